From an optimization exercise on the open Yosys and OpenROAD flow, aimed at small area, a short achievable clock period and few clock cycles per item; shortcuts taken in it are not production practice. The RTL was checked by simulation tests, not by an equivalence proof against the original design. Runs are listed by start time; runs that overlapped did not see each other's results, and the first one shown may already differ from the original design. The series may have gaps, and a smaller design here may also do less where the tests do not look.

==> flow/design.v <==
package mm8_pkg;
  localparam int DataDepth = 256;
  localparam int MemAw     = $clog2(DataDepth);
  typedef enum logic [1:0] {
    HOST_EXEC   = 2'd0,
    HOST_MEM_WR = 2'd1,
    HOST_MEM_RD = 2'd2,
    HOST_REG_RD = 2'd3
  } host_op_t;
  localparam logic [3:0] OPC_RTYPE = 4'd0;
  localparam logic [3:0] OPC_JUMP  = 4'd2;
  localparam logic [3:0] OPC_ADDI  = 4'd4;
  localparam logic [3:0] OPC_BEQ   = 4'd8;
  localparam logic [3:0] OPC_LW    = 4'd11;
  localparam logic [3:0] OPC_SW    = 4'd15;
  localparam logic [2:0] FN_ADD = 3'd0;
  localparam logic [2:0] FN_SUB = 3'd2;
  localparam logic [2:0] FN_AND = 3'd4;
  localparam logic [2:0] FN_OR  = 3'd5;
  typedef struct packed {
    logic [7:0]       next_pc;
    logic             reg_wr;
    logic [2:0]       dest;
    logic [7:0]       value;
    logic             load;           
    logic             mem_wr;
    logic [MemAw-1:0] mem_addr;
    logic [7:0]       mem_wdata;
    logic             mem_to_rdata;   
    logic             ovf;
    logic [7:0]       rdata;
  } exe_res_t;
  function automatic logic [MemAw-1:0] mem_index(input logic [7:0] addr);
    mem_index = addr[MemAw-1:0];
  endfunction
endpackage
module mm8_exe (
  input  mm8_pkg::host_op_t host_op,
  input  logic [15:0]       instr,
  input  logic [7:0]        host_addr,
  input  logic [7:0]        host_data,
  input  logic [7:0]        pc,
  input  logic [7:0]        src_a,
  input  logic [7:0]        src_b,
  output mm8_pkg::exe_res_t res
);
  logic [3:0] opc;
  logic [2:0] rt;
  logic [2:0] rd;
  logic [2:0] funct;
  logic [8:0] simm;
  logic [8:0] a9;
  logic [8:0] b9;
  logic [8:0] sum_ab;
  logic [8:0] diff_ab;
  logic [8:0] sum_ai;
  logic [8:0] r_val;
  logic       r_chk;
  assign opc     = instr[15:12];
  assign rt      = instr[8:6];
  assign rd      = instr[5:3];
  assign funct   = instr[2:0];
  assign simm    = {{3{instr[5]}}, instr[5:0]};
  assign a9      = {src_a[7], src_a};
  assign b9      = {src_b[7], src_b};
  assign sum_ab  = a9 + b9;
  assign diff_ab = a9 - b9;
  assign sum_ai  = a9 + simm;
  always_comb begin
    r_chk = 1'b0;
    case (funct)
      mm8_pkg::FN_ADD: begin
        r_val = sum_ab;
        r_chk = 1'b1;
      end
      mm8_pkg::FN_SUB: begin
        r_val = diff_ab;
        r_chk = 1'b1;
      end
      mm8_pkg::FN_AND: r_val = {1'b0, src_a & src_b};
      mm8_pkg::FN_OR:  r_val = {1'b0, src_a | src_b};
      default:         r_val = 9'd0;
    endcase
  end
  always_comb begin
    res              = '0;
    res.next_pc      = pc;
    res.mem_addr     = mm8_pkg::mem_index(host_addr);
    res.mem_wdata    = host_data;
    case (host_op)
      mm8_pkg::HOST_MEM_WR: res.mem_wr = 1'b1;
      mm8_pkg::HOST_MEM_RD: res.mem_to_rdata = 1'b1;
      mm8_pkg::HOST_REG_RD: res.rdata = src_a;
      mm8_pkg::HOST_EXEC: begin
        res.next_pc = pc + 8'd1;
        case (opc)
          mm8_pkg::OPC_RTYPE: begin
            if (r_chk && (r_val[8] ^ r_val[7])) begin
              res.ovf = 1'b1;
            end else begin
              res.reg_wr = 1'b1;
              res.dest   = rd;
              res.value  = r_val[7:0];
            end
          end
          mm8_pkg::OPC_ADDI: begin
            if (sum_ai[8] ^ sum_ai[7]) begin
              res.ovf = 1'b1;
            end else begin
              res.reg_wr = 1'b1;
              res.dest   = rt;
              res.value  = sum_ai[7:0];
            end
          end
          mm8_pkg::OPC_LW: begin
            if (sum_ai[8] ^ sum_ai[7]) begin
              res.ovf = 1'b1;
            end else begin
              res.reg_wr   = 1'b1;
              res.dest     = rt;
              res.load     = 1'b1;
              res.mem_addr = mm8_pkg::mem_index(sum_ai[7:0]);
            end
          end
          mm8_pkg::OPC_SW: begin
            if (sum_ai[8] ^ sum_ai[7]) begin
              res.ovf = 1'b1;
            end else begin
              res.mem_wr    = 1'b1;
              res.mem_addr  = mm8_pkg::mem_index(sum_ai[7:0]);
              res.mem_wdata = src_b;
            end
          end
          mm8_pkg::OPC_BEQ: begin
            if (diff_ab[8] ^ diff_ab[7]) begin
              res.ovf = 1'b1;
            end else if (diff_ab == 9'd0) begin
              res.next_pc = pc + 8'd1 + simm[7:0];
            end
          end
          mm8_pkg::OPC_JUMP: res.next_pc = instr[7:0];
          default: ;
        endcase
      end
      default: ;
    endcase
  end
endmodule
module mini_mips8_instruction_execute (
  input  logic              clk,
  input  logic              rst_n,
  input  logic              in_valid,
  output logic              in_ready,
  input  logic [1:0]        in_op,
  input  logic [15:0]       in_instr_word,
  input  logic [7:0]        in_host_addr,
  input  logic signed [7:0] in_host_data,
  output logic              out_valid,
  input  logic              out_ready,
  output logic [7:0]        out_next_pc,
  output logic              out_reg_write_done,
  output logic [2:0]        out_reg_dest,
  output logic signed [7:0] out_reg_value,
  output logic              out_mem_write_done,
  output logic              out_alu_overflow,
  output logic signed [7:0] out_read_data
);
  logic [7:0]                   rf_ram_r [8];
  logic [7:0]                   rf_vld_r;
  logic [7:0]                   dm_ram_r [mm8_pkg::DataDepth];
  logic [mm8_pkg::DataDepth-1:0] dm_vld_r;
  logic              s1_v_r, s1_v_nxt;
  mm8_pkg::host_op_t s1_op_r;
  logic [15:0]       s1_instr_r;
  logic [7:0]        s1_haddr_r;
  logic [7:0]        s1_hdata_r;
  logic [2:0]        s1_ia_r, s1_ib_r;
  logic [7:0]        rf_qa_r, rf_qb_r;
  logic [7:0]        pc_r;
  logic              s2_v_r, s2_v_nxt;
  mm8_pkg::exe_res_t s2_res_r;
  logic [7:0]        mem_q_r;
  logic              w_v_r;
  logic [2:0]        w_dest_r;
  logic [7:0]        w_val_r;
  logic              out_valid_r, out_valid_nxt;
  logic [7:0]        out_next_pc_r;
  logic              out_reg_write_r;
  logic [2:0]        out_reg_dest_r;
  logic [7:0]        out_reg_value_r;
  logic              out_mem_write_r;
  logic              out_ovf_r;
  logic [7:0]        out_rdata_r;
  logic              in_acc, s1_adv, s2_adv;
  mm8_pkg::host_op_t in_op_e;
  logic [2:0]        in_ia, in_ib;
  logic [7:0]        src_a, src_b;
  logic [7:0]        s2_val, s2_rdata;
  mm8_pkg::exe_res_t exe_res;
  assign s2_adv   = s2_v_r && (!out_valid_r || out_ready);
  assign s1_adv   = s1_v_r && (!s2_v_r || s2_adv);
  assign in_ready = !s1_v_r || s1_adv;
  assign in_acc   = in_valid && in_ready;
  assign in_op_e = mm8_pkg::host_op_t'(in_op);
  assign in_ia   = (in_op_e == mm8_pkg::HOST_REG_RD) ? in_host_addr[2:0] : in_instr_word[11:9];
  assign in_ib   = in_instr_word[8:6];
  assign s1_v_nxt      = in_acc ? 1'b1 : (s1_adv ? 1'b0 : s1_v_r);
  assign s2_v_nxt      = s1_adv ? 1'b1 : (s2_adv ? 1'b0 : s2_v_r);
  assign out_valid_nxt = s2_adv ? 1'b1 : (out_ready ? 1'b0 : out_valid_r);
  assign s2_val   = s2_res_r.load ? mem_q_r : s2_res_r.value;
  assign s2_rdata = s2_res_r.mem_to_rdata ? mem_q_r : s2_res_r.rdata;
  always_comb begin
    if (s2_v_r && s2_res_r.reg_wr && (s2_res_r.dest == s1_ia_r)) begin
      src_a = s2_val;
    end else if (w_v_r && (w_dest_r == s1_ia_r)) begin
      src_a = w_val_r;
    end else begin
      src_a = rf_qa_r;
    end
    if (s2_v_r && s2_res_r.reg_wr && (s2_res_r.dest == s1_ib_r)) begin
      src_b = s2_val;
    end else if (w_v_r && (w_dest_r == s1_ib_r)) begin
      src_b = w_val_r;
    end else begin
      src_b = rf_qb_r;
    end
  end
  mm8_exe u_exe (
    .host_op   (s1_op_r),
    .instr     (s1_instr_r),
    .host_addr (s1_haddr_r),
    .host_data (s1_hdata_r),
    .pc        (pc_r),
    .src_a     (src_a),
    .src_b     (src_b),
    .res       (exe_res)
  );
  always_ff @(posedge clk) begin
    if (!rst_n) begin
      s1_v_r      <= 1'b0;
      s2_v_r      <= 1'b0;
      out_valid_r <= 1'b0;
      w_v_r       <= 1'b0;
      pc_r        <= 8'd0;
      rf_vld_r    <= '0;
      dm_vld_r    <= '0;
    end else begin
      s1_v_r      <= s1_v_nxt;
      s2_v_r      <= s2_v_nxt;
      out_valid_r <= out_valid_nxt;
      if (s1_adv) begin
        pc_r <= exe_res.next_pc;
        if (exe_res.mem_wr) begin
          dm_vld_r[exe_res.mem_addr] <= 1'b1;
        end
      end
      if (s2_adv && s2_res_r.reg_wr) begin
        rf_vld_r[s2_res_r.dest] <= 1'b1;
        w_v_r                   <= 1'b1;
      end
    end
  end
  always_ff @(posedge clk) begin
    if (in_acc) begin
      rf_qa_r <= rf_vld_r[in_ia] ? rf_ram_r[in_ia] : 8'd0;
      rf_qb_r <= rf_vld_r[in_ib] ? rf_ram_r[in_ib] : 8'd0;
    end
    if (s2_adv && s2_res_r.reg_wr) begin
      rf_ram_r[s2_res_r.dest] <= s2_val;
      w_dest_r                <= s2_res_r.dest;
      w_val_r                 <= s2_val;
    end
  end
  always_ff @(posedge clk) begin
    if (s1_adv) begin
      if (exe_res.mem_wr) begin
        dm_ram_r[exe_res.mem_addr] <= exe_res.mem_wdata;
      end
      mem_q_r <= dm_vld_r[exe_res.mem_addr] ? dm_ram_r[exe_res.mem_addr] : 8'd0;
    end
  end
  always_ff @(posedge clk) begin
    if (in_acc) begin
      s1_op_r    <= in_op_e;
      s1_instr_r <= in_instr_word;
      s1_haddr_r <= in_host_addr;
      s1_hdata_r <= in_host_data;
      s1_ia_r    <= in_ia;
      s1_ib_r    <= in_ib;
    end
    if (s1_adv) begin
      s2_res_r <= exe_res;
    end
    if (s2_adv) begin
      out_next_pc_r   <= s2_res_r.next_pc;
      out_reg_write_r <= s2_res_r.reg_wr;
      out_reg_dest_r  <= s2_res_r.dest;
      out_reg_value_r <= s2_res_r.reg_wr ? s2_val : 8'd0;
      out_mem_write_r <= s2_res_r.mem_wr;
      out_ovf_r       <= s2_res_r.ovf;
      out_rdata_r     <= s2_rdata;
    end
  end
  assign out_valid          = out_valid_r;
  assign out_next_pc        = out_next_pc_r;
  assign out_reg_write_done = out_reg_write_r;
  assign out_reg_dest       = out_reg_dest_r;
  assign out_reg_value      = out_reg_value_r;
  assign out_mem_write_done = out_mem_write_r;
  assign out_alu_overflow   = out_ovf_r;
  assign out_read_data      = out_rdata_r;
endmodule
==> flow/run.sh <==
#!/bin/bash
# synth_recipe.tcl (not shown) runs the flow's synth.tcl, then flattens the netlist and writes it again
# the make line also repeats each setting of config.mk as NAME=value (left out here)
make -C /OpenROAD-flow-scripts/flow DESIGN_CONFIG=/design/flow/config.mk WORK_HOME=/design/flow/orfs CLKGATE_MAP_FILE= SYNTH_SCRIPT=/design/flow/synth_recipe.tcl finish
==> flow/config.mk <==
export PLATFORM = sky130hd
export DESIGN_NAME = mini_mips8_instruction_execute
export DESIGN_NICKNAME = mini_mips8_instruction_execute
export VERILOG_FILES = /design/flow/design.v
export SDC_FILE = /design/flow/constraint.sdc
export NUM_CORES = 4
export LEC_CHECK = 0
export CAP_MARGIN = 20
export CORE_MARGIN = 2
export CORE_UTILIZATION = 40
export SLEW_MARGIN = 20
==> flow/constraint.sdc <==
create_clock -name core_clock -period 7.0 [get_ports {clk}]
set_input_delay 1.4000 -clock core_clock [delete_from_list [all_inputs] [get_ports {clk}]]
set_output_delay 1.4000 -clock core_clock [all_outputs]
set_load 0.01 [all_outputs]
==> reports/results.ini, run 1 <==
[synth]
syn_avg_cell_area_um2=18.0
postSynthCellCount=5570
synthFlopType=edfxtp_1
ys_warn_count=2
synth_edf_count=2243
ys_types=69
syn_nets=5660
synth.cell_area_um2=100000
synth.ff_latch_count=2519
ys_seq_area_frac=0.729
postSynth.asyncResetShare=0

[clocking]
clk_latency_ns=0.89
holdBufCountCts=0
clk_pin_slew_ns=0.06
cts-htree-levels=4
cts.sinks=2519
cts_buffer_depth=3
numCtsBuffers=241
cts-root-buf=clkbuf_16
tritoncts=done

[timing]
post-route-period-util=0.980
setup_viol=0
period_minus_slack_ns=6.86
tightest_slew_ns=1.19
finalClockSkew_ns=0.0742
relSlewSlack=0.205
finalHoldViolCount=0
max_freq_ghz=0.146
slew_violations=0
rsz0062_at_grt=true

[layout]
final_common_cell=edfxtp_1
post-route-util=0.474
final_cell_mix=edfxtp_1, mux4_2, buf_4, nand2_1, nor2_1
drive_above_1_share=0.264
final_nets=6236
syn2layout_area_growth_pct=17.7

[global_route]
grt_max_degree=156
antenna_found_initial=8
grt_use_total=0.204
first_global_vias=55168
gr-total-overflow=0
grt_pass1_wl_um=386000

[critical_path]
r2r_slack_ns=0.14
rr_endpoint=mem_q_r[5]
worstRegToRegCells=25
critical_path_required_ns=7.60
reg2reg_from=s1_ia_r[2]
endpoint=mem_q_r[5]
critPathKind=reg -> reg
endpoint_kind=register
startpoint_type=register
crit_fanout=12
critical_path.startpoint=s1_ia_r[2]
critPathArrivalTime_ns=7.46

[flow_run]
maxCapViolations=0

[floorplanning]
rows=183
die_h_um=504
start_util=0.402
die_x_um=504
die_area_um2=254000
core_um2=249000
io_pins=70

[worst_hold_path]
holdCritPathClass=reg -> reg

[placed_design]
finalWeightedCongestion=0.860
dp_hpwl_um=165000
portBuffers=69

[outcome]
status=no timing/DRC/antenna violations

[drt]
drtAntennaViolNets=0
avgRoutedWirePerCell_um=27.6
wl_um=268000
drt_first_pass_iters=5
drc_errors=0
drtIter0Drc=6391
vias_per_cell=5.75
num_vias=55635

-- state kept, by name, summed over array words and instances, names as in the netlist, 2 cells and up --
register / flops
dm_ram_r: 2048
dm_vld_r: 256
rf_ram_r: 64
s2_res_r: 32
s1_instr_r: 13
mem_q_r: 8
out_next_pc_r: 8
out_rdata_r: 8
out_reg_value_r: 8
pc_r: 8
rf_qa_r: 8
rf_qb_r: 8
rf_vld_r: 8
s1_haddr_r: 8
s1_hdata_r: 8
w_val_r: 8
out_reg_dest_r: 3
s1_ia_r: 3
w_dest_r: 3
s1_op_r: 2
-- metrics by stage --
step | instance area [um2] | std cells | worst slack, ns | hold WS [ns] | setup TNS (ns)
floorplan | 100000 | 5570 | -0.0626 | 0.400 | -92.53
global placement | 109000 | 9180 | -0.431 | 0.402 | -1.06
detailed placement | 109000 | 9183 | -0.429 | 0.405 | -1.32
CTS | 117000 | 9630 | 0.00115 | 0.420 | 0
global route | 118000 | 9680 | -0.0369 | 0.425 | -0.0512
finish | 118000 | 9682 | 0.141 | 0.418 | 0
-- worst min path at each step --
stage,from,endpoint,slack (ns),cells after the start
after floorplan,s2_res_r[26],out_mem_write_r,0.40,0
after global placement,s2_res_r[26],out_mem_write_r,0.40,0
after detailed placement,s2_res_r[42],out_next_pc_r[2],0.41,0
after CTS,s2_res_r[45],out_next_pc_r[5],0.42,0
after global routing,s2_res_r[45],out_next_pc_r[5],0.43,0
final,s2_res_r[45],out_next_pc_r[5],0.42,0
-- area by class of cell --
class / count / area [um2]
diodes: 2 / 5.00
clock buffers: 295 / 6360
clock inverters: 152 / 1670
fillers: 20778 / 131000
inverters: 53 / 251
multi-input cells: 2646 / 25800
flip-flops and latches: 2519 / 72900
well taps: 3330 / 4170
repair buffers: 682 / 6610
repair inverters: 3 / 28.8
-- synth_stat cells (17+ instances only) --
cell,instances,area (um2)
a21oi_1,186,931
o21ai_0,191,956
buf_4,41,308
nor3_1,25,125
inv_1,47,176
nor2_1,335,1260
a22oi_1,288,2160
and2_1,28,175
edfxtp_1,2243,67400
nor4_1,30,188
buf_1,27,101
a311oi_1,17,149
a31oi_1,30,188
a22o_1,38,333
o21a_1,24,180
nand2_1,401,1510
o21ai_1,64,320
and3_1,41,257
buf_2,92,460
xor2_1,18,158
buf_6,17,191
clkbuf_1,173,649
mux2_2,22,248
nor2b_1,28,175
xnor2_1,27,236
nand3_1,49,245
mux4_2,594,13400
dfxtp_1,276,5530
mux2i_1,36,360
ha_1,48,601
-- repair_timing --
item | CTS | global route
gates cloned | 0 | 12
setup buffers | 0 | 39
gates resized for setup | 13 | 62
pin swaps | 0 | 6
setup endpoints to repair | 8 | 81
-- cell families (layout without fill, tap and decap cells) --
group	count (synthesis)	after routing	share of synthesized area
other	0	2	0
adders and majority gates	52	52	0.00680
DFF	2519	2519	0.729
buffers and inverters	405	1185	0.0194
AOI/OAI and AO/OA	921	921	0.0593
muxes	653	653	0.140
xor gates and xnor gates	45	45	0.00394
and+or+nand+nor	975	975	0.0420
-- per-layer routing --
layer  vias to the layer above  GRT usage  share of wire
li1                      23600          -              -
met2                      2272      0.326           0.47
met5                         -          0        0.00018
met1                     29354      0.290           0.42
met3                       403     0.0336          0.075
met4                         6     0.0572          0.030
-- critical path, stage by stage, from the launching register on --
cell       delay [ns]
edfxtp_1         0.42
xor2_1           0.21
nor4_4           0.35
buf_2            0.28
nor2_1           0.07
a21oi_1          0.26
inv_1            0.17
ha_1             0.39
o21a_1           0.14
o21a_1           0.17
o22ai_1          0.23
xnor2_2          0.21
ha_4             0.28
or3_4            0.38
nor3_2           0.26
a21oi_4          0.07
bufinv_16        0.28
buf_16           0.22
buf_4            0.15
clkbuf_16        0.18
mux4_2           0.30
a22oi_1          0.35
a21oi_1          0.14
or4_4            0.57
a31oi_1          0.26
a31oi_4          0.20
Testbench counts, summed over its fixed seeds: cycles 20,024, items 20,000.
Power of run 1 is not shown: the default activity estimate is doubtful for this run.
==> run 2: changes to the inputs <==
==> flow/design.v (replaced) <==
package mm8_pkg;
  localparam logic [1:0] HOST_EXEC   = 2'd0;
  localparam logic [1:0] HOST_MEM_WR = 2'd1;
  localparam logic [1:0] HOST_MEM_RD = 2'd2;
  localparam logic [1:0] HOST_REG_RD = 2'd3;
  localparam logic [3:0] OPC_RTYPE = 4'd0;
  localparam logic [3:0] OPC_JUMP  = 4'd2;
  localparam logic [3:0] OPC_ADDI  = 4'd4;
  localparam logic [3:0] OPC_BEQ   = 4'd8;
  localparam logic [3:0] OPC_LW    = 4'd11;
  localparam logic [3:0] OPC_SW    = 4'd15;
  localparam logic [2:0] FN_ADD = 3'd0;
  localparam logic [2:0] FN_SUB = 3'd2;
  localparam logic [2:0] FN_AND = 3'd4;
  localparam logic [2:0] FN_OR  = 3'd5;
  function automatic logic [15:0] pack_item(input logic [1:0] op, input logic [15:0] instr,
                                            input logic [7:0] haddr, input logic [7:0] hdata);
    pack_item = (op == HOST_EXEC) ? instr : {haddr[7:4], haddr[2:0], haddr[3], hdata};
  endfunction
  function automatic logic [7:0] item_haddr(input logic [15:0] p);
    item_haddr = {p[15:12], p[8], p[11:9]};
  endfunction
  typedef struct packed {
    logic       rtype;      
    logic       rzero;      
    logic       fn_sub;     
    logic       fn_and;
    logic       fn_or;
    logic       addi;
    logic       lw;
    logic       sw;
    logic       beq;
    logic       jump;
    logic       exec;       
    logic       hmem;       
    logic       mwr;        
    logic       mrd;        
    logic       rrd;        
  } ctl_t;
endpackage
module mm8_exe (
  input  mm8_pkg::ctl_t ctl,
  input  logic [7:0]    a,          
  input  logic [7:0]    b,          
  input  logic [7:0]    imm,        
  output logic          wr,         
  output logic          ovf,
  output logic [7:0]    val,        
  output logic [7:0]    addr,       
  output logic          memwr,
  output logic          taken       
);
  logic       sub, use_imm, addsub;
  logic [7:0] bop, lres;
  logic [8:0] sum;
  assign sub     = (ctl.rtype & ctl.fn_sub) | ctl.beq;
  assign use_imm = ctl.addi | ctl.lw | ctl.sw;
  assign addsub  = ctl.rtype & ~ctl.fn_and & ~ctl.fn_or;
  assign bop     = use_imm ? {{2{imm[5]}}, imm[5:0]} : (sub ? ~b : b);
  assign sum     = {a[7], a} + {bop[7], bop} + {8'd0, sub};
  assign ovf     = (sum[8] ^ sum[7]) & (addsub | use_imm | ctl.beq);
  assign lres    = ctl.fn_and ? (a & b) : (a | b);
  always_comb begin
    val = 8'd0;
    if (ctl.rtype)            val = (ctl.fn_and | ctl.fn_or) ? lres : sum[7:0];
    else if (ctl.addi)        val = sum[7:0];
    else if (ctl.sw | ctl.mwr) val = b;
    else if (ctl.rrd)         val = a;
  end
  assign wr    = (ctl.rtype | ctl.rzero | ctl.addi | ctl.lw) & ~ovf;
  assign addr  = ctl.hmem ? a : sum[7:0];
  assign memwr = ctl.mwr | (ctl.sw & ~ovf);
  assign taken = ctl.beq & (a == b);
endmodule
module mini_mips8_instruction_execute (
  input  logic              clk,
  input  logic              rst_n,
  input  logic              in_valid,
  output logic              in_ready,
  input  logic [1:0]        in_op,
  input  logic [15:0]       in_instr_word,
  input  logic [7:0]        in_host_addr,
  input  logic signed [7:0] in_host_data,
  output logic              out_valid,
  input  logic              out_ready,
  output logic [7:0]        out_next_pc,
  output logic              out_reg_write_done,
  output logic [2:0]        out_reg_dest,
  output logic signed [7:0] out_reg_value,
  output logic              out_mem_write_done,
  output logic              out_alu_overflow,
  output logic signed [7:0] out_read_data
);
  logic rst_r;           
  logic        sk_e;     
  logic [1:0]  sk_op;
  logic [15:0] sk_p;
  logic        r_v;
  logic [1:0]  r_op;
  logic [15:0] r_p;
  logic        e_v;
  mm8_pkg::ctl_t        e_ctl;
  logic [7:0]  e_a, e_b, e_imm;
  logic [2:0]  e_dest;
  logic        e_fma, e_fwa, e_fmb, e_fwb;    
  logic        m_v;
  logic        m_wr, m_load, m_memwr, m_mrd, m_rrd, m_ovf, m_taken, m_jump, m_exec;
  logic [2:0]  m_dest;
  logic [7:0]  m_val, m_addr, m_pcimm;
  logic        o_v, o_wr, o_memwr, o_ovf;
  logic [2:0]  o_dest;
  logic [7:0]  o_val, o_rdata, pc;
  logic [7:0]    rf [8];
  logic [2047:0] dm;
  logic        acc, adv, r_go, r_ld, haz;
  assign adv  = ~o_v | out_ready;
  assign acc  = in_valid & sk_e;
  assign r_go = r_v & adv & ~haz;
  assign r_ld = ~r_v | r_go;
  always_ff @(posedge clk) begin
    rst_r <= ~rst_n;
    if (!rst_n) begin
      sk_e <= 1'b1;
      r_v  <= 1'b0;
      e_v  <= 1'b0;
      m_v  <= 1'b0;
      o_v  <= 1'b0;
      pc   <= 8'd0;
    end else begin
      sk_e <= sk_e ? (r_ld | ~in_valid) : r_ld;
      if (r_ld) r_v <= ~sk_e | in_valid;
      if (adv) begin
        e_v <= r_go;
        m_v <= e_v;
        o_v <= m_v;
        if (m_v && m_exec) begin
          if (m_jump)       pc <= m_pcimm;
          else if (m_taken) pc <= pc + 8'd1 + {{2{m_pcimm[5]}}, m_pcimm[5:0]};
          else              pc <= pc + 8'd1;
        end
      end
    end
  end
  always_ff @(posedge clk) begin
    if (sk_e) begin
      sk_op <= in_op;
      sk_p  <= mm8_pkg::pack_item(in_op, in_instr_word, in_host_addr, in_host_data);
    end
    if (r_ld) begin
      r_op <= sk_e ? in_op : sk_op;
      r_p  <= sk_e ? mm8_pkg::pack_item(in_op, in_instr_word, in_host_addr, in_host_data) : sk_p;
    end
  end
  mm8_pkg::ctl_t       r_ctl;
  logic       r_exec, r_rop, r_rfn, r_usea, r_useb, r_wrc;
  logic [2:0] r_rs, r_rt, r_dest;
  logic [7:0] r_a, r_b;
  assign r_exec = (r_op == mm8_pkg::HOST_EXEC);
  assign r_rop  = r_exec && (r_p[15:12] == mm8_pkg::OPC_RTYPE);
  assign r_rfn  = (r_p[2:0] == mm8_pkg::FN_ADD) || (r_p[2:0] == mm8_pkg::FN_SUB) ||
                  (r_p[2:0] == mm8_pkg::FN_AND) || (r_p[2:0] == mm8_pkg::FN_OR);
  always_comb begin
    r_ctl        = '0;
    r_ctl.rtype  = r_rop & r_rfn;
    r_ctl.rzero  = r_rop & ~r_rfn;
    r_ctl.fn_sub = (r_p[2:0] == mm8_pkg::FN_SUB);
    r_ctl.fn_and = (r_p[2:0] == mm8_pkg::FN_AND);
    r_ctl.fn_or  = (r_p[2:0] == mm8_pkg::FN_OR);
    r_ctl.addi   = r_exec && (r_p[15:12] == mm8_pkg::OPC_ADDI);
    r_ctl.lw     = r_exec && (r_p[15:12] == mm8_pkg::OPC_LW);
    r_ctl.sw     = r_exec && (r_p[15:12] == mm8_pkg::OPC_SW);
    r_ctl.beq    = r_exec && (r_p[15:12] == mm8_pkg::OPC_BEQ);
    r_ctl.jump   = r_exec && (r_p[15:12] == mm8_pkg::OPC_JUMP);
    r_ctl.exec   = r_exec;
    r_ctl.hmem   = (r_op == mm8_pkg::HOST_MEM_WR) || (r_op == mm8_pkg::HOST_MEM_RD);
    r_ctl.mwr    = (r_op == mm8_pkg::HOST_MEM_WR);
    r_ctl.mrd    = (r_op == mm8_pkg::HOST_MEM_RD);
    r_ctl.rrd    = (r_op == mm8_pkg::HOST_REG_RD);
  end
  assign r_rs   = r_p[11:9];
  assign r_rt   = r_p[8:6];
  assign r_dest = r_rop ? r_p[5:3] : r_p[8:6];
  assign r_usea = r_ctl.rtype | r_ctl.addi | r_ctl.lw | r_ctl.sw | r_ctl.beq | r_ctl.rrd;
  assign r_useb = r_ctl.rtype | r_ctl.sw | r_ctl.beq;
  assign r_wrc  = e_ctl.rtype | e_ctl.rzero | e_ctl.addi | e_ctl.lw;
  assign haz = e_v & e_ctl.lw & ((r_usea & (e_dest == r_rs)) | (r_useb & (e_dest == r_rt)));
  assign r_a = r_ctl.hmem ? mm8_pkg::item_haddr(r_p) :
               (o_v & o_wr & (o_dest == r_rs)) ? o_val : rf[r_rs];
  assign r_b = r_ctl.mwr ? r_p[7:0] :
               (o_v & o_wr & (o_dest == r_rt)) ? o_val : rf[r_rt];
  always_ff @(posedge clk) begin
    if (adv) begin
      e_ctl  <= r_ctl;
      e_a    <= r_a;
      e_b    <= r_b;
      e_imm  <= r_p[7:0];
      e_dest <= r_dest;
      e_fma  <= r_usea & e_v & r_wrc & (e_dest == r_rs);
      e_fmb  <= r_useb & e_v & r_wrc & (e_dest == r_rt);
      e_fwa  <= r_usea & m_v & m_wr & (m_dest == r_rs);
      e_fwb  <= r_useb & m_v & m_wr & (m_dest == r_rt);
    end
  end
  logic [7:0] x_a, x_b, x_val, x_addr;
  logic       x_wr, x_ovf, x_memwr, x_taken;
  assign x_a = (e_fma & m_wr) ? m_val : (e_fwa ? o_val : e_a);
  assign x_b = (e_fmb & m_wr) ? m_val : (e_fwb ? o_val : e_b);
  mm8_exe u_exe (
    .ctl   (e_ctl),
    .a     (x_a),
    .b     (x_b),
    .imm   (e_imm),
    .wr    (x_wr),
    .ovf   (x_ovf),
    .val   (x_val),
    .addr  (x_addr),
    .memwr (x_memwr),
    .taken (x_taken)
  );
  always_ff @(posedge clk) begin
    if (adv) begin
      m_wr    <= x_wr;
      m_load  <= e_ctl.lw;
      m_memwr <= x_memwr;
      m_mrd   <= e_ctl.mrd;
      m_rrd   <= e_ctl.rrd;
      m_ovf   <= x_ovf;
      m_taken <= x_taken;
      m_jump  <= e_ctl.jump;
      m_exec  <= e_ctl.exec;
      m_dest  <= e_dest;
      m_val   <= x_val;
      m_addr  <= x_addr;
      m_pcimm <= e_imm;
    end
  end
  logic [7:0] dm_q, dm_wd;
  logic       dm_we;
  assign dm_q  = dm[{m_addr, 3'b000} +: 8];
  assign dm_we = m_v & m_memwr;
  assign dm_wd = rst_r ? 8'd0 : m_val;
  for (genvar i = 0; i < 256; i++) begin : g_dm
    always_ff @(posedge clk) begin
      if (rst_r || (dm_we && (m_addr == 8'(i)))) dm[8*i +: 8] <= dm_wd;
    end
  end
  always_ff @(posedge clk) begin
    if (adv) begin
      o_wr    <= m_wr;
      o_dest  <= m_wr ? m_dest : 3'd0;
      o_val   <= m_wr ? (m_load ? dm_q : m_val) : 8'd0;
      o_memwr <= m_memwr;
      o_ovf   <= m_ovf;
      o_rdata <= m_mrd ? dm_q : (m_rrd ? m_val : 8'd0);
    end
  end
  logic [7:0] rf_wd;
  assign rf_wd = rst_r ? 8'd0 : o_val;
  for (genvar j = 0; j < 8; j++) begin : g_rf
    always_ff @(posedge clk) begin
      if (rst_r || (o_v && o_wr && (o_dest == 3'(j)))) rf[j] <= rf_wd;
    end
  end
  assign in_ready           = sk_e;
  assign out_valid          = o_v;
  assign out_next_pc        = pc;
  assign out_reg_write_done = o_wr;
  assign out_reg_dest       = o_dest;
  assign out_reg_value      = o_val;
  assign out_mem_write_done = o_memwr;
  assign out_alu_overflow   = o_ovf;
  assign out_read_data      = o_rdata;
endmodule
==> run 2 against run 1 <==
Effect of this change: still clean on timing, DRC and antenna; routed wire length is 12% lower; worst hold slack better by 0.0024 ns; setup slack better by 1.6 ns; final cell count shrank 19%; global-route usage fell by 0.11 points; maximum frequency up 31%; non-clock buffer count fell by 508; critical path type unchanged; highest routed layer is now met4.
==> reports/results.ini, run 2 <==
[outcome]
status=no timing/DRC/antenna violations

[clocking]
numCtsBuffers=227  ; -5.8%
tritoncts=done
clk_latency_ns=0.88  ; about the same
cts_buffer_depth=3  ; unchanged
cts-root-buf=clkbuf_16
holdBufCountCts=0  ; unchanged
postCtsResizedCells=0  ; -13
cts-htree-levels=4  ; unchanged
postCtsSetupRepairBufs=0  ; unchanged
clk_pin_slew_ns=0.06  ; about the same
cts.sinks=2266  ; -10%

[synth]
ys_warn_count=3  ; +1
synth.cell_area_um2=91300  ; -8.7%
synth.top_cell.area_share=0.735  ; +0.0614
postSynth.asyncResetShare=0  ; unchanged
ys_types=67  ; -2.9%
ys_seq_area_frac=0.742  ; +0.0132
synthFlopType=edfxtp_1
synth.ff_latch_count=2266  ; -10%
yosysMostFrequentCell=edfxtp_1
syn_avg_cell_area_um2=20.4  ; +14%
synthTopCellsByArea=edfxtp_1, mux4_2, a21o_1, mux2i_1, dfxtp_1
synth_edf_count=2234  ; -0.40%
yosys.area.top_type=edfxtp_1
synthTopCellsByCount=edfxtp_1, mux4_2, a21o_1
postSynthCellCount=4472  ; -20%
syn_nets=4548  ; -20%

[critical_path]
critical_path_required_ns=7.57  ; -0.03 ns
crit_fanout=16  ; +4
reg2reg_from=m_addr[0]
cp_slowest_stage_delay_ns=1.12  ; +0.55 ns
critical-path-top-delay-family=multiplexers
crit_chain=buf_4 > buf_4 > mux4_2 > mux4_2 > a22oi_1 > nand3_1 > nor3b_1 > mux2i_1
endpoint_kind=register
cp_slowest_cell=edfxtp_1
critical_path.startpoint=m_addr[0]
startpoint_type=register
critPathArrivalTime_ns=5.79  ; -1.67 ns
critPathKind=reg -> reg
path_buf_inv=2  ; -4

[flow_run]
maxCapViolations=0  ; unchanged

[timing]
rsz0062_at_grt=false
finalClockSkew_ns=0.0718  ; -0.00241 ns
setup_viol=0  ; unchanged
tightest_slew_ns=1.17  ; -0.0195 ns
slew_violations=0  ; unchanged
max_freq_ghz=0.192  ; +31%
period_minus_slack_ns=5.22  ; -1.64 ns
relSlewSlack=0.220  ; +0.0146
finalHoldViolCount=0  ; unchanged
post-route-period-util=0.746  ; -0.234

[layout]
final_common_cell=edfxtp_1
syn2layout_area_growth_pct=13.3
largest_reg_flops=2048  ; unchanged
top_register=dm
drive_above_1_share=0.233  ; -0.0313
fin_area_um2=103000  ; -12%
stdcell_count=7798  ; -19%
final_cell_mix=edfxtp_1, mux4_2, a21o_1, clkbuf_16, nand2_1
largestRegisters=dm (2048), rf (64)
fillers=18758  ; -9.7%
final_nets=4671  ; -25%

[drt]
vias_per_cell=5.88  ; +2.4%
avgRoutedWirePerCell_um=30.3  ; +9.7%
num_vias=45873  ; -18%
drtAntennaViolNets=0  ; unchanged
drc_errors=0  ; unchanged
drt_first_pass_iters=6  ; +1
wl_um=236000  ; -12%
drtIter0Drc=5781  ; -9.5%

[worst_hold_path]
holdCritPathClass=reg -> reg
min-delay-start=e_ctl[5]

[floorplanning]
rows=175  ; -4.4%
start_util=0.402  ; about the same
io_pins=70  ; unchanged
die_h_um=482  ; -4.4%
die_area_um2=232000  ; -8.7%
die_x_um=482  ; -4.4%
core_um2=227000  ; -8.7%

[global_route]
use_met2=0.312  ; -0.0142
grt_util_met1=0.294  ; +0.00383
met3_usage=0.0402  ; +0.00657
grt_max_degree=257  ; +65%
first_global_vias=45496  ; -18%
grt_pass1_wl_um=339000  ; -12%
grt_use_total=0.203  ; -0.00108
gr-total-overflow=0  ; unchanged
antenna_found_initial=5  ; -3
grt-busiest-layer=met2

[placed_design]
dp_hpwl_um=140000  ; -15%
portBuffers=69  ; unchanged
finalWeightedCongestion=0.848  ; -1.4%
dp.cells=7373  ; -20%
placed_cell_area_um2=95800  ; -12%

[run 2: changes by cell type after synthesis, moves of 23 or more]
| cell | before | now |
|---|---|---|
| a21o_1 | 9 | 267 |
| a31oi_1 | 30 | 7 |
| nor2_1 | 335 | 132 |
| mux2i_1 | 36 | 111 |
| dfxtp_1 | 276 | 32 |
| a21oi_1 | 186 | 99 |
| nand2_1 | 401 | 162 |
| o21ai_1 | 64 | 1 |
| buf_2 | 92 | 61 |
| clkbuf_1 | 173 | 147 |
| and3_1 | 41 | 8 |
| a22o_1 | 38 | 7 |
| a22oi_1 | 288 | 44 |
| o21ai_0 | 191 | 73 |
[run 2: worst register-to-register path, cell delays in order, from the launching register on]
cell and delay (ns):
edfxtp_1 1.12, buf_4 0.49, buf_4 0.39, mux4_2 0.56, mux4_2 0.48, a22oi_1 0.86
nand3_1 0.16, nor3b_1 0.72, mux2i_1 0.16
[run 2: cells by family after synthesis]
kind of cell	Yosys count	synth area share
AOI/OAI and AO/OA	613	0.0460
xor gates and xnor gates	44	0.00422
adders and majority gates	38	0.00545
buffers and inverters	330	0.0163
DFF	2266	0.742
muxes	738	0.164
and+or+nand+nor	443	0.0220
[run 2: through the flow]
stage	util	TNS, ns	hold slack (ns)	setup slack [ns]
6_report	0.456	0	0.420	1.78
5_1_grt	0.456	0	0.421	1.67
3_3_place_gp	0.422	0	0.403	1.87
2_1_floorplan	-	-2750.59	0.400	-1.34
4_1_cts	0.455	0	0.412	1.85
3_5_place_dp	0.422	0	0.405	1.88
[run 2: path summary, 6_finish.rpt]
kind / endpoint / cells past startpoint / slack, ns
worst max-delay path: o_rdata[5] / 8 / 1.78
worst min-delay path: m_jump / 0 / 0.42
worst max register to register: o_rdata[5] / 8 / 1.78
worst min register to register: m_jump / 0 / 0.42
[run 2: area by class of cell]
type / instances / area [um2] / share of cell area
Inverter: 50 / 198 / 0.00191
Clock buffer: 279 / 5980 / 0.0578
Tap cell: 3009 / 3760 / 0.0364
Timing Repair Buffer: 174 / 1790 / 0.0173
Sequential cell: 2266 / 67700 / 0.655
Antenna cell: 1 / 2.50 / 0.0000242
Clock inverter: 143 / 1630 / 0.0158
Multi-Input combinational cell: 1876 / 22400 / 0.216
[run 2: per-layer routing]
metal  wire length, um  vias up
met1             99800    24532
met4              7180        0
met2            109000     2105
met3             20000      387
met5                 0        -
li1                  -    18849
Testbench counts for the RTL of run 2, summed over its fixed seeds: cycles 20,390, items 20,000.
Power of run 2 is not shown: the default activity estimate is doubtful for this run.
==> run 3: changes to the inputs <==
--- a/flow/design.v
+++ b/flow/design.v
@@ -239,9 +239,16 @@
   assign dm_q  = dm[{m_addr, 3'b000} +: 8];
   assign dm_we = m_v & m_memwr;
   assign dm_wd = rst_r ? 8'd0 : m_val;
+  logic [15:0] dm_hi, dm_lo;
+  always_comb begin
+    for (int j = 0; j < 16; j++) begin
+      dm_hi[j] = rst_r | (dm_we & (m_addr[7:4] == 4'(j)));
+      dm_lo[j] = rst_r | (m_addr[3:0] == 4'(j));
+    end
+  end
   for (genvar i = 0; i < 256; i++) begin : g_dm
     always_ff @(posedge clk) begin
-      if (rst_r || (dm_we && (m_addr == 8'(i)))) dm[8*i +: 8] <= dm_wd;
+      if (dm_hi[i/16] && dm_lo[i%16]) dm[8*i +: 8] <= dm_wd;
     end
   end
   always_ff @(posedge clk) begin
--- a/flow/config.mk
+++ b/flow/config.mk
@@ -5,7 +5,11 @@
 export SDC_FILE = /design/flow/constraint.sdc
 export NUM_CORES = 4
 export LEC_CHECK = 0
+export ABC_CLOCK_PERIOD_IN_PS = 3000
 export CAP_MARGIN = 20
 export CORE_MARGIN = 2
 export CORE_UTILIZATION = 40
+export CTS_CLUSTER_DIAMETER = 100
+export CTS_CLUSTER_SIZE = 30
+export SETUP_SLACK_MARGIN = 4.0
 export SLEW_MARGIN = 20
==> run 3 against run 2 <==
Effect of this change: still clean; global-route usage increased by 1.5 points; synthesized cell count increased by 2.6%; cell area increased by 0.60%; sequential share of layout area decreased by 0.37 points; die area decreased by 0.74%; routed wire length increased by 8.7%; critical endpoint is now o_rdata[3].
==> reports/results.ini, run 3 <==
[outcome]
status=no timing/DRC/antenna violations

[floorplanning]
rows=174  ; -0.57%
io_pins=70  ; unchanged
die_x_um=480  ; -0.37%
die_area_um2=230000  ; -0.74%
die_h_um=480  ; -0.37%
core_um2=225000  ; -0.86%
start_util=0.403  ; +0.000472

[synth]
synth.cell_area_um2=90600  ; -0.74%
syn_avg_cell_area_um2=19.7  ; -3.3%
synth.top_cell.area_share=0.740  ; +0.00550
ys_seq_area_frac=0.747  ; +0.00555
yosysMostFrequentCell=edfxtp_1
synth_edf_count=2234  ; unchanged
postSynthCellCount=4590  ; +2.6%
yosys.area.top_type=edfxtp_1
synthTopCellsByArea=edfxtp_1, mux4_2, mux2i_1, nor2_1, a21oi_1
ys_warn_count=3  ; unchanged
synth.ff_latch_count=2266  ; unchanged
synthFlopType=edfxtp_1
syn_nets=4666  ; +2.6%
synthTopCellsByCount=edfxtp_1, mux4_2, nor2_1
postSynth.asyncResetShare=0  ; unchanged
ys_types=71  ; +6.0%

[drt]
drc_errors=0  ; unchanged
num_vias=47535  ; +3.6%
drt_first_pass_iters=5  ; -1
drtAntennaViolNets=0  ; unchanged
drtIter0Drc=6653  ; +15%
wl_um=257000  ; +8.7%
avgRoutedWirePerCell_um=32.6  ; +7.6%
vias_per_cell=6.04  ; +2.6%

[global_route]
use_met2=0.344  ; +0.0322
gr-total-overflow=0  ; unchanged
grt_util_met1=0.312  ; +0.0179
grt_pass1_wl_um=359000  ; +5.9%
grt_max_degree=189  ; -26%
grt_use_total=0.218  ; +0.0153
met3_usage=0.0398  ; -0.000332
grt-busiest-layer=met2
antenna_found_initial=7  ; +2
first_global_vias=45986  ; +1.1%

[layout]
drive_above_1_share=0.306  ; +0.0725
post-route-util=0.462  ; +0.00671
syn2layout_area_growth_pct=14.8
final_common_cell=edfxtp_1
largest_reg_flops=2048  ; unchanged
final_cell_mix=edfxtp_1, mux4_2, buf_4, nor2_4, mux2i_1
top_register=dm
final_nets=4925  ; +5.4%
diodes=0  ; -1
largestRegisters=dm (2048), rf (64)

[critical_path]
critPathKind=reg -> reg
critPathArrivalTime_ns=4.10  ; -1.69 ns
critical_path_required_ns=7.52  ; -0.05 ns
worstRegToRegCells=12  ; +4
endpoint_kind=register
crit_fanout=7  ; -9
startpoint_type=register

[worst_hold_path]
whs_path_depth=0  ; unchanged
holdCritPathClass=reg -> reg

[placed_design]
dp_hpwl_um=151000  ; +7.8%
pre_cts_slack_ns=1.80  ; -0.0818 ns
finalWeightedCongestion=0.873  ; +3.0%
portBuffers=69  ; unchanged

[clocking]
clk_latency_ns=0.80  ; -0.08 ns
numCtsBuffers=89  ; -61%
cts_buffer_depth=3  ; unchanged
holdBufCountCts=0  ; unchanged
cts-root-buf=clkbuf_16
cts-htree-levels=3  ; -1
cts.sinks=2266  ; unchanged
clk_pin_slew_ns=0.12  ; +0.06 ns
tritoncts=done

[flow_run]
maxCapViolations=0  ; unchanged

[timing]
finalClockSkew_ns=0.0361  ; -0.0357 ns
tightest_slew_ns=1.19  ; +0.0203 ns
tns_ns=0  ; unchanged
post-route-period-util=0.512  ; -0.234
period_minus_slack_ns=3.58  ; -1.64 ns
max_freq_ghz=0.279  ; +46%
finalHoldViolCount=0  ; unchanged
fin_ws_ns=3.42  ; +1.64 ns
rsz0062_at_grt=true
slew_violations=0  ; unchanged
setup_viol=0  ; unchanged
relSlewSlack=0.205  ; -0.0143

-- run 3: kinds of logic (layout without fill, tap and decap cells) --
kind of cell	Yosys count	in the layout	synth area share
flops	2266	2266	0.747
mux	762	762	0.161
simple gates	725	726	0.0356
compound gates	440	440	0.0306
buf+inv	315	607	0.0161
xor+xnor	44	44	0.00425
fa+ha+maj	38	38	0.00549
-- run 3: worst paths after layout --
path	from	to	slack, ns
worst max-delay path	m_addr[0]	o_rdata[3]	3.42
worst min-delay path	e_imm[6]	m_pcimm[6]	0.43
worst max register to register	m_addr[0]	o_rdata[3]	3.42
worst min register to register	e_imm[6]	m_pcimm[6]	0.43
-- run 3: final cells by class --
class / instances / area [um2]
clock buffer: 103 / 2370
clock inverter: 22 / 236
fill: 18611 / 121000
inverter: 49 / 188
multi-input combinational: 2010 / 24300
sequential: 2266 / 67800
tap: 2992 / 3740
timing repair buffer: 433 / 5520
-- run 3: routing by layer --
metal,vias up,share of wire
met4,4,0.029
met5,-,0.00011
li1,19205,-
met3,337,0.093
met2,2349,0.47
met1,25640,0.41
-- run 3: per-stage QoR --
stage	area [um2]	hold WS (ns)	cells
after floorplan	90800	0.400	4590
after global placement	95300	0.403	7508
after detailed placement	95400	0.405	7511
after CTS	102000	0.433	7772
after global routing	104000	0.440	7875
final	104000	0.431	7875
-- run 3: timing repair --
| item | in CTS | in global routing |
|---|---|---|
| cloned | 29 | 6 |
| pin swaps | 45 | 85 |
| endpoints found under the setup margin | 2842 | 1748 |
| setup buffers | 107 | 97 |
| resized for setup | 693 | 122 |
-- run 3: worst max-delay path, cell delays in order, from the launching register on --
cell and delay [ns]:
edfxtp_1 0.40, buf_12 0.16, buf_16 0.16, buf_16 0.15
buf_4 0.16, mux4_2 0.55, mux2i_4 0.28, nor4_1 0.08
a41oi_1 0.23, o21ai_1 0.13, or4_4 0.61, nor4_4 0.26
mux2i_1 0.13
Testbench counts for the RTL of run 3, summed over its fixed seeds: cycles 20,390, items 20,000.
Power of run 3 is not shown: the default activity estimate is doubtful for this run.
==> run 4: changes to the inputs <==
--- a/flow/design.v
+++ b/flow/design.v
@@ -51,24 +51,45 @@
   output logic          taken       
 );
   logic       sub, use_imm, addsub;
-  logic [7:0] bop, lres;
-  logic [8:0] sum;
+  logic [7:0] bop, lres, sum, p, g;
+  logic [8:0] c;
   assign sub     = (ctl.rtype & ctl.fn_sub) | ctl.beq;
   assign use_imm = ctl.addi | ctl.lw | ctl.sw;
   assign addsub  = ctl.rtype & ~ctl.fn_and & ~ctl.fn_or;
   assign bop     = use_imm ? {{2{imm[5]}}, imm[5:0]} : (sub ? ~b : b);
-  assign sum     = {a[7], a} + {bop[7], bop} + {8'd0, sub};
-  assign ovf     = (sum[8] ^ sum[7]) & (addsub | use_imm | ctl.beq);
-  assign lres    = ctl.fn_and ? (a & b) : (a | b);
+  assign p = a ^ bop;
+  assign g = a & bop;
+  always_comb begin
+    logic [7:0] gg, pp, g1, p1, g2, p2, g4;
+    gg = g;
+    pp = p;
+    gg[0] = g[0] | (p[0] & sub);
+    for (int i = 0; i < 8; i++) begin
+      g1[i] = (i >= 1) ? (gg[i] | (pp[i] & gg[i-1])) : gg[i];
+      p1[i] = (i >= 1) ? (pp[i] & pp[i-1]) : pp[i];
+    end
+    for (int i = 0; i < 8; i++) begin
+      g2[i] = (i >= 2) ? (g1[i] | (p1[i] & g1[i-2])) : g1[i];
+      p2[i] = (i >= 2) ? (p1[i] & p1[i-2]) : p1[i];
+    end
+    for (int i = 0; i < 8; i++) begin
+      g4[i] = (i >= 4) ? (g2[i] | (p2[i] & g2[i-4])) : g2[i];
+    end
+    c[0] = sub;
+    for (int i = 0; i < 8; i++) c[i+1] = g4[i];
+  end
+  assign sum = p ^ c[7:0];
+  assign ovf  = (c[8] ^ c[7]) & (addsub | use_imm | ctl.beq);
+  assign lres = ctl.fn_and ? (a & b) : (a | b);
   always_comb begin
     val = 8'd0;
-    if (ctl.rtype)            val = (ctl.fn_and | ctl.fn_or) ? lres : sum[7:0];
-    else if (ctl.addi)        val = sum[7:0];
+    if (ctl.rtype)             val = (ctl.fn_and | ctl.fn_or) ? lres : sum;
+    else if (ctl.addi)         val = sum;
     else if (ctl.sw | ctl.mwr) val = b;
-    else if (ctl.rrd)         val = a;
+    else if (ctl.rrd)          val = a;
   end
   assign wr    = (ctl.rtype | ctl.rzero | ctl.addi | ctl.lw) & ~ovf;
-  assign addr  = ctl.hmem ? a : sum[7:0];
+  assign addr  = ctl.hmem ? a : sum;
   assign memwr = ctl.mwr | (ctl.sw & ~ovf);
   assign taken = ctl.beq & (a == b);
 endmodule
@@ -106,7 +127,8 @@
   logic        m_v;
   logic        m_wr, m_load, m_memwr, m_mrd, m_rrd, m_ovf, m_taken, m_jump, m_exec;
   logic [2:0]  m_dest;
-  logic [7:0]  m_val, m_addr, m_pcimm;
+  logic [7:0]  m_val, m_pcimm;
+  logic [15:0] m_lo, m_hi;      
   logic        o_v, o_wr, o_memwr, o_ovf;
   logic [2:0]  o_dest;
   logic [7:0]  o_val, o_rdata, pc;
@@ -230,25 +252,33 @@
       m_exec  <= e_ctl.exec;
       m_dest  <= e_dest;
       m_val   <= x_val;
-      m_addr  <= x_addr;
+      m_lo    <= 16'd1 << x_addr[3:0];
+      m_hi    <= 16'd1 << x_addr[7:4];
       m_pcimm <= e_imm;
     end
   end
-  logic [7:0] dm_q, dm_wd;
-  logic       dm_we;
-  assign dm_q  = dm[{m_addr, 3'b000} +: 8];
+  logic [7:0]  dm_q;
+  logic        dm_we;
+  logic [7:0]  dm_grp [16];    
+  logic [15:0] dm_hw, dm_lw;   
+  logic [7:0]  dm_wd [16];     
   assign dm_we = m_v & m_memwr;
-  assign dm_wd = rst_r ? 8'd0 : m_val;
-  logic [15:0] dm_hi, dm_lo;
   always_comb begin
+    dm_q = 8'd0;
     for (int j = 0; j < 16; j++) begin
-      dm_hi[j] = rst_r | (dm_we & (m_addr[7:4] == 4'(j)));
-      dm_lo[j] = rst_r | (m_addr[3:0] == 4'(j));
+      dm_grp[j] = 8'd0;
+      for (int k = 0; k < 16; k++) begin
+        dm_grp[j] = dm_grp[j] | ({8{m_lo[k]}} & dm[8*(16*j+k) +: 8]);
+      end
+      dm_q     = dm_q | ({8{m_hi[j]}} & dm_grp[j]);
+      dm_hw[j] = rst_r | (dm_we & m_hi[j]);
+      dm_lw[j] = rst_r | m_lo[j];
+      dm_wd[j] = m_val & {8{dm_we & m_hi[j] & ~rst_r}};
     end
   end
   for (genvar i = 0; i < 256; i++) begin : g_dm
     always_ff @(posedge clk) begin
-      if (dm_hi[i/16] && dm_lo[i%16]) dm[8*i +: 8] <= dm_wd;
+      if (dm_hw[i/16] && dm_lw[i%16]) dm[8*i +: 8] <= dm_wd[i/16];
     end
   end
   always_ff @(posedge clk) begin
--- a/flow/config.mk
+++ b/flow/config.mk
@@ -5,11 +5,11 @@
 export SDC_FILE = /design/flow/constraint.sdc
 export NUM_CORES = 4
 export LEC_CHECK = 0
-export ABC_CLOCK_PERIOD_IN_PS = 3000
+export ABC_CLOCK_PERIOD_IN_PS = 2500
 export CAP_MARGIN = 20
 export CORE_MARGIN = 2
 export CORE_UTILIZATION = 40
 export CTS_CLUSTER_DIAMETER = 100
 export CTS_CLUSTER_SIZE = 30
-export SETUP_SLACK_MARGIN = 4.0
+export SETUP_SLACK_MARGIN = 4.5
 export SLEW_MARGIN = 20
==> run 4 against run 3 <==
Effect of this change: maximum frequency about the same; critical path type unchanged; count of clock-buffer cells in the layout is 6 lower; core utilization up 0.61 points; global-route usage rose by 5.0 points; sequential share of layout area increased by 2.3 points.
==> reports/results.ini, run 4 <==
[outcome]
status=no timing/DRC/antenna violations

[drt]
drtAntennaViolNets=0  ; unchanged
avgRoutedWirePerCell_um=36.9  ; +13%
drt_first_pass_iters=6  ; +1
drtIter0Drc=8584  ; +29%
vias_per_cell=6.61  ; +9.5%
wl_um=307000  ; +20%
num_vias=55107  ; +16%
drc_errors=0  ; unchanged

[synth]
synthTopCellsByArea=edfxtp_1, a22oi_1, a221oi_1, a22o_1, nor2_1
ys_types=69  ; -2.8%
syn_nets=5262  ; +13%
synth.ff_latch_count=2290  ; +1.1%
postSynthCellCount=5186  ; +13%
synth.cell_area_um2=87100  ; -3.8%
synthTopCellsByCount=edfxtp_1, a22oi_1, nor2_1
synthFlopType=edfxtp_1
yosys.area.top_type=edfxtp_1
synth_edf_count=2258  ; +1.1%
ys_seq_area_frac=0.785  ; +0.0381
synth.top_cell.area_share=0.778  ; +0.0378
postSynth.asyncResetShare=0  ; unchanged
syn_avg_cell_area_um2=16.8  ; -15%
ys_warn_count=5  ; +2
yosysMostFrequentCell=edfxtp_1

[timing]
tns_ns=0  ; unchanged
tightest_slew_ns=1.11  ; -0.0794 ns
finalClockSkew_ns=0.0446  ; +0.00847 ns
finalHoldViolCount=0  ; unchanged
period_minus_slack_ns=3.58  ; -0.00205 ns
rsz0062_at_grt=true
relSlewSlack=0.258  ; +0.0530
slew_violations=0  ; unchanged
post-route-period-util=0.511  ; about the same
setup_viol=0  ; unchanged
max_freq_ghz=0.279  ; about the same

[critical_path]
rr_endpoint=m_wr
endpoint_kind=register
critical_path_required_ns=7.54  ; +0.02 ns
startpoint_type=register
reg2reg_from=e_fwb
r2r_slack_ns=3.42  ; about the same
critPathKind=reg -> reg
worstRegToRegCells=14  ; +2
crit_fanout=3  ; -4
critPathArrivalTime_ns=4.12  ; +0.02 ns

[clocking]
clk_pin_slew_ns=0.12  ; about the same
cts.sinks=2290  ; +1.1%
holdBufCountCts=0  ; unchanged
cts_buffer_depth=3  ; unchanged
cts-root-buf=clkbuf_16
tritoncts=done
cts-htree-levels=3  ; unchanged
clk_latency_ns=0.79  ; about the same
numCtsBuffers=88  ; -1.1%

[worst_hold_path]
worstHoldEndpoint=m_pcimm[7]
min-delay-start=e_imm[7]
whs_path_depth=0  ; unchanged
holdCritPathClass=reg -> reg

[floorplanning]
rows=171  ; -1.7%
die_x_um=471  ; -1.9%
io_pins=70  ; unchanged
core_um2=217000  ; -3.6%
die_area_um2=222000  ; -3.8%
start_util=0.402  ; -0.000901
die_h_um=471  ; -1.9%

[layout]
final_common_cell=edfxtp_1
final_nets=5512  ; +12%
stdcell_count=8339  ; +5.9%
drive_above_1_share=0.236  ; -0.0698
largestRegisters=dm (2048), rf (64)
syn2layout_area_growth_pct=16.6
top_register=dm
largest_reg_flops=2048  ; unchanged
post-route-util=0.468  ; +0.00610
final_cell_mix=edfxtp_1, a22oi_1, a22o_1, buf_4, a221oi_1
fin_area_um2=102000  ; -2.4%

[placed_design]
placed_cell_area_um2=91500  ; -4.1%
finalWeightedCongestion=0.831  ; -4.8%
dp_hpwl_um=155000  ; +2.4%
dp.cells=7865  ; +4.7%
portBuffers=69  ; unchanged

[global_route]
first_global_vias=51111  ; +11%
grt_util_met1=0.358  ; +0.0459
gr-total-overflow=0  ; unchanged
grt_max_degree=68  ; -64%
grt_use_total=0.268  ; +0.0497
use_met2=0.404  ; +0.0599
grt_pass1_wl_um=416000  ; +16%
grt-busiest-layer=met2
antenna_found_initial=19  ; +12
met3_usage=0.0785  ; +0.0386

[flow_run]
maxCapViolations=0  ; unchanged

[run 4: cell types whose count changed after synthesis, moves of 48 or more]
cell	delta
a21oi_1	-48
a221oi_1	+308
a22o_1	+316
a22oi_1	+367
and3_1	+122
clkbuf_1	+135
mux2i_1	-122
mux4_2	-549
nand4_1	+138
[run 4: worst max-delay path, stage by stage, from the launching register on]
cell and delay (ns):
edfxtp_1 0.44, mux2i_1 0.20, nand2_1 0.10, o21ai_2 0.08, xnor2_1 0.15, o21ai_2 0.08, fa_2 0.37, fa_2 0.37
a21o_1 0.20, a21oi_4 0.18, o211ai_1 0.12, or4_1 0.55, a21o_1 0.20, o311a_4 0.14, o21a_1 0.17
[run 4: area by class of cell]
type | instances | area, um2
antenna | 29 | 72.6
multi-input combinational | 2484 | 20400
sequential | 2290 | 68500
tap | 2854 | 3570
fill | 18233 | 115000
clock inverter | 13 | 173
clock buffer | 97 | 2300
timing repair buffer | 521 | 6440
inverter | 50 | 206
timing repair inverter | 1 | 8.76
[run 4: what timing repair did]
item | in CTS | in global routing
endpoints found under the setup margin | 4199 | 2737
setup buffers | 216 | 71
resized for setup | 936 | 225
pin swaps | 130 | 134
cloned | 45 | 3
[run 4: worst max-delay path by stage]
stage,startpoint,endpoint,depth (start not counted)
3_3_place_gp,m_wr,m_wr,13
3_5_place_dp,m_lo[7],o_rdata[2],9
2_1_floorplan,e_ctl[9],m_wr,15
6_report,e_fwb,m_wr,14
5_1_grt,e_fwb,m_wr,14
4_1_cts,e_fwb,m_wr,14
[run 4: cell families after synthesis]
kind of cell | count (synthesis) | share of synthesized area
AOI/OAI and AO/OA | 1377 | 0.122
muxes | 96 | 0.0119
DFF | 2290 | 0.785
adders and majority gates | 38 | 0.00571
buffers and inverters | 413 | 0.0184
and+or+nand+nor | 928 | 0.0519
xor gates and xnor gates | 44 | 0.00442
[run 4: stage by stage]
step                setup slack [ns]  hold WS (ns)
floorplan                       3.42         0.400
global placement                2.66         0.402
detailed placement              2.66         0.412
CTS                             3.48         0.438
global route                    3.32         0.442
finish                          3.42         0.433
[run 4: metal layers]
metal	vias up	wire length, um
met3	769	42100
met5	-	117
met2	4276	137000
li1	21745	-
met1	28305	112000
met4	12	16600
Testbench counts for the RTL of run 4, summed over its fixed seeds: cycles 20,390, items 20,000.
Power of run 4 is not shown: the default activity estimate is doubtful for this run.
==> run 5: changes to the inputs <==
--- a/flow/config.mk
+++ b/flow/config.mk
@@ -8,8 +8,9 @@
 export ABC_CLOCK_PERIOD_IN_PS = 2500
 export CAP_MARGIN = 20
 export CORE_MARGIN = 2
-export CORE_UTILIZATION = 40
-export CTS_CLUSTER_DIAMETER = 100
-export CTS_CLUSTER_SIZE = 30
-export SETUP_SLACK_MARGIN = 4.5
+export CORE_UTILIZATION = 65
+export CTS_CLUSTER_DIAMETER = 80
+export CTS_CLUSTER_SIZE = 25
+export PLACE_DENSITY = 0.75
+export SETUP_SLACK_MARGIN = 4.0
 export SLEW_MARGIN = 20
==> run 5 against run 4 <==
Effect of this change: die area fell by 38%; via count rose by 5.0%; worst hold slack improved by 0.00080 ns; sequential share of layout area rose by 1.3 points; cell area fell by 2.0%; register-to-register slack improved by 0.03 ns; maximum frequency rose by 0.80%; critical path type unchanged; largest cell class unchanged.
==> reports/results.ini, run 5 <==
[outcome]
status=no timing/DRC/antenna violations

[layout]
final_nets=5472  ; -0.73%
stdcell_count=7237  ; -13%
drive_above_1_share=0.205  ; -0.0308
largest_reg_flops=2048  ; unchanged
syn2layout_area_growth_pct=14.3
fillers=7206  ; -60%
final_common_cell=edfxtp_1
final_cell_mix=edfxtp_1, a22oi_1, a22o_1, a221oi_1, nor2_2
top_register=dm
largestRegisters=dm (2048), rf (64)

[global_route]
grt_pass1_wl_um=401000  ; -3.7%
gr-total-overflow=0  ; unchanged
antenna_found_initial=26  ; +7
first_global_vias=52892  ; +3.5%
grt_max_degree=133  ; +96%
grt_use_total=0.426  ; +0.158

[synth]
syn_avg_cell_area_um2=16.8  ; unchanged
yosys.area.top_type=edfxtp_1
ys_warn_count=5  ; unchanged
synth.ff_latch_count=2290  ; unchanged
synthTopCellsByCount=edfxtp_1, a22oi_1, nor2_1
yosysMostFrequentCell=edfxtp_1
postSynth.asyncResetShare=0  ; unchanged
ys_types=69  ; unchanged
synthTopCellsByArea=edfxtp_1, a22oi_1, a221oi_1, a22o_1, nor2_1
ys_seq_area_frac=0.785  ; unchanged
synth_edf_count=2258  ; unchanged
synth.top_cell.area_share=0.778  ; unchanged
synthFlopType=edfxtp_1
synth.cell_area_um2=87100  ; unchanged
postSynthCellCount=5186  ; unchanged
syn_nets=5262  ; unchanged

[timing]
setup_viol=0  ; unchanged
fin_ws_ns=3.45  ; +0.0285 ns
relSlewSlack=0.240  ; -0.0180
rsz0062_at_grt=true
tns_ns=0  ; unchanged
finalClockSkew_ns=0.0520  ; +0.00743 ns
slew_violations=0  ; unchanged
tightest_slew_ns=1.14  ; +0.0251 ns
period_minus_slack_ns=3.55  ; -0.0285 ns
max_freq_ghz=0.282  ; +0.80%
finalHoldViolCount=0  ; unchanged
post-route-period-util=0.507  ; -0.00408

[floorplanning]
die_x_um=370  ; -21%
core_um2=133000  ; -39%
die_h_um=370  ; -21%
io_pins=70  ; unchanged
die_area_um2=137000  ; -38%
start_util=0.654  ; +0.252
rows=134  ; -22%

[critical_path]
startpoint_type=register
cp_slowest_cell=or4_1
path_buf_inv=0  ; unchanged
critPathArrivalTime_ns=4.10  ; -0.02 ns
critPathKind=reg -> reg
crit_chain=mux2i_1 > nand2_1 > o21ai_2 > xnor2_1 > o21ai_1 > fa_2 > fa_2 > a21o_1 > a21oi_2 > o211ai_1 > or4_1 > a21o_1 > o311a_1 > o21a_1
crit_fanout=3  ; unchanged
rr_endpoint=m_wr
critical-path-top-delay-family=compound AO/OA/AOI/OAI gates
r2r_slack_ns=3.45  ; +0.03 ns
reg2reg_from=o_val[0]
critical_path_required_ns=7.54  ; about the same
worstRegToRegCells=14  ; unchanged
endpoint_kind=register
cp_slowest_stage_delay_ns=0.53  ; -0.02 ns

[worst_hold_path]
holdCritPathClass=reg -> reg
worstHoldEndpoint=m_mrd
whs_path_depth=0  ; unchanged
min-delay-start=e_ctl[1]

[drt]
drc_errors=0  ; unchanged
drtAntennaViolNets=0  ; unchanged
num_vias=57861  ; +5.0%
drtIter0Drc=12269  ; +43%
vias_per_cell=8.00  ; +21%
wl_um=303000  ; -1.3%
avgRoutedWirePerCell_um=41.9  ; +14%
drt_first_pass_iters=10  ; +4

[clocking]
tritoncts=done
cts_buffer_depth=3  ; unchanged
holdBufCountCts=0  ; unchanged
clk_latency_ns=0.81  ; +0.02 ns
cts-htree-levels=3  ; unchanged
cts.sinks=2290  ; unchanged
cts-root-buf=clkbuf_16
clk_pin_slew_ns=0.10  ; -0.02 ns
numCtsBuffers=103  ; +17%

[placed_design]
portBuffers=69  ; unchanged
dp.cells=6756  ; -14%
pre_cts_slack_ns=2.73  ; +0.0702 ns
dp_hpwl_um=141000  ; -8.9%
finalWeightedCongestion=0.883  ; +6.3%

[flow_run]
maxCapViolations=0  ; unchanged

-- run 5: cell types whose count changed in the layout (fill, tap and decap cells not counted), sizes merged, moves of 5 or more --
cell           delta
diode            +19
buf             -107
clkdlybuf4s15     +5
dlygate4sd2      +11
bufbuf           +22
clkbuf           +33
-- run 5: layer usage --
| layer | vias to the layer above | routed length, um | GRT usage |
|---|---|---|---|
| li1 | 21708 | - | - |
| met1 | 27977 | 91800 | 0.531 |
| met2 | 6432 | 126000 | 0.592 |
| met3 | 1716 | 57600 | 0.205 |
| met4 | 28 | 27700 | 0.285 |
| met5 | - | 605 | 0.00699 |
-- run 5: final cells by class --
| class | instances | area [um2] | area share |
|---|---|---|---|
| diodes | 48 | 120 | 0.00121 |
| clock buffers | 115 | 2670 | 0.0267 |
| clock inverters | 15 | 183 | 0.00183 |
| inverters | 50 | 214 | 0.00215 |
| multi-input cells | 2484 | 19200 | 0.193 |
| flip-flops and latches | 2290 | 68500 | 0.687 |
| well taps | 1768 | 2210 | 0.0222 |
| repair buffers | 467 | 6580 | 0.0660 |
-- run 5: kinds of logic (layout without fill, tap and decap cells) --
group | Yosys count | after routing | share of synthesized area
DFF | 2290 | 2290 | 0.785
adders and majority gates | 38 | 38 | 0.00571
other | 0 | 48 | 0
and+or+nand+nor | 928 | 929 | 0.0519
buffers and inverters | 413 | 647 | 0.0184
muxes | 96 | 96 | 0.0119
AOI/OAI and AO/OA | 1377 | 1377 | 0.122
xor gates and xnor gates | 44 | 44 | 0.00442
-- run 5: timing repair --
action | CTS | global route
pin swaps | 100 | 95
gates cloned | 56 | 11
setup buffers | 149 | 61
endpoints found under the setup margin | 3228 | 1753
gates resized for setup | 592 | 245
-- run 5: worst max path at each step --
stage | slack, ns | end | start | cells after the start
after global routing | 3.37 | m_wr | o_val[0] | 13
after floorplan | 3.42 | m_wr | e_ctl[9] | 15
final | 3.45 | m_wr | o_val[0] | 14
after CTS | 3.55 | m_wr | o_val[0] | 14
after detailed placement | 2.73 | m_wr | m_wr | 13
after global placement | 2.75 | m_wr | m_wr | 13
-- run 5: through the flow --
stage | instance area [um2] | util | hold WS [ns]
after floorplan | 87200 | - | 0.400
after global placement | 89600 | 0.672 | 0.402
after detailed placement | 89700 | 0.673 | 0.405
after CTS | 97400 | 0.731 | 0.430
after global routing | 99600 | 0.747 | 0.440
final | 99600 | 0.747 | 0.434
-- run 5: worst reg2reg max path: stages, from the launching register on --
cell and delay (ns):
edfxtp_1 0.47, mux2i_1 0.22, nand2_1 0.09, o21ai_2 0.08, xnor2_1 0.14, o21ai_1 0.10, fa_2 0.37, fa_2 0.36
a21o_1 0.18, a21oi_2 0.17, o211ai_1 0.12, or4_1 0.53, a21o_1 0.18, o311a_1 0.13, o21a_1 0.18
Power of run 5 is not shown: the default activity estimate is doubtful for this run.
==> run 6: changes to the inputs <==
--- a/flow/design.v
+++ b/flow/design.v
@@ -42,6 +42,8 @@
   input  mm8_pkg::ctl_t ctl,
   input  logic [7:0]    a,          
   input  logic [7:0]    b,          
+  input  logic [7:0]    bop,        
+  input  logic          sub,        
   input  logic [7:0]    imm,        
   output logic          wr,         
   output logic          ovf,
@@ -50,13 +52,11 @@
   output logic          memwr,
   output logic          taken       
 );
-  logic       sub, use_imm, addsub;
-  logic [7:0] bop, lres, sum, p, g;
+  logic       use_imm, addsub;
+  logic [7:0] lres, sum, p, g;
   logic [8:0] c;
-  assign sub     = (ctl.rtype & ctl.fn_sub) | ctl.beq;
   assign use_imm = ctl.addi | ctl.lw | ctl.sw;
   assign addsub  = ctl.rtype & ~ctl.fn_and & ~ctl.fn_or;
-  assign bop     = use_imm ? {{2{imm[5]}}, imm[5:0]} : (sub ? ~b : b);
   assign p = a ^ bop;
   assign g = a & bop;
   always_comb begin
@@ -122,6 +122,9 @@
   logic        e_v;
   mm8_pkg::ctl_t        e_ctl;
   logic [7:0]  e_a, e_b, e_imm;
+  logic [7:0]  e_bop;         
+  logic        e_sub;         
+  logic        e_fmo, e_fwo;  
   logic [2:0]  e_dest;
   logic        e_fma, e_fwa, e_fmb, e_fwb;    
   logic        m_v;
@@ -210,27 +213,55 @@
                (o_v & o_wr & (o_dest == r_rs)) ? o_val : rf[r_rs];
   assign r_b = r_ctl.mwr ? r_p[7:0] :
                (o_v & o_wr & (o_dest == r_rt)) ? o_val : rf[r_rt];
+  logic       r_sub, r_useo;
+  logic [7:0] r_bop;
+  assign r_sub  = (r_ctl.rtype & r_ctl.fn_sub) | r_ctl.beq;
+  assign r_useo = r_ctl.rtype | r_ctl.beq;
+  assign r_bop = (r_ctl.addi | r_ctl.lw | r_ctl.sw) ? {{2{r_p[5]}}, r_p[5:0]} :
+                 (r_sub ? ~r_b : r_b);
   always_ff @(posedge clk) begin
-    if (adv) begin
+    if (!rst_n) begin
+      e_ctl  <= '0;
+      e_a    <= '0;
+      e_b    <= '0;
+      e_bop  <= '0;
+      e_sub  <= 1'b0;
+      e_fmo  <= 1'b0;
+      e_fwo  <= 1'b0;
+      e_imm  <= '0;
+      e_dest <= '0;
+      e_fma  <= 1'b0;
+      e_fmb  <= 1'b0;
+      e_fwa  <= 1'b0;
+      e_fwb  <= 1'b0;
+    end else if (adv) begin
       e_ctl  <= r_ctl;
       e_a    <= r_a;
       e_b    <= r_b;
+      e_bop  <= r_bop;
+      e_sub  <= r_sub;
       e_imm  <= r_p[7:0];
       e_dest <= r_dest;
       e_fma  <= r_usea & e_v & r_wrc & (e_dest == r_rs);
       e_fmb  <= r_useb & e_v & r_wrc & (e_dest == r_rt);
       e_fwa  <= r_usea & m_v & m_wr & (m_dest == r_rs);
       e_fwb  <= r_useb & m_v & m_wr & (m_dest == r_rt);
+      e_fmo  <= r_useo & e_v & r_wrc & (e_dest == r_rt);
+      e_fwo  <= r_useo & m_v & m_wr & (m_dest == r_rt);
     end
   end
   logic [7:0] x_a, x_b, x_val, x_addr;
   logic       x_wr, x_ovf, x_memwr, x_taken;
   assign x_a = (e_fma & m_wr) ? m_val : (e_fwa ? o_val : e_a);
   assign x_b = (e_fmb & m_wr) ? m_val : (e_fwb ? o_val : e_b);
+  logic [7:0] x_bop;
+  assign x_bop = (e_fmo & m_wr) ? (m_val ^ {8{e_sub}}) : (e_fwo ? (o_val ^ {8{e_sub}}) : e_bop);
   mm8_exe u_exe (
     .ctl   (e_ctl),
     .a     (x_a),
     .b     (x_b),
+    .bop   (x_bop),
+    .sub   (e_sub),
     .imm   (e_imm),
     .wr    (x_wr),
     .ovf   (x_ovf),
@@ -240,7 +271,22 @@
     .taken (x_taken)
   );
   always_ff @(posedge clk) begin
-    if (adv) begin
+    if (!rst_n) begin
+      m_wr    <= 1'b0;
+      m_load  <= 1'b0;
+      m_memwr <= 1'b0;
+      m_mrd   <= 1'b0;
+      m_rrd   <= 1'b0;
+      m_ovf   <= 1'b0;
+      m_taken <= 1'b0;
+      m_jump  <= 1'b0;
+      m_exec  <= 1'b0;
+      m_dest  <= '0;
+      m_val   <= '0;
+      m_lo    <= '0;
+      m_hi    <= '0;
+      m_pcimm <= '0;
+    end else if (adv) begin
       m_wr    <= x_wr;
       m_load  <= e_ctl.lw;
       m_memwr <= x_memwr;
@@ -282,7 +328,14 @@
     end
   end
   always_ff @(posedge clk) begin
-    if (adv) begin
+    if (!rst_n) begin
+      o_wr    <= 1'b0;
+      o_dest  <= '0;
+      o_val   <= '0;
+      o_memwr <= 1'b0;
+      o_ovf   <= 1'b0;
+      o_rdata <= '0;
+    end else if (adv) begin
       o_wr    <= m_wr;
       o_dest  <= m_wr ? m_dest : 3'd0;
       o_val   <= m_wr ? (m_load ? dm_q : m_val) : 8'd0;
--- a/flow/config.mk
+++ b/flow/config.mk
@@ -14,3 +14,4 @@
 export PLACE_DENSITY = 0.75
 export SETUP_SLACK_MARGIN = 4.0
 export SLEW_MARGIN = 20
+export TNS_END_PERCENT = 5
==> run 6 against run 5 <==
Effect of this change: count of clock-buffer cells in the layout up 7; synthesized cell count is 6.5% higher; non-clock buffer count down 122; register-to-register slack improved by 0.23 ns; area after synthesis increased by 0.97%; setup slack better by 0.23 ns; sequential share of layout area increased by 0.16 points; via count down 1.0%; cell area shrank 1.6%; die area is 0.96% higher; core utilization down 2.1 points.
==> reports/results.ini, run 6 <==
[critical_path]
path_buf_inv=1  ; +1
endpoint_kind=register
reg2reg_from=m_lo[10]
crit_fanout=19  ; +16
cp_slowest_stage_delay_ns=0.61  ; +0.08 ns
worst_path_most_repeated_cell=nand4_1
critical_path_required_ns=7.65  ; +0.11 ns
critPathArrivalTime_ns=3.98  ; -0.12 ns
critical-path-top-delay-family=simple AND/OR/NAND/NOR gates
rr_endpoint=o_rdata[3]
startpoint_type=register
cp_slowest_cell=nand4_1
r2r_slack_ns=3.68  ; +0.23 ns
critPathKind=reg -> reg
crit_chain=buf_16 > a22o_1 > a221oi_1 > nand4_1 > a22oi_2 > nand4_1 > or3_4 > a21o_1
worstRegToRegCells=8  ; -6

[clocking]
clk_pin_slew_ns=0.09  ; about the same
cts-htree-levels=3  ; unchanged
cts_buffer_depth=3  ; unchanged
tritoncts=done
clk_latency_ns=0.80  ; about the same
numCtsBuffers=106  ; +2.9%
holdBufCountCts=0  ; unchanged
cts.sinks=2300  ; +0.44%
cts-root-buf=clkbuf_16

[drt]
drt_first_pass_iters=7  ; -3
drc_errors=0  ; unchanged
num_vias=57284  ; -1.0%
wl_um=286000  ; -5.8%
vias_per_cell=7.73  ; -3.4%
drtAntennaViolNets=0  ; unchanged
drtIter0Drc=10747  ; -12%
avgRoutedWirePerCell_um=38.5  ; -8.0%

[timing]
finalHoldViolCount=0  ; unchanged
finalClockSkew_ns=0.0612  ; +0.00920 ns
max_freq_ghz=0.301  ; +6.8%
setup_viol=0  ; unchanged
post-route-period-util=0.475  ; -0.0323
slew_violations=0  ; unchanged
rsz0062_at_grt=true
tns_ns=0  ; unchanged
relSlewSlack=0.105  ; -0.136
period_minus_slack_ns=3.32  ; -0.226 ns
tightest_slew_ns=1.34  ; +0.204 ns

[layout]
multiInputGateArea_um2=20300  ; +5.7%
final_nets=5636  ; +3.0%
final_common_cell=edfxtp_1
fillers=7903  ; +9.7%
syn2layout_area_growth_pct=11.4
top_register=dm
drive_above_1_share=0.135  ; -0.0704
largest_reg_flops=2048  ; unchanged
seqCellArea_um2=67500  ; -1.4%
largestRegisters=dm (2048), rf (64)
final_cell_mix=edfxtp_1, a22oi_1, nor2_1, a22o_1, a221oi_1

[synth]
yosys.area_share.simple=0.0586  ; +0.00675
synthTopCellsByCount=edfxtp_1, a22oi_1, nor2_1
postSynth.asyncResetShare=0  ; unchanged
synth_comb_area_leader=compound AO/OA/AOI/OAI gates
synth-xor-area-share=0.00368  ; -0.000739
synth_edf_count=2130  ; -5.7%
muxShareOfSynthArea=0.0120  ; +0.0000559
yosys.area.top_type=edfxtp_1
yosysMostFrequentCell=edfxtp_1
synth.ff_latch_count=2300  ; +0.44%
ys_warn_count=5  ; unchanged
synth-compound-area-share=0.134  ; +0.0119
synth.top_cell.area_share=0.727  ; -0.0512
ys_types=74  ; +7.2%
postSynthCellCount=5525  ; +6.5%
synthTopCellsByArea=edfxtp_1, a22oi_1, dfxtp_1, a22o_1, a221oi_1
ys_seq_area_frac=0.766  ; -0.0198
syn_avg_cell_area_um2=15.9  ; -5.2%
syn_nets=5601  ; +6.4%
synthFlopType=edfxtp_1
synthAdderAreaFrac=0.00566  ; -0.0000549
synth.cell_area_um2=88000  ; +0.97%

[global_route]
first_global_vias=52914  ; +0.042%
grt_pass1_wl_um=385000  ; -4.0%
grt_use_total=0.400  ; -0.0258
antenna_found_initial=23  ; -12%
gr-total-overflow=0  ; unchanged
grt_max_degree=111  ; -17%

[floorplanning]
die_area_um2=138000  ; +0.96%
io_pins=70  ; unchanged
rows=135  ; +0.75%
core_um2=135000  ; +1.3%
start_util=0.652  ; -0.00182
die_x_um=372  ; +0.48%
die_h_um=372  ; +0.48%

[flow_run]
maxCapViolations=0  ; unchanged

[worst_hold_path]
holdCritPathClass=reg -> reg
min-delay-start=o_ovf
worstHoldEndpoint=o_ovf
whs_path_depth=2  ; +2

[placed_design]
finalWeightedCongestion=0.900  ; +1.9%
portBuffers=69  ; unchanged
dp_hpwl_um=141000  ; +0.34%

[outcome]
status=no timing/DRC/antenna violations

## run 6: logic make-up after synthesis
group	after synthesis
xor+xnor	37
fa+ha+maj	38
simple gates	1063
flops	2300
compound gates	1541
mux	87
buf+inv	459
## run 6: repair_timing
item,in CTS,in global routing
setup buffers,93,45
pin swaps,51,124
setup endpoints to repair,3725,932
gates cloned,20,19
gates resized for setup,249,205
## run 6: area by class of cell
cell class	count	area share
clock inverter	21	0.00258
timing repair buffer	345	0.0480
sequential	2300	0.689
clock buffer	122	0.0284
inverter	37	0.00148
antenna	38	0.000970
multi-input combinational	2770	0.207
tap	1781	0.0227
## run 6: per-stage QoR
step	std cells	setup WS [ns]	util	cell area [um2]	hold slack, ns
2_1_floorplan	5525	3.95	-	88000	0.427
3_3_place_gp	7031	2.69	0.669	90200	0.440
3_5_place_dp	7037	2.65	0.669	90300	0.446
4_1_cts	7293	3.73	0.711	95900	0.459
5_1_grt	7387	3.77	0.726	98000	0.469
6_report	7414	3.68	0.726	98000	0.455
## run 6: worst max-delay path by stage
| stage | start | to | slack [ns] | depth (start not counted) |
|---|---|---|---|---|
| finish | m_lo[10] | o_rdata[3] | 3.68 | 8 |
| global route | m_wr | m_memwr | 3.77 | 18 |
| CTS | pc[0] | out_next_pc[0] | 3.73 | 1 |
| detailed placement | rst_n | o_rdata[3] | 2.65 | 6 |
| global placement | rst_n | o_rdata[6] | 2.69 | 6 |
| floorplan | m_wr | m_hi[8] | 3.95 | 16 |
## run 6: per-layer routing
metal	track usage	vias to the layer above	wire, um
li1	-	22489	-
met1	0.520	28051	92300
met2	0.583	5536	125000
met3	0.144	1188	48600
met4	0.237	20	19900
met5	0.0129	-	361
## run 6: worst min-delay path, cell delays in order, from the launching register on
cell and delay, ns:
dfxtp_1 0.32, nand2_1 0.05, a21oi_1 0.05
Testbench counts for the RTL of run 6, summed over its fixed seeds: cycles 20,390, items 20,000.
Power of run 6 is not shown: the default activity estimate is doubtful for this run.
==> run 7: changes to the inputs <==
==> flow/flow/run.sh (new file) <==
#!/bin/bash
# The standard layout with two changes:
# - synthesis leaves adders to abc: ADDER_MAP_FILE is emptied so Yosys does not box full and
#   half adders, which hides their delay from abc's mapping. Registers, their names and types
#   are those of the standard synthesis.
# - every input and output port still gets its own buffer, a buf_4 rather than the delay cell
#   buffer_ports picks by default.
set -euo pipefail
bash standard.sh ADDER_MAP_FILE= "BUFFER_PORTS_ARGS=-buffer_cell sky130_fd_sc_hd__buf_4" finish > orfs_make.log 2>&1
==> flow/standard.sh (new file) <==
#!/bin/bash
# synth_recipe.tcl (not shown) runs the flow's synth.tcl, then flattens the netlist and writes it again
# the make line also repeats each setting of config.mk as NAME=value (left out here)
make -C /OpenROAD-flow-scripts/flow DESIGN_CONFIG=/design/flow/config.mk WORK_HOME=/design/flow/orfs CLKGATE_MAP_FILE= SYNTH_SCRIPT=/design/flow/synth_recipe.tcl "${@:-finish}"
removed: flow/run.sh
==> run 7 against run 6 <==
Effect of this change: routed wire length increased by 2.2%; non-clock buffer count increased by 25; global-route usage increased by 1.4 points; sequential cell count unchanged; register-to-register slack got worse by 0.14 ns; maximum frequency decreased by 4.1%; critical endpoint is now o_rdata[0].
==> reports/results.ini, run 7 <==
[synth]
synth.cell_area_um2=87900  ; -0.13%
synthFlopType=edfxtp_1
syn_nets=5621  ; +0.36%
ys_warn_count=5  ; unchanged
synthTopCellsByArea=edfxtp_1, dfxtp_1, a22oi_1, a221oi_1, a22o_1
postSynth.asyncResetShare=0  ; unchanged
ys_seq_area_frac=0.767  ; +0.000992
ys_types=75  ; +1.4%
syn_avg_cell_area_um2=15.7  ; -1.2%
postSynthCellCount=5583  ; +1.0%
yosys.area.top_type=edfxtp_1
synth.ff_latch_count=2300  ; unchanged
synth.top_cell.area_share=0.728  ; +0.000942
synthTopCellsByCount=edfxtp_1, nor2_1, a22oi_1
yosysMostFrequentCell=edfxtp_1
synth_edf_count=2130  ; unchanged

[layout]
largestRegisters=dm (2048), rf (64)
final_cell_mix=edfxtp_1, nor2_1, a22oi_1, a22o_1, a221oi_1
fin_area_um2=98300  ; +0.25%
top_register=dm
final_nets=5666  ; +0.53%
largest_reg_flops=2048  ; unchanged
fillers=7665  ; -3.0%
drive_above_1_share=0.147  ; +0.0124
final_common_cell=edfxtp_1
post-route-util=0.735  ; +0.00815
syn2layout_area_growth_pct=11.8

[timing]
relSlewSlack=0.0431  ; -0.0616
tightest_slew_ns=1.43  ; +0.0921 ns
post-route-period-util=0.495  ; +0.0201
slew_violations=0  ; unchanged
holdWs_ns=0.461  ; +0.00543 ns
max_freq_ghz=0.289  ; -4.1%
finalHoldViolCount=0  ; unchanged
finalClockSkew_ns=0.0389  ; -0.0223 ns
tns_ns=0  ; unchanged
setup_viol=0  ; unchanged
rsz0062_at_grt=true
period_minus_slack_ns=3.47  ; +0.141 ns

[drt]
drtAntennaViolNets=0  ; unchanged
wl_um=292000  ; +2.2%
drc_errors=0  ; unchanged
avgRoutedWirePerCell_um=38.9  ; +1.0%
num_vias=58738  ; +2.5%
drtIter0Drc=11700  ; +8.9%
drt_first_pass_iters=12  ; +5
vias_per_cell=7.83  ; +1.3%

[clocking]
clk_latency_ns=0.79  ; about the same
cts_buffer_depth=3  ; unchanged
cts-htree-levels=3  ; unchanged
clk_pin_slew_ns=0.10  ; about the same
holdBufCountCts=0  ; unchanged
tritoncts=done
cts.sinks=2300  ; unchanged
numCtsBuffers=106  ; unchanged
cts-root-buf=clkbuf_16

[global_route]
first_global_vias=53622  ; +1.3%
grt_pass1_wl_um=398000  ; +3.5%
antenna_found_initial=22  ; -4.3%
grt_max_degree=85  ; -23%
gr-total-overflow=0  ; unchanged
grt_use_total=0.414  ; +0.0142

[critical_path]
r2r_slack_ns=3.53  ; -0.14 ns
rr_endpoint=o_rdata[0]
critPathArrivalTime_ns=4.13  ; +0.15 ns
reg2reg_from=m_lo[5]
worstRegToRegCells=11  ; +3
cp_slowest_stage_delay_ns=0.71  ; +0.10 ns
cp_slowest_cell=a22oi_1
path_buf_inv=4  ; +3
critical_path.startpoint=m_lo[5]
crit_fanout=9  ; -10
critical_path_required_ns=7.66  ; about the same
critical-path-top-delay-family=compound AO/OA/AOI/OAI gates
endpoint=o_rdata[0]
startpoint_type=register
crit_chain=buf_12 > buf_16 > buf_12 > buf_4 > a221oi_1 > nand4_1 > a22oi_1 > nand4_1 > a221o_1 > o21ai_2 > nor2_1
critPathKind=reg -> reg
crit_cells=11  ; +3
endpoint_kind=register

[placed_design]
placed_cell_area_um2=89900  ; -0.48%
dp_hpwl_um=147000  ; +3.9%
finalWeightedCongestion=0.878  ; -2.4%
portBuffers=69  ; unchanged

[flow_run]
maxCapViolations=0  ; unchanged

[outcome]
status=no timing/DRC/antenna violations

[floorplanning]
die_area_um2=138000  ; -0.13%
die_x_um=372  ; about the same
io_pins=70  ; unchanged
die_h_um=372  ; about the same
rows=134  ; -0.74%
core_um2=134000  ; -0.87%
start_util=0.657  ; +0.00484

[worst_hold_path]
holdCritPathClass=reg -> reg

## run 7: changes by cell type in the layout (fill, tap and decap cells not counted), moves of 30 or more
cell and change:
buf_4 +76, nor2_1 +47, clkdlybuf4s50_1 -45, a22oi_1 -32
clkbuf_1 +30, ha_1 -30
## run 7: timing repair
item                        CTS  global route
setup endpoints to repair  2806          3358
gates resized for setup     328           155
setup buffers               128            42
gates cloned                 25             4
pin swaps                    96            73
## run 7: kinds of logic after synthesis
kind of cell,after synthesis,synth area share
muxes,84,0.0105
xor gates and xnor gates,59,0.00605
and+or+nand+nor,1123,0.0605
DFF,2300,0.767
adders and majority gates,10,0.00114
buffers and inverters,453,0.0197
AOI/OAI and AO/OA,1554,0.136
## run 7: worst register-to-register path: cells and delay by family (launching register included)
family | cells | cell delay (ns)
buffers and inverters | 4 | 0.67
AO/OA/AOI/OAI | 4 | 1.67
AND/OR/NAND/NOR | 3 | 0.59
flip-flops | 1 | 0.41
## run 7: how the worst min path moves through the flow
| stage | end | from | slack (ns) | cells past startpoint |
|---|---|---|---|---|
| floorplan | m_pcimm[7] | m_pcimm[7] | 0.43 | 2 |
| global placement | e_ctl[5] | e_ctl[5] | 0.44 | 2 |
| detailed placement | e_imm[4] | e_imm[4] | 0.45 | 2 |
| CTS | e_imm[4] | e_imm[4] | 0.46 | 2 |
| global route | e_imm[4] | e_imm[4] | 0.48 | 2 |
| finish | e_imm[4] | e_imm[4] | 0.46 | 2 |
## run 7: per-layer routing
metal / wire, um / track usage / up-vias
met5: 195 / 0 / -
met4: 23000 / 0.261 / 17
met3: 51600 / 0.160 / 1418
met2: 125000 / 0.589 / 6068
met1: 91800 / 0.538 / 28504
li1: - / - / 22731
## run 7: final cells by class
class                      instances  area [um2]  share of cell area
multi-input combinational       2831       20300               0.207
sequential                      2300       67500               0.687
clock buffer                     153        2940              0.0299
antenna                           39        97.6            0.000993
inverter                          19        76.3            0.000777
clock inverter                    22         295             0.00300
timing repair buffer             370        4860              0.0495
tap                             1768        2210              0.0225
## run 7: per-stage QoR
step           setup slack (ns)  std cells
6_report                   3.53       7502
5_1_grt                    3.64       7472
4_1_cts                    3.77       7399
3_5_place_dp               2.44       7071
3_3_place_gp               2.43       7070
2_1_floorplan              4.02       5583
Power of run 7 is not shown: the default activity estimate is doubtful for this run.
==> run 8: changes to the inputs <==
--- a/flow/design.v
+++ b/flow/design.v
@@ -283,8 +283,8 @@
       m_exec  <= 1'b0;
       m_dest  <= '0;
       m_val   <= '0;
-      m_lo    <= '0;
-      m_hi    <= '0;
+      m_lo    <= '1;    
+      m_hi    <= '1;
       m_pcimm <= '0;
     end else if (adv) begin
       m_wr    <= x_wr;
@@ -308,7 +308,7 @@
   logic [7:0]  dm_grp [16];    
   logic [15:0] dm_hw, dm_lw;   
   logic [7:0]  dm_wd [16];     
-  assign dm_we = m_v & m_memwr;
+  assign dm_we = rst_r | (m_v & m_memwr);
   always_comb begin
     dm_q = 8'd0;
     for (int j = 0; j < 16; j++) begin
@@ -317,9 +317,9 @@
         dm_grp[j] = dm_grp[j] | ({8{m_lo[k]}} & dm[8*(16*j+k) +: 8]);
       end
       dm_q     = dm_q | ({8{m_hi[j]}} & dm_grp[j]);
-      dm_hw[j] = rst_r | (dm_we & m_hi[j]);
-      dm_lw[j] = rst_r | m_lo[j];
-      dm_wd[j] = m_val & {8{dm_we & m_hi[j] & ~rst_r}};
+      dm_hw[j] = dm_we & m_hi[j];
+      dm_lw[j] = m_lo[j];
+      dm_wd[j] = m_val & {8{dm_hw[j]}};
     end
   end
   for (genvar i = 0; i < 256; i++) begin : g_dm
@@ -345,7 +345,7 @@
     end
   end
   logic [7:0] rf_wd;
-  assign rf_wd = rst_r ? 8'd0 : o_val;
+  assign rf_wd = o_val;    
   for (genvar j = 0; j < 8; j++) begin : g_rf
     always_ff @(posedge clk) begin
       if (rst_r || (o_v && o_wr && (o_dest == 3'(j)))) rf[j] <= rf_wd;
--- a/flow/config.mk
+++ b/flow/config.mk
@@ -14,4 +14,4 @@
 export PLACE_DENSITY = 0.75
 export SETUP_SLACK_MARGIN = 4.0
 export SLEW_MARGIN = 20
-export TNS_END_PERCENT = 5
+export TNS_END_PERCENT = 10
==> run 8 against run 7 <==
Effect of this change: still clean; critical path depth decreased by 1; count of clock-buffer cells in the layout decreased by 10; maximum frequency increased by 1.5%; final cell count increased by 0.13%; via count decreased by 3.5%; sequential cell count unchanged; setup slack improved by 0.052 ns; register-to-register slack improved by 0.05 ns; non-clock buffer count decreased by 20; cell area decreased by 0.12%; routed wire length decreased by 5.8%; worst hold slack got worse by 0.0094 ns; highest routed layer unchanged.
==> reports/results.ini, run 8 <==
[clocking]
holdBufCountCts=0  ; unchanged
cts-htree-levels=3  ; unchanged
tritoncts=done
cts.sinks=2300  ; unchanged
numCtsBuffers=105  ; -0.94%
clk_pin_slew_ns=0.10  ; about the same
cts-root-buf=clkbuf_16
cts_buffer_depth=3  ; unchanged
clk_latency_ns=0.80  ; about the same

[timing]
period_minus_slack_ns=3.41  ; -0.0522 ns
rsz0062_at_grt=true
tightest_slew_ns=1.15  ; -0.280 ns
finalHoldViolCount=0  ; unchanged
post-route-period-util=0.488  ; -0.00745
slew_violations=0  ; unchanged
max_freq_ghz=0.293  ; +1.5%
relSlewSlack=0.231  ; +0.188
tns_ns=0  ; unchanged
finalClockSkew_ns=0.0425  ; +0.00364 ns
setup_viol=0  ; unchanged

[placed_design]
finalWeightedCongestion=0.885  ; +0.76%
dp_hpwl_um=142000  ; -3.3%
portBuffers=69  ; unchanged

[synth]
ys_seq_area_frac=0.760  ; -0.00631
ys_warn_count=5  ; unchanged
synth.ff_latch_count=2300  ; unchanged
synth_edf_count=2130  ; unchanged
postSynthCellCount=5606  ; +0.41%
syn_nets=5644  ; +0.41%
yosysMostFrequentCell=edfxtp_1
synth.cell_area_um2=88600  ; +0.83%
synth-compound-area-share=0.132  ; -0.00378
synthAdderAreaFrac=0.00126  ; +0.000118
yosys.area.top_type=edfxtp_1
synthTopCellsByArea=edfxtp_1, a22oi_1, dfxtp_1, and2_1, a221oi_1
syn_avg_cell_area_um2=15.8  ; +0.42%
postSynth.asyncResetShare=0  ; unchanged
synth-xor-area-share=0.00692  ; +0.000868
synthFlopType=edfxtp_1
synth_comb_area_leader=compound AO/OA/AOI/OAI gates
synthTopCellsByCount=edfxtp_1, a22oi_1, and2_1
synth.top_cell.area_share=0.722  ; -0.00599
yosys.area_share.simple=0.0685  ; +0.00796
muxShareOfSynthArea=0.0120  ; +0.00148
ys_types=87  ; +16%

[floorplanning]
die_x_um=373  ; +0.41%
start_util=0.655  ; -0.00192
io_pins=70  ; unchanged
core_um2=135000  ; +1.1%
die_h_um=373  ; +0.41%
rows=135  ; +0.75%
die_area_um2=139000  ; +0.82%

[layout]
final_common_cell=edfxtp_1
drive_above_1_share=0.130  ; -0.0166
final_nets=5673  ; +0.12%
largest_reg_flops=2048  ; unchanged
syn2layout_area_growth_pct=10.8
final_cell_mix=edfxtp_1, a22oi_1, and2_1, a22o_1, buf_4
top_register=dm
largestRegisters=dm (2048), rf (64)

[critical_path]
cp_slowest_stage_delay_ns=0.51  ; -0.20 ns
reg2reg_from=m_lo[12]
critPathArrivalTime_ns=4.06  ; -0.07 ns
endpoint_kind=register
crit_fanout=34  ; +25
startpoint_type=register
critical_path.startpoint=m_lo[12]
critPathKind=reg -> reg
critical_path_required_ns=7.64  ; -0.02 ns
crit_chain=buf_4 > bufbuf_16 > a221oi_1 > nand4_1 > a22oi_2 > nand3_2 > or4_4 > mux2_2 > nand3_1 > a21oi_1
cp_slowest_cell=or4_4

[drt]
drtIter0Drc=9507  ; -19%
drt_first_pass_iters=12  ; unchanged
wl_um=275000  ; -5.8%
avgRoutedWirePerCell_um=36.6  ; -5.9%
vias_per_cell=7.55  ; -3.6%
drtAntennaViolNets=0  ; unchanged
drc_errors=0  ; unchanged
num_vias=56687  ; -3.5%

[outcome]
status=no timing/DRC/antenna violations

[flow_run]
maxCapViolations=0  ; unchanged

[worst_hold_path]
min-delay-start=e_imm[6]
holdCritPathClass=reg -> reg

[global_route]
antenna_found_initial=17  ; -23%
first_global_vias=53332  ; -0.54%
gr-total-overflow=0  ; unchanged
grt_pass1_wl_um=385000  ; -3.4%
grt_max_degree=84  ; -1.2%
grt_use_total=0.387  ; -0.0274

## run 8: cell count changes after synthesis, moves of 85 or more
| cell | delta |
|---|---|
| and2_1 | +377 |
| a22o_1 | -100 |
| a22oi_1 | +163 |
| nor2_1 | -321 |
| and3_1 | -135 |
| a221oi_1 | -85 |
## run 8: metal layers
layer / global-route usage / part of all wire
met1: 0.520 / 0.34
met4: 0.211 / 0.061
met2: 0.573 / 0.45
met3: 0.116 / 0.16
met5: 0 / 0.00029
## run 8: cell type report
cell class | instances | area, um2
well taps | 1781 | 2230
clock inverters | 21 | 285
multi-input cells | 2860 | 20600
clock buffers | 143 | 2820
repair buffers | 350 | 4550
diodes | 39 | 97.6
fillers | 7967 | 37100
flip-flops and latches | 2300 | 67500
inverters | 18 | 70.1
## run 8: cells by family (layout without fill, tap and decap cells)
logic type / count (synthesis) / count (layout)
muxes: 90 / 90
AOI/OAI and AO/OA: 1571 / 1571
other: 0 / 39
xor gates and xnor gates: 67 / 67
and+or+nand+nor: 1121 / 1121
buffers and inverters: 446 / 532
adders and majority gates: 11 / 11
DFF: 2300 / 2300
## run 8: what timing repair did
| item | 4_1_cts | 5_1_grt |
|---|---|---|
| setup buffers | 126 | 31 |
| gates cloned | 28 | 6 |
| endpoints found under the setup margin | 87 | 105 |
| gates resized for setup | 265 | 109 |
| pin swaps | 60 | 73 |
## run 8: critical path: cells and delay by family, from the launching register on
kind                   cells  cell delay, ns
AND/OR/NAND/NOR            4            1.20
AO/OA/AOI/OAI              3            0.80
buffers and inverters      2            0.55
flip-flops                 1            0.40
multiplexers               1            0.28
## run 8: per-stage QoR
step	instances	cell area [um2]	setup WS (ns)	hold slack (ns)	utilization
final	7512	98200	3.59	0.451	0.725
after global placement	7118	90700	2.96	0.439	0.671
after detailed placement	7118	90800	2.94	0.445	0.671
after global routing	7476	98100	3.60	0.486	0.725
after floorplan	5606	88600	3.98	0.427	-
after CTS	7436	97200	3.82	0.455	0.718
## run 8: path summary, 6_finish.rpt
kind                endpoint  slack, ns  cells after the start
setup / recovery    o_val[1]       3.59                     10
hold / removal    m_pcimm[6]       0.45                      2
setup reg to reg    o_val[1]       3.59                     10
hold reg to reg   m_pcimm[6]       0.45                      2
Testbench counts for the RTL of run 8, summed over its fixed seeds: cycles 20,390, items 20,000.
Power of run 8 is not shown: the default activity estimate is doubtful for this run.
==> run 9: changes to the inputs <==
--- a/flow/design.v
+++ b/flow/design.v
@@ -48,7 +48,6 @@
   output logic          wr,         
   output logic          ovf,
   output logic [7:0]    val,        
-  output logic [7:0]    addr,       
   output logic          memwr,
   output logic          taken       
 );
@@ -89,7 +88,6 @@
     else if (ctl.rrd)          val = a;
   end
   assign wr    = (ctl.rtype | ctl.rzero | ctl.addi | ctl.lw) & ~ovf;
-  assign addr  = ctl.hmem ? a : sum;
   assign memwr = ctl.mwr | (ctl.sw & ~ovf);
   assign taken = ctl.beq & (a == b);
 endmodule
@@ -250,7 +248,7 @@
       e_fwo  <= r_useo & m_v & m_wr & (m_dest == r_rt);
     end
   end
-  logic [7:0] x_a, x_b, x_val, x_addr;
+  logic [7:0] x_a, x_b, x_val;
   logic       x_wr, x_ovf, x_memwr, x_taken;
   assign x_a = (e_fma & m_wr) ? m_val : (e_fwa ? o_val : e_a);
   assign x_b = (e_fmb & m_wr) ? m_val : (e_fwb ? o_val : e_b);
@@ -266,10 +264,18 @@
     .wr    (x_wr),
     .ovf   (x_ovf),
     .val   (x_val),
-    .addr  (x_addr),
     .memwr (x_memwr),
     .taken (x_taken)
   );
+  logic [4:0]  x_lsum;
+  logic [3:0]  x_hsum;
+  logic [15:0] x_lo, x_hi, x_hdec;
+  assign x_lsum = {1'b0, x_a[3:0]} + {1'b0, x_bop[3:0]};
+  assign x_hsum = x_a[7:4] + x_bop[7:4];
+  assign x_hdec = 16'd1 << x_hsum;
+  assign x_lo   = e_ctl.hmem ? (16'd1 << x_a[3:0]) : (16'd1 << x_lsum[3:0]);
+  assign x_hi   = e_ctl.hmem ? (16'd1 << x_a[7:4]) :
+                  (x_lsum[4] ? {x_hdec[14:0], x_hdec[15]} : x_hdec);
   always_ff @(posedge clk) begin
     if (!rst_n) begin
       m_wr    <= 1'b0;
@@ -298,8 +304,8 @@
       m_exec  <= e_ctl.exec;
       m_dest  <= e_dest;
       m_val   <= x_val;
-      m_lo    <= 16'd1 << x_addr[3:0];
-      m_hi    <= 16'd1 << x_addr[7:4];
+      m_lo    <= x_lo;
+      m_hi    <= x_hi;
       m_pcimm <= e_imm;
     end
   end
--- a/flow/config.mk
+++ b/flow/config.mk
@@ -9,8 +9,8 @@
 export CAP_MARGIN = 20
 export CORE_MARGIN = 2
 export CORE_UTILIZATION = 65
-export CTS_CLUSTER_DIAMETER = 80
-export CTS_CLUSTER_SIZE = 25
+export CTS_CLUSTER_DIAMETER = 90
+export CTS_CLUSTER_SIZE = 30
 export PLACE_DENSITY = 0.75
 export SETUP_SLACK_MARGIN = 4.0
 export SLEW_MARGIN = 20
==> run 9 against run 8 <==
Effect of this change: still clean on timing, DRC and antenna; critical path depth is 1 higher; area after synthesis is 0.35% higher; final cell count rose by 0.59%; clock skew rose by 0.0088 ns; non-clock buffer count fell by 39; global-route usage rose by 0.54 points; sequential share of layout area grew 0.69 points.
==> reports/results.ini, run 9 <==
[global_route]
antenna_found_initial=23  ; +6
grt_max_degree=68  ; -19%
grt_use_total=0.392  ; +0.00542
first_global_vias=53229  ; -0.19%
gr-total-overflow=0  ; unchanged
grt_pass1_wl_um=389000  ; +1.2%

[floorplanning]
core_um2=136000  ; +0.25%
rows=135  ; unchanged
io_pins=70  ; unchanged
die_area_um2=140000  ; +0.34%
die_h_um=374  ; +0.17%
die_x_um=374  ; +0.17%
start_util=0.656  ; about the same

[layout]
largestRegisters=dm (2048), rf (64)
final_cell_mix=edfxtp_1, a22oi_1, and2_1, a22o_1, a221oi_1
final_nets=5699  ; +0.46%
final_common_cell=edfxtp_1
drive_above_1_share=0.111  ; -0.0190
top_register=dm
stdcell_count=7556  ; +0.59%
syn2layout_area_growth_pct=9.25
largest_reg_flops=2048  ; unchanged

[synth]
muxShareOfSynthArea=0.00996  ; -0.00203
yosys.area_share.simple=0.0704  ; +0.00196
synth-compound-area-share=0.134  ; +0.00203
synthAdderAreaFrac=0.00177  ; +0.000516
postSynth.asyncResetShare=0  ; unchanged
synth.top_cell.area_share=0.719  ; -0.00250
syn_nets=5727  ; +1.5%
synth.cell_area_um2=88900  ; +0.35%
synth_edf_count=2130  ; unchanged
ys_seq_area_frac=0.758  ; -0.00263
synth_comb_area_leader=compound AO/OA/AOI/OAI gates
ys_types=80  ; -8.0%
synthTopCellsByCount=edfxtp_1, a22oi_1, and2_1
yosys.area.top_type=edfxtp_1
synth-xor-area-share=0.00685  ; -0.0000662
synthTopCellsByArea=edfxtp_1, a22oi_1, dfxtp_1, and2_1, a221oi_1
syn_avg_cell_area_um2=15.6  ; -1.1%
synthFlopType=edfxtp_1
synth.ff_latch_count=2300  ; unchanged
postSynthCellCount=5689  ; +1.5%
ys_warn_count=5  ; unchanged
yosysMostFrequentCell=edfxtp_1

[clocking]
cts-root-buf=clkbuf_16
holdBufCountCts=0  ; unchanged
clk_pin_slew_ns=0.12  ; +0.02 ns
clk_latency_ns=0.79  ; about the same
numCtsBuffers=87  ; -17%
cts.sinks=2300  ; unchanged
tritoncts=done
cts-htree-levels=3  ; unchanged
cts_buffer_depth=3  ; unchanged

[timing]
tightest_slew_ns=1.22  ; +0.0660 ns
post-route-period-util=0.481  ; -0.00691
slew_violations=0  ; unchanged
relSlewSlack=0.187  ; -0.0440
setup_viol=0  ; unchanged
finalClockSkew_ns=0.0513  ; +0.00880 ns
tns_ns=0  ; unchanged
period_minus_slack_ns=3.36  ; -0.0484 ns
finalHoldViolCount=0  ; unchanged
rsz0062_at_grt=true
max_freq_ghz=0.297  ; +1.4%

[worst_hold_path]
holdCritPathClass=reg -> reg
whs_path_depth=2  ; unchanged

[placed_design]
dp_hpwl_um=146000  ; +3.2%
finalWeightedCongestion=0.904  ; +2.2%
portBuffers=69  ; unchanged
dp.cells=7216  ; +1.4%

[critical_path]
worstRegToRegCells=11  ; +1
startpoint_type=register
crit_fanout=41  ; +21%
endpoint_kind=register
critPathKind=reg -> reg
critPathArrivalTime_ns=4.03  ; -0.03 ns
critical_path_required_ns=7.66  ; +0.02 ns

[drt]
num_vias=57595  ; +1.6%
drtIter0Drc=10750  ; +13%
drt_first_pass_iters=6  ; -6
drc_errors=0  ; unchanged
drtAntennaViolNets=0  ; unchanged
wl_um=281000  ; +2.1%
avgRoutedWirePerCell_um=37.2  ; +1.5%
vias_per_cell=7.62  ; +1.0%

[outcome]
status=no timing/DRC/antenna violations

[flow_run]
maxCapViolations=0  ; unchanged

-- run 9: changes by cell type in the layout (fill, tap and decap cells not counted), moves of 16 or more --
cell / change
a21oi_1: -17
a22o_1: -20
a22oi_1: +56
buf_4: -39
clkbuf_16: -19
diode_2: +16
nor2_1: +44
o21ai_2: +19
-- run 9: logic make-up (layout without fill, tap and decap cells) --
family	count (synthesis)	in the layout
flip-flops	2300	2300
AO/OA/AOI/OAI	1605	1605
AND/OR/NAND/NOR	1170	1170
buffers and inverters	448	479
multiplexers	84	84
XOR/XNOR	67	67
adder cells (fa/ha/maj)	15	15
other	0	55
-- run 9: critical path: stages (launching register included) --
cell	delay (ns)
dfxtp_4	0.39
buf_12	0.15
buf_12	0.20
a22o_1	0.27
a221oi_2	0.21
nand3_1	0.19
o21ai_4	0.30
nand4_1	0.34
or4_4	0.62
mux2_2	0.30
a22oi_1	0.15
nor2_1	0.06
-- run 9: layout make-up --
cell class,instances,area (um2)
clock inverter,8,85.1
multi-input combinational,2941,20700
tap,1781,2230
inverter,20,78.8
fill,8353,38500
antenna,55,138
timing repair buffer,311,4030
sequential,2300,67500
clock buffer,140,2440
-- run 9: repair_timing --
item	CTS	global route
hold endpoints to repair	0	0
pin swaps	79	26
resized for setup	295	55
gates cloned	26	4
setup buffers	89	18
endpoints found under the setup margin	194	137
-- run 9: path summary, 6_finish.rpt --
path                            slack, ns      from        to
worst max-delay path                 3.64  m_lo[11]  o_val[7]
worst min-delay path                 0.46  e_ctl[5]  e_ctl[5]
worst max register to register       3.64  m_lo[11]  o_val[7]
worst min register to register       0.46  e_ctl[5]  e_ctl[5]
-- run 9: per-stage QoR --
stage	utilization	cell area (um2)	hold slack, ns	setup WS, ns
global placement	0.671	91100	0.441	2.44
CTS	0.711	96500	0.460	3.82
global route	0.715	97000	0.480	3.66
finish	0.716	97100	0.459	3.64
floorplan	-	88900	0.426	4.08
detailed placement	0.672	91100	0.445	2.43
-- run 9: routing by layer --
| metal | wire length, um | vias to the layer above | global-route usage |
|---|---|---|---|
| li1 | - | 22830 | - |
| met1 | 95000 | 28477 | 0.538 |
| met2 | 124000 | 5336 | 0.575 |
| met3 | 44800 | 946 | 0.110 |
| met4 | 16800 | 6 | 0.215 |
| met5 | 32 | - | 0 |
Testbench counts for the RTL of run 9, summed over its fixed seeds: cycles 20,390, items 20,000.
Power of run 9 is not shown: the default activity estimate is doubtful for this run.

## afterwards: timing with drivers on the ports
How much do the figures lean on ideal ports? The routed layouts below were timed once more, with nothing changed but the port constraints.
Step 1, drivers: a clkbuf_16 drives clk and a buf_2 each remaining input, both assumed.
Step 2 adds t to the input delays and takes it off the output delays; t is the mean of the earliest and latest rising clock arrival at the registers after step 1. Input paths then give back, and output paths get back, about the clock's delay inside the block.
Slacks: ideal / step 1 / step 2; pairs: ideal / step 1.
run	t, ns	setup slack, ns	worst setup path at the end
run 1	0.958	0.141 / 0.141 / 0.141	register to register
run 2	0.934	1.779 / 1.779 / 1.779	register to register
run 3	0.867	3.419 / 3.419 / 3.419	register to register
run 4	0.859	3.421 / 3.421 / 3.421	register to register
run 5	0.874	3.449 / 3.449 / 3.415	input to register
run 6	0.848	3.675 / 3.675 / 3.334	input to register
run 7	0.854	3.535 / 3.535 / 3.172	input to register
run 8	0.853	3.587 / 3.587 / 3.114	input to register
run 9	0.832	3.635 / 3.635 / 3.085	input to register
After both steps setup and hold are still met in every run listed. For run 9, which loses most, drivers alone change the setup slack by 0.000 ns; drivers and shift together by -0.550 ns.
